What follows belongs to an exercise in optimizing a design on an open flow for small area; a production flow would make more cautious choices. In this exercise RTL edits were held to simulation tests only and were not proved equivalent to the original. Order is by start time. A run may have started before the one above it ended, and the first run may already hold edits. The series may have gaps, and a smaller design here may also do less where the tests do not look. Power is estimated from default activity; no workload was simulated.

## flow/design.v

```verilog
package dispatch_buffer_pkg;
  localparam int DB_XLEN  = 32;
  localparam int DB_AW    = 32;
  localparam int DB_TAG_W = 3;
  localparam int DB_NALU  = 2;
  typedef logic [7:0]          oper_t;
  typedef logic [DB_AW-1:0]    addr_t;
  typedef logic [DB_XLEN-1:0]  word_t;
  typedef logic [DB_TAG_W-1:0] regtag_t;
  typedef logic [4:0]          regaddr_t;
  localparam regtag_t UNLOCKED   = '0;
  localparam regtag_t TAG_LS     = regtag_t'(DB_NALU + 1);
  localparam regtag_t TAG_BRANCH = regtag_t'(DB_NALU + 2);
  localparam logic [3:0] CLS_ALU_A  = 4'b0001;
  localparam logic [3:0] CLS_ALU_B  = 4'b0010;
  localparam logic [3:0] CLS_ALU_C  = 4'b0101;
  localparam logic [3:0] CLS_ALU_D  = 4'b1101;
  localparam logic [3:0] CLS_STORE  = 4'b0011;
  localparam logic [3:0] CLS_LOAD   = 4'b1001;
  localparam logic [3:0] CLS_BRANCH = 4'b0100;
  typedef enum logic [2:0] {K_NOP, K_ALU, K_LOAD, K_STORE, K_BRANCH} kind_t;
  function automatic kind_t op_kind(input logic [3:0] cls);
    case (cls)
      CLS_ALU_A, CLS_ALU_B, CLS_ALU_C, CLS_ALU_D: op_kind = K_ALU;
      CLS_LOAD:   op_kind = K_LOAD;
      CLS_STORE:  op_kind = K_STORE;
      CLS_BRANCH: op_kind = K_BRANCH;
      default:    op_kind = K_NOP;
    endcase
  endfunction
endpackage
module dispatch_wakeup #(
  parameter int XLEN     = 32,
  parameter int TAG_W    = 3,
  parameter int NWB      = 3,
  parameter bit TAG_ONLY = 1'b0
) (
  input  logic [XLEN-1:0]      data_in,
  input  logic [TAG_W-1:0]     tag_in,
  input  logic [NWB-1:0]       wb_en,
  input  logic [NWB*TAG_W-1:0] wb_tag,
  input  logic [NWB*XLEN-1:0]  wb_data,
  output logic [XLEN-1:0]      data_out,
  output logic [TAG_W-1:0]     tag_out
);
  always_comb begin
    data_out = data_in;
    tag_out  = tag_in;
    for (int k = NWB - 1; k >= 0; k--) begin
      if (wb_en[k] && (tag_in != '0) && (wb_tag[k*TAG_W +: TAG_W] == tag_in)) begin
        tag_out = '0;
        if (!TAG_ONLY) data_out = wb_data[k*XLEN +: XLEN];
      end
    end
  end
endmodule
import dispatch_buffer_pkg::*;
module dispatch_buffer #(
  parameter int DEPTH = 4,
  parameter int NALU  = DB_NALU,
  parameter int NWB   = 3,
  parameter int XLEN  = DB_XLEN,
  parameter int AW    = DB_AW,
  parameter int TAG_W = DB_TAG_W
) (
  input  logic                     clk,
  input  logic                     rst,
  input  logic                     flush,
  input  logic                     in_valid,
  output logic                     in_ready,
  input  logic [7:0]               in_op,
  input  logic [AW-1:0]            in_pc,
  input  logic [XLEN-1:0]          in_imm,
  input  logic [XLEN-1:0]          in_datax,
  input  logic [XLEN-1:0]          in_datay,
  input  logic [TAG_W-1:0]         in_tagx,
  input  logic [TAG_W-1:0]         in_tagy,
  input  logic [TAG_W-1:0]         in_tagw,
  input  logic [4:0]               in_addrw,
  input  logic [NWB-1:0]           wb_en,
  input  logic [NWB*TAG_W-1:0]     wb_tag,
  input  logic [NWB*XLEN-1:0]      wb_data,
  input  logic [NALU+1:0]          unit_busy,
  output logic [NALU+1:0]          iss_en,
  output logic [3:0]               iss_op,
  output logic [AW-1:0]            iss_pc,
  output logic [XLEN-1:0]          iss_imm,
  output logic [XLEN-1:0]          iss_datax,
  output logic [XLEN-1:0]          iss_datay,
  output logic [TAG_W-1:0]         iss_tagx,
  output logic [TAG_W-1:0]         iss_tagy,
  output logic [TAG_W-1:0]         iss_tagw,
  output logic [4:0]               iss_addrw,
  output logic                     ren_en,
  output logic [4:0]               ren_addr,
  output logic [TAG_W-1:0]         ren_tag,
  output logic [$clog2(DEPTH):0]   count
);
  localparam int PW = $clog2(DEPTH);
  localparam int CW = PW + 1;
  localparam int NU = NALU + 2;
  dispatch_buffer_pkg::oper_t            q_op  [DEPTH];
  logic [AW-1:0]    q_pc  [DEPTH];
  logic [XLEN-1:0]  q_imm [DEPTH];
  logic [XLEN-1:0]  q_dx  [DEPTH];
  logic [XLEN-1:0]  q_dy  [DEPTH];
  logic [TAG_W-1:0] q_tx  [DEPTH];
  logic [TAG_W-1:0] q_ty  [DEPTH];
  logic [TAG_W-1:0] q_tw  [DEPTH];
  dispatch_buffer_pkg::regaddr_t         q_aw  [DEPTH];
  logic [XLEN-1:0]  w_dx [DEPTH];
  logic [XLEN-1:0]  w_dy [DEPTH];
  logic [TAG_W-1:0] w_tx [DEPTH];
  logic [TAG_W-1:0] w_ty [DEPTH];
  logic [TAG_W-1:0] w_tw [DEPTH];
  logic [XLEN-1:0]  unused_wdat [DEPTH+1];
  logic [XLEN-1:0]  in_dx_w, in_dy_w;
  logic [TAG_W-1:0] in_tx_w, in_ty_w, in_tw_w;
  logic [PW-1:0]    wr_ptr, rd_ptr;
  logic [CW-1:0]    count_q;
  for (genvar e = 0; e < DEPTH; e++) begin : g_ent
    dispatch_wakeup #(.XLEN(XLEN), .TAG_W(TAG_W), .NWB(NWB)) u_wx (
      .data_in(q_dx[e]), .tag_in(q_tx[e]), .wb_en(wb_en), .wb_tag(wb_tag), .wb_data(wb_data),
      .data_out(w_dx[e]), .tag_out(w_tx[e]));
    dispatch_wakeup #(.XLEN(XLEN), .TAG_W(TAG_W), .NWB(NWB)) u_wy (
      .data_in(q_dy[e]), .tag_in(q_ty[e]), .wb_en(wb_en), .wb_tag(wb_tag), .wb_data(wb_data),
      .data_out(w_dy[e]), .tag_out(w_ty[e]));
    dispatch_wakeup #(.XLEN(XLEN), .TAG_W(TAG_W), .NWB(NWB), .TAG_ONLY(1'b1)) u_ww (
      .data_in('0), .tag_in(q_tw[e]), .wb_en(wb_en), .wb_tag(wb_tag), .wb_data(wb_data),
      .data_out(unused_wdat[e]), .tag_out(w_tw[e]));
  end
  dispatch_wakeup #(.XLEN(XLEN), .TAG_W(TAG_W), .NWB(NWB)) u_in_wx (
    .data_in(in_datax), .tag_in(in_tagx), .wb_en(wb_en), .wb_tag(wb_tag), .wb_data(wb_data),
    .data_out(in_dx_w), .tag_out(in_tx_w));
  dispatch_wakeup #(.XLEN(XLEN), .TAG_W(TAG_W), .NWB(NWB)) u_in_wy (
    .data_in(in_datay), .tag_in(in_tagy), .wb_en(wb_en), .wb_tag(wb_tag), .wb_data(wb_data),
    .data_out(in_dy_w), .tag_out(in_ty_w));
  dispatch_wakeup #(.XLEN(XLEN), .TAG_W(TAG_W), .NWB(NWB), .TAG_ONLY(1'b1)) u_in_ww (
    .data_in('0), .tag_in(in_tagw), .wb_en(wb_en), .wb_tag(wb_tag), .wb_data(wb_data),
    .data_out(unused_wdat[DEPTH]), .tag_out(in_tw_w));
  dispatch_buffer_pkg::oper_t          h_op;
  dispatch_buffer_pkg::kind_t          h_kind;
  logic           head_vld, push, pop, do_iss;
  logic [NU-1:0]  free_u, sel;
  logic [TAG_W-1:0] sel_tag;
  assign h_op     = q_op[rd_ptr];
  assign h_kind   = dispatch_buffer_pkg::op_kind(h_op[7:4]);
  assign head_vld = (count_q != '0);
  assign in_ready = (count_q < CW'(DEPTH)) && !flush;
  assign push     = in_valid && in_ready;
  assign count    = count_q;
  assign free_u = ~unit_busy & ~iss_en;
  always_comb begin
    sel     = '0;
    sel_tag = '0;
    case (h_kind)
      K_ALU: begin
        for (int i = NALU - 1; i >= 0; i--) begin
          if (free_u[i]) begin
            sel     = '0;
            sel[i]  = 1'b1;
            sel_tag = TAG_W'(i + 1);
          end
        end
      end
      K_LOAD, K_STORE: begin
        sel[NALU] = free_u[NALU];
        sel_tag   = TAG_W'(NALU + 1);
      end
      K_BRANCH: sel[NALU+1] = free_u[NALU+1];
      default: ;
    endcase
  end
  assign do_iss = head_vld && !flush && (|sel);
  assign pop    = head_vld && !flush && ((h_kind == K_NOP) || (|sel));
  always_ff @(posedge clk or negedge rst) begin
    if (!rst) begin
      for (int e = 0; e < DEPTH; e++) begin
        q_op[e] <= '0; q_pc[e] <= '0; q_imm[e] <= '0;
        q_dx[e] <= '0; q_dy[e] <= '0;
        q_tx[e] <= '0; q_ty[e] <= '0; q_tw[e] <= '0; q_aw[e] <= '0;
      end
      wr_ptr  <= '0;
      rd_ptr  <= '0;
      count_q <= '0;
    end else if (flush) begin
      wr_ptr  <= '0;
      rd_ptr  <= '0;
      count_q <= '0;
    end else begin
      for (int e = 0; e < DEPTH; e++) begin
        q_dx[e] <= w_dx[e]; q_tx[e] <= w_tx[e];
        q_dy[e] <= w_dy[e]; q_ty[e] <= w_ty[e];
        q_tw[e] <= w_tw[e];
      end
      if (push) begin
        q_op[wr_ptr]  <= in_op;
        q_pc[wr_ptr]  <= in_pc;
        q_imm[wr_ptr] <= in_imm;
        q_dx[wr_ptr]  <= in_dx_w;
        q_tx[wr_ptr]  <= in_tx_w;
        q_dy[wr_ptr]  <= in_dy_w;
        q_ty[wr_ptr]  <= in_ty_w;
        q_tw[wr_ptr]  <= in_tw_w;
        q_aw[wr_ptr]  <= in_addrw;
        wr_ptr        <= wr_ptr + 1'b1;
      end
      if (pop) rd_ptr <= rd_ptr + 1'b1;
      case ({push, pop})
        2'b10:   count_q <= count_q + 1'b1;
        2'b01:   count_q <= count_q - 1'b1;
        default: count_q <= count_q;
      endcase
    end
  end
  always_ff @(posedge clk or negedge rst) begin
    if (!rst) begin
      iss_en    <= '0; iss_op    <= '0; iss_pc    <= '0; iss_imm  <= '0;
      iss_datax <= '0; iss_datay <= '0; iss_tagx  <= '0; iss_tagy <= '0;
      iss_tagw  <= '0; iss_addrw <= '0;
      ren_en    <= 1'b0; ren_addr <= '0; ren_tag <= '0;
    end else begin
      iss_en <= do_iss ? sel : '0;
      ren_en <= do_iss && ((h_kind == K_ALU) || (h_kind == K_LOAD));
      if (do_iss) begin
        iss_op    <= h_op[3:0];
        iss_pc    <= q_pc[rd_ptr];
        iss_imm   <= q_imm[rd_ptr];
        iss_datax <= w_dx[rd_ptr];
        iss_datay <= w_dy[rd_ptr];
        iss_tagx  <= w_tx[rd_ptr];
        iss_tagy  <= w_ty[rd_ptr];
        iss_tagw  <= (h_kind == K_STORE) ? '0 : w_tw[rd_ptr];
        iss_addrw <= q_aw[rd_ptr];
        if ((h_kind == K_ALU) || (h_kind == K_LOAD)) begin
          ren_addr <= q_aw[rd_ptr];
          ren_tag  <= sel_tag;
        end
      end
    end
  end
endmodule
```

## flow/run.sh

```bash
#!/bin/bash
# synth_recipe.tcl (not shown) runs the flow's synth.tcl, then flattens the netlist and writes it again
# the make line also repeats each setting of config.mk as NAME=value (left out here)
make -C /OpenROAD-flow-scripts/flow DESIGN_CONFIG=/design/flow/config.mk WORK_HOME=/design/flow/orfs CLKGATE_MAP_FILE= SYNTH_SCRIPT=/design/flow/synth_recipe.tcl finish
```

## flow/config.mk

```make
export PLATFORM = sky130hd
export DESIGN_NAME = dispatch_buffer
export DESIGN_NICKNAME = dispatch_buffer
export VERILOG_FILES = /design/flow/design.v
export SDC_FILE = /design/flow/constraint.sdc
export NUM_CORES = 4
export LEC_CHECK = 0
export CAP_MARGIN = 20
export CORE_MARGIN = 2
export CORE_UTILIZATION = 40
export SLEW_MARGIN = 20
```

## flow/constraint.sdc

```tcl
create_clock -name core_clock -period 5.0 [get_ports {clk}]
set_input_delay 1.0000 -clock core_clock [delete_from_list [all_inputs] [get_ports {clk}]]
set_output_delay 1.0000 -clock core_clock [all_outputs]
set_load 0.01 [all_outputs]
```

==> flow_metrics.tcl, run 1 <==
set metrics [dict create \
    via_per_inst 6.52 \
    worst_pin_slew_ns 1.21 \
    via_count 48100 \
    io_buffer_count 427 \
    grt_pass1_vias 45800 \
    path_cells "ha_4 > buf_4 > a222oi_1 > mux2_2 > o31ai_1 > o21bai_1 > nand2_1 > nor2_1 > fa_1 > nor4_1 > a21oi_1 > a211oi_1" \
    postRouteAntennaNets 0 \
    power_uw 31700 \
    arrival_ns 4.64 \
    fillCellCount 11300 \
    drive_gt1_share_pct 9.19 \
    r2r_setup_slack_ns 0.97 \
    post-dp-hpwl_mm 131 \
    drc_errors 0 \
    antenna_found_initial 45 \
    worst_r2r_endpoint "count_q[2]$_DFFE_PN0P_" \
    timing.hold.ws_ns 0.332 \
    synth_ff_type "dfrtp_1" \
    finalHoldViolCount 0 \
    wirelength_mm 211 \
    cp_slowest_cell "buf_4" \
    most-common-layout-cells "nand2_1, dfrtp_1, clkdlybuf4s50_1" \
    yosysSeqAreaShare_pct 40.1 \
    synth_nets 5981 \
    finalNetCount 6021 \
    wl_per_cell_um 28.6 \
    syn2layout_area_growth_pct 18.4 \
    fin_skew_ns 0.0435 \
    clockBufferDepth 3 \
    core_sq_um 118000 \
    start_util_pct 40.4 \
    synth_async_sr_flop_share_pct 100 \
    synth_area_sq_um 47800 \
    highest_layer "met5" \
    slew_headroom_pct 19.0 \
    cp_max_fo 41 \
    cts.sinks 765 \
    synth_area_per_cell_sq_um 8.37 \
    insertion_delay_ns 0.72 \
    die_h_um 350 \
    vdd_drop_max_v 0.000370 \
    fin_tns_setup_ns 0 \
    outcome "finished clean" \
    fmaxAchievable_ghz 0.248 \
    cts_tree "built" \
    clkTransAtPathRegs_ns 0.06 \
    worstHoldPathType "primary input to asynchronous set/reset pin" \
    cp.required_ns 5.62 \
    wl_met3_mm 27.3 \
    grt_pass1_wl_mm 309 \
    leakagePower_uw 0.0248 \
    grt_overflow_total 0 \
    synth_edf_count 0 \
    cp-end-kind "flip-flop" \
    cts_resized 0 \
    syn_inst 5706 \
    wl_met2_mm 87.9 \
    dieArea_sq_um 122000 \
    synth_cell_types 98 \
    rows 126 \
    synth_top_area_cell "dfrtp_1" \
    ys_warn_count 27 \
    cap_violations 0 \
    synthTopCellsByArea "dfrtp_1, nand2_1, mux2i_1" \
    period_minus_slack_ns 4.03 \
    worstRegToRegCells 12 \
    start_kind "flip-flop" \
    reg2reg_from "rd_ptr[0]$_DFFE_PN0P_" \
    rsz0062_at_grt "false" \
    finalSetupViolCount 0 \
    hold_buffers 0 \
    max_stage_delay_ns 0.54 \
    grt_max_degree 188 \
    p_per_area_nw_per_um2 561 \
    met1Wirelength_mm 81.8 \
    drv_slew 0 \
    place_congestion 0.940 \
    dr.pass1.iters 9 \
    grt_usage_pct 33.4 \
    cts_root_buf "clkbuf_16" \
    final_common_cell "nand2_1" \
    utilization_pct 47.8 \
    numCtsBuffers 91 \
    worstSetupPathType "flip-flop to flip-flop" \
    yosysTopAreaCellShare_pct 40.1 \
    boundaryPins 429 \
    synth_seq_cells 765 \
    finalCritPeriodShare_pct 80.5 \
    post-cts-setup-buffer-count 0 \
    die_x_um 350 \
    drtIter0Drc 6370 \
    htree_levels 3 \
]
-- worst max-delay path by stage --
| stage | cells past startpoint | start | endpoint |
|---|---|---|---|
| after floorplan | 8 | wb_tag[6] | iss_datay[28]$_DFFE_PN0P_ |
| after global placement | 9 | wb_tag[2] | iss_datax[23]$_DFFE_PN0P_ |
| after detailed placement | 9 | wb_tag[2] | iss_datax[23]$_DFFE_PN0P_ |
| after CTS | 8 | rd_ptr[0]$_DFFE_PN0P_ | ren_addr[0]$_DFFE_PN0P_ |
| after global routing | 14 | rd_ptr[0]$_DFFE_PN0P_ | count_q[2]$_DFFE_PN0P_ |
| final | 12 | rd_ptr[0]$_DFFE_PN0P_ | count_q[2]$_DFFE_PN0P_ |
-- metal layers --
| metal | vias up | GRT usage (%) |
|---|---|---|
| li1 | 20700 | - |
| met1 | 23300 | 43.2 |
| met2 | 3293 | 48.4 |
| met3 | 687 | 11.4 |
| met4 | 52 | 19.7 |
| met5 | - | 0 |
-- synth_stat cells (8+ instances only) --
| cell type | n |
|---|---|
| o2111ai_1 | 14 |
| a221oi_1 | 110 |
| o21a_1 | 34 |
| a221o_1 | 21 |
| xnor2_1 | 75 |
| a2bb2oi_1 | 48 |
| nand3_1 | 142 |
| o21ai_1 | 23 |
| a311oi_1 | 53 |
| and3_1 | 10 |
| o22ai_1 | 78 |
| a22oi_1 | 14 |
| xor2_1 | 33 |
| a21o_1 | 104 |
| dfrtp_1 | 765 |
| buf_2 | 87 |
| buf_6 | 11 |
| mux2_2 | 130 |
| nor2_1 | 291 |
| clkbuf_1 | 478 |
| nor3b_1 | 37 |
| inv_1 | 100 |
| o211ai_1 | 33 |
| a211oi_1 | 199 |
| ha_1 | 8 |
| a22o_1 | 115 |
| a222oi_1 | 78 |
| nor3_1 | 85 |
| nand2b_1 | 13 |
| o31ai_1 | 10 |
| a32o_1 | 12 |
| a21oi_1 | 353 |
| o22a_1 | 15 |
| a211o_1 | 87 |
| o21ai_0 | 408 |
| mux2i_1 | 217 |
| buf_4 | 17 |
| buf_1 | 59 |
| nand2_1 | 1149 |
| nand4_1 | 35 |
| or2_2 | 11 |
| o31a_1 | 15 |
-- logic make-up (layout without fill, tap and decap cells) --
| logic type | Yosys count | in the layout | synth area share, % |
|---|---|---|---|
| compound gates | 1888 | 1888 | 27.4 |
| simple gates | 1834 | 1834 | 16.2 |
| flops | 765 | 765 | 40.1 |
| buf+inv | 754 | 867 | 6.46 |
| mux | 347 | 347 | 7.61 |
| xor+xnor | 108 | 108 | 1.98 |
| fa+ha+maj | 9 | 9 | 0.251 |
| other cells | 1 | 21 | 0.00785 |
-- worst max-delay path, delay by kind of cell (launching register included) --
family / cells / cell delay (ns)
buffers and inverters: 1 / 0.54
AND/OR/NAND/NOR: 3 / 0.57
adder cells (fa/ha/maj): 2 / 0.74
flip-flops: 1 / 0.50
multiplexers: 1 / 0.38
AO/OA/AOI/OAI: 5 / 1.19
-- stage by stage --
stage	cells	worst slack, ns	area [sq um]
after detailed placement	7189	0.520	53300
after floorplan	5706	1.74	47800
after CTS	7355	0.966	56500
after global routing	7361	0.693	56500
after global placement	7189	0.554	53300
final	7375	0.973	56600
-- area by class of cell --
type	count	area [sq um]	area share, %
diodes	20	50.0	0.0885
clock buffers	136	2690	4.75
clock inverters	30	567	1.00
inverters	101	382	0.675
multi-input cells	4187	25900	45.7
flip-flops and latches	765	19100	33.8
well taps	1536	1920	3.40
repair buffers	600	5950	10.5
-- sequential cells by signal, summed over array words and instances, names as in the netlist, 32 cells and up --
register,cells
q_op,32
iss_datay,32
iss_datax,32
q_imm,128
q_dx,128
iss_pc,32
iss_imm,32
q_pc,128
q_dy,128
-- power by group --
group          internal, uW  switching [uW]
Clock                  4310            3000
Sequential             8840            1850
Combinational          5870            7880
Total                 19000           12700
==> run 2: changes to the inputs <==
==> flow/design.v (replaced) <==
package dispatch_buffer_pkg;
  localparam int DB_XLEN  = 32;
  localparam int DB_AW    = 32;
  localparam int DB_TAG_W = 3;
  localparam int DB_NALU  = 2;
  localparam logic [3:0] CLS_ALU_A  = 4'b0001;
  localparam logic [3:0] CLS_ALU_B  = 4'b0010;
  localparam logic [3:0] CLS_ALU_C  = 4'b0101;
  localparam logic [3:0] CLS_ALU_D  = 4'b1101;
  localparam logic [3:0] CLS_STORE  = 4'b0011;
  localparam logic [3:0] CLS_LOAD   = 4'b1001;
  localparam logic [3:0] CLS_BRANCH = 4'b0100;
  localparam logic [1:0] KC_NOP = 2'b00;
  localparam logic [1:0] KC_ALU = 2'b01;
  localparam logic [1:0] KC_LS  = 2'b10;
  localparam logic [1:0] KC_BR  = 2'b11;
endpackage
module dispatch_wakeup #(
  parameter int TAG_W = 3,
  parameter int NWB   = 3
) (
  input  logic [TAG_W-1:0]     tag_in,
  input  logic [NWB-1:0]       wb_vld,    
  input  logic [NWB*TAG_W-1:0] wb_tag,
  output logic [NWB-1:0]       hit,       
  output logic                 any
);
  logic [NWB-1:0] m;
  always_comb begin
    for (int k = 0; k < NWB; k++)
      m[k] = wb_vld[k] && (wb_tag[k*TAG_W +: TAG_W] == tag_in);
    hit[0] = m[0];
    hit[1] = m[1] & ~m[0];
    hit[2] = m[2] & ~m[1] & ~m[0];
  end
  assign any = |m;
endmodule
import dispatch_buffer_pkg::*;
module dispatch_buffer (
  input  logic          clk,
  input  logic          rst,
  input  logic          flush,
  input  logic          in_valid,
  output logic          in_ready,
  input  logic [7:0]    in_op,
  input  logic [31:0]   in_pc,
  input  logic [31:0]   in_imm,
  input  logic [31:0]   in_datax,
  input  logic [31:0]   in_datay,
  input  logic [2:0]    in_tagx,
  input  logic [2:0]    in_tagy,
  input  logic [2:0]    in_tagw,
  input  logic [4:0]    in_addrw,
  input  logic [2:0]    wb_en,
  input  logic [8:0]    wb_tag,
  input  logic [95:0]   wb_data,
  input  logic [3:0]    unit_busy,
  output logic [3:0]    iss_en,
  output logic [3:0]    iss_op,
  output logic [31:0]   iss_pc,
  output logic [31:0]   iss_imm,
  output logic [31:0]   iss_datax,
  output logic [31:0]   iss_datay,
  output logic [2:0]    iss_tagx,
  output logic [2:0]    iss_tagy,
  output logic [2:0]    iss_tagw,
  output logic [4:0]    iss_addrw,
  output logic          ren_en,
  output logic [4:0]    ren_addr,
  output logic [2:0]    ren_tag,
  output logic [2:0]    count
);
  localparam int D = 4;
  logic [3:0]  q_op [D];
  logic [1:0]  q_kc [D];
  logic        q_ld [D];
  logic [31:0] q_pc [D];
  logic [31:0] q_imm[D];
  logic [31:0] q_dx [D];
  logic [31:0] q_dy [D];
  logic [2:0]  q_tx [D];
  logic [2:0]  q_ty [D];
  logic [2:0]  q_tw [D];
  logic [4:0]  q_aw [D];
  logic [1:0]  rd_ptr;
  logic [2:0]  count_q;
  logic [1:0]  wr_ptr;
  logic [2:0] wb_vld;
  for (genvar k = 0; k < 3; k++) begin : g_wbv
    assign wb_vld[k] = wb_en[k] && (wb_tag[3*k +: 3] != 3'd0);
  end
  wire [31:0] wb0 = wb_data[31:0];
  wire [31:0] wb1 = wb_data[63:32];
  wire [31:0] wb2 = wb_data[95:64];
  logic [3:0] cls;
  logic [1:0] in_kc;
  logic       in_ld, in_st;
  assign cls = in_op[7:4];
  always_comb begin
    in_kc = KC_NOP;
    in_ld = 1'b0;
    in_st = 1'b0;
    case (cls)
      CLS_ALU_A, CLS_ALU_B, CLS_ALU_C, CLS_ALU_D: in_kc = KC_ALU;
      CLS_LOAD:   begin in_kc = KC_LS; in_ld = 1'b1; end
      CLS_STORE:  begin in_kc = KC_LS; in_st = 1'b1; end
      CLS_BRANCH: in_kc = KC_BR;
      default: ;
    endcase
  end
  logic [2:0] ihx, ihy, ihw;
  logic       iax, iay, iaw;
  dispatch_wakeup u_iwx (.tag_in(in_tagx), .wb_vld(wb_vld), .wb_tag(wb_tag), .hit(ihx), .any(iax));
  dispatch_wakeup u_iwy (.tag_in(in_tagy), .wb_vld(wb_vld), .wb_tag(wb_tag), .hit(ihy), .any(iay));
  dispatch_wakeup u_iww (.tag_in(in_tagw), .wb_vld(wb_vld), .wb_tag(wb_tag), .hit(ihw), .any(iaw));
  logic push;
  assign in_ready = ~count_q[2] & ~flush;
  assign push     = in_valid & in_ready;
  assign wr_ptr   = rd_ptr + count_q[1:0];
  assign count    = count_q;
  for (genvar e = 0; e < D; e++) begin : g_slot
    logic [2:0] hx, hy, hw;
    logic       ax, ay, aw;
    logic       pe;
    dispatch_wakeup u_wx (.tag_in(q_tx[e]), .wb_vld(wb_vld), .wb_tag(wb_tag), .hit(hx), .any(ax));
    dispatch_wakeup u_wy (.tag_in(q_ty[e]), .wb_vld(wb_vld), .wb_tag(wb_tag), .hit(hy), .any(ay));
    dispatch_wakeup u_ww (.tag_in(q_tw[e]), .wb_vld(wb_vld), .wb_tag(wb_tag), .hit(hw), .any(aw));
    assign pe = push && (wr_ptr == 2'(e));
    logic sx_in, sx_h, sy_in, sy_h;
    logic [2:0] sx_w, sy_w;
    assign sx_in = pe & ~iax;
    assign sx_h  = ~pe & ~ax;
    assign sx_w  = pe ? ihx : hx;
    assign sy_in = pe & ~iay;
    assign sy_h  = ~pe & ~ay;
    assign sy_w  = pe ? ihy : hy;
    always_ff @(posedge clk) begin
      q_dx[e] <= ({32{sx_in}} & in_datax) | ({32{sx_h}} & q_dx[e]) |
                 ({32{sx_w[0]}} & wb0) | ({32{sx_w[1]}} & wb1) | ({32{sx_w[2]}} & wb2);
      q_dy[e] <= ({32{sy_in}} & in_datay) | ({32{sy_h}} & q_dy[e]) |
                 ({32{sy_w[0]}} & wb0) | ({32{sy_w[1]}} & wb1) | ({32{sy_w[2]}} & wb2);
      if (pe) begin
        q_tx[e]  <= iax ? 3'd0 : in_tagx;
        q_ty[e]  <= iay ? 3'd0 : in_tagy;
        q_tw[e]  <= (iaw || in_st) ? 3'd0 : in_tagw;
        q_op[e]  <= in_op[3:0];
        q_kc[e]  <= in_kc;
        q_ld[e]  <= in_ld;
        q_pc[e]  <= in_pc;
        q_imm[e] <= in_imm;
        q_aw[e]  <= in_addrw;
      end else begin
        if (ax) q_tx[e] <= 3'd0;
        if (ay) q_ty[e] <= 3'd0;
        if (aw) q_tw[e] <= 3'd0;
      end
    end
  end
  logic [1:0] h_kc;
  logic [3:0] free_u, sel;
  logic       head_vld, do_iss, pop;
  assign h_kc     = q_kc[rd_ptr];
  assign head_vld = (count_q != 3'd0);
  assign free_u   = ~unit_busy & ~iss_en;
  always_comb begin
    sel = 4'b0000;
    case (h_kc)
      KC_ALU: begin
        sel[0] = free_u[0];
        sel[1] = ~free_u[0] & free_u[1];
      end
      KC_LS:  sel[2] = free_u[2];
      KC_BR:  sel[3] = free_u[3];
      default: ;
    endcase
  end
  assign do_iss = head_vld & ~flush & (|sel);
  assign pop    = head_vld & ~flush & ((h_kc == KC_NOP) | (|sel));
  always_ff @(posedge clk or negedge rst) begin
    if (!rst) begin
      rd_ptr  <= 2'd0;
      count_q <= 3'd0;
      iss_en  <= 4'd0;
    end else begin
      iss_en <= do_iss ? sel : 4'd0;
      if (flush) begin
        rd_ptr  <= 2'd0;
        count_q <= 3'd0;
      end else begin
        if (pop) rd_ptr <= rd_ptr + 2'd1;
        case ({push, pop})
          2'b10:   count_q <= count_q + 3'd1;
          2'b01:   count_q <= count_q - 3'd1;
          default: ;
        endcase
      end
    end
  end
  logic [1:0] o;
  assign o = rd_ptr - 2'd1;
  assign iss_op    = q_op[o];
  assign iss_pc    = q_pc[o];
  assign iss_imm   = q_imm[o];
  assign iss_datax = q_dx[o];
  assign iss_datay = q_dy[o];
  assign iss_tagx  = q_tx[o];
  assign iss_tagy  = q_ty[o];
  assign iss_tagw  = q_tw[o];
  assign iss_addrw = q_aw[o];
  assign ren_en    = iss_en[0] | iss_en[1] | (iss_en[2] & q_ld[o]);
  assign ren_addr  = q_aw[o];
  assign ren_tag   = {1'b0, iss_en[1] | iss_en[2], iss_en[0] | iss_en[2]};
endmodule
==> flow_metrics.tcl, run 2 <==
set metrics [dict create \
    outcome "finished clean" \
    insertion_delay_ns 0.64 \
    start_util_pct 40.5 \
    worstHoldPathType "flip-flop to flip-flop" \
    dieArea_sq_um 77800 \
    start_kind "flip-flop" \
    synthTopCellsByCount "edfxtp_1, nand2_1, o21ai_0" \
    place_congestion 0.901 \
    syn_inst 2784 \
    holdPathStages 1 \
    p_per_area_nw_per_um2 590 \
    vdd_drop_max_v 0.000370 \
    cts_resized 0 \
    rows 100 \
    yosysSeqAreaShare_pct 51.4 \
    rsz0062_at_grt "false" \
    die_h_um 279 \
    numCtsBuffers 68 \
    finalSetupViolCount 0 \
    drtIter0Drc 4264 \
    synth_area_sq_um 30200 \
    slew_headroom_pct 23.1 \
    synth_async_sr_flop_share_pct 1.49 \
    synth_compound_area_share_pct 23.9 \
    synth_nets 3058 \
    p_clk_share_pct 22.5 \
    clkTransAtPathRegs_ns 0.06 \
    synthSimpleGateAreaFrac_pct 7.66 \
    pwr-share-seq_pct 34.3 \
    syn2layout_area_growth_pct 24.6 \
    hold_buffers 0 \
    via_count 27300 \
    postRouteAntennaNets 0 \
    via_per_inst 6.62 \
    cts.sinks 605 \
    fin_skew_ns 0.0221 \
    antenna_found_initial 23 \
    synthMuxAreaShare_pct 5.16 \
    finalCritPeriodShare_pct 91.9 \
    netSwitchingFraction_pct 37.5 \
    path_buf_inv 3 \
    fin_tns_setup_ns 0 \
    most-common-layout-cells "clkdlybuf4s50_1, edfxtp_1, nand2_1" \
    cp.required_ns 4.00 \
    grt_overflow_total 0 \
    synth_comb_area_leader "compound AO/OA/AOI/OAI gates" \
    worstRegToRegCells 10 \
    synth_cell_types 61 \
    cp_slowest_cell "clkdlybuf4s50_1" \
    cap_violations 0 \
    final_common_cell "clkdlybuf4s50_1" \
    place_inst 3991 \
    cts_tree "built" \
    drc_errors 0 \
    yosysTopAreaCellShare_pct 33.8 \
    cp_max_fo 23 \
    worst_pin_slew_ns 1.15 \
    power_frac_comb_pct 43.2 \
    intPower_uw 13900 \
    cts_root_buf "clkbuf_16" \
    drv_slew 0 \
    clockBufferDepth 3 \
    synth_ff_type "edfxtp_1" \
    path_delay_family "buffers and inverters" \
    max_stage_delay_ns 0.62 \
    cp-end-kind "output port" \
    grt_pass1_wl_mm 176 \
    dr.pass1.iters 9 \
    utilization_pct 50.5 \
    post-dp-hpwl_mm 73.1 \
    period_minus_slack_ns 4.60 \
    finalNetCount 3366 \
    synth_seq_cells 605 \
    drive_gt1_share_pct 8.77 \
    fin_cells 4127 \
    worstSetupPathType "flip-flop to output port" \
    yosysMostFrequentCell "edfxtp_1" \
    synth_xor_area_share_pct 4.09 \
    synth_edf_count 340 \
    wl_per_cell_um 29.4 \
    synthAdderAreaFrac_pct 0.389 \
    finalHoldViolCount 0 \
    path_cells "inv_1 > ha_4 > buf_4 > mux2i_1 > clkdlybuf4s50_1" \
    grt_max_degree 79 \
    io_buffer_count 427 \
    grt_pass1_vias 27600 \
    cp.depth 5 \
    synthTopCellsByArea "edfxtp_1, dfxtp_1, o2111ai_1" \
    htree_levels 3 \
    grt_usage_pct 29.9 \
    synth_area_per_cell_sq_um 10.9 \
    ys_warn_count 24 \
    core_sq_um 74700 \
    post-cts-setup-buffer-count 0 \
    die_x_um 279 \
    arrival_ns 3.60 \
    wirelength_mm 121 \
    synth_top_area_cell "edfxtp_1" \
    leakagePower_uw 0.0130 \
    p_switching_uw 8330 \
    boundaryPins 429 \
    fmaxAchievable_ghz 0.218 \
]
run 2: cell types whose count changed in the layout (fill, tap and decap cells not counted), moves of 138 or more:
cell / previous run / this run
dfrtp_1: 765 / 9
nand3_1: 141 / 3
a22oi_1: 14 / 256
a21oi_1: 351 / 5
dfxtp_1: 0 / 256
edfxtp_1: 0 / 340
a211oi_1: 199 / 1
o21ai_0: 408 / 263
o2111ai_1: 11 / 254
nand2_1: 1145 / 264
nor2_1: 286 / 23
run 2: logic make-up after synthesis:
group                      count (synthesis)
AOI/OAI and AO/OA                        951
DFF                                      605
buffers and inverters                    485
and+or+nand+nor                          440
muxes                                    155
xor gates and xnor gates                 138
adders and majority gates                  9
other                                      1
run 2: worst register-to-register path: stages (launching register included):
cell,delay (ns)
dfrtp_1,0.57
ha_4,0.44
buf_12,0.44
a222oi_1,0.20
a21oi_1,0.46
o211a_1,0.40
nor3_1,0.13
fa_1,0.50
nand2b_1,0.07
or4_1,0.41
nand4_1,0.10
run 2: per-layer routing:
metal  wire length, um  vias up  share of wire, %  global-route usage (%)
li1                  -    11500                 -                       -
met1             45700    13300                38                    37.5
met2             55000     1970                45                    46.7
met3             14900      439                12                    9.40
met4              5560       30               4.6                    14.9
met5               198        -              0.16                       0
run 2: area by class of cell:
class / count / area [sq um]
tap: 969 / 1210
timing repair buffer: 529 / 5190
multi-input combinational: 1694 / 12700
sequential: 605 / 15600
inverter: 194 / 738
fill: 6541 / 37000
antenna: 12 / 30.0
clock buffer: 91 / 1870
clock inverter: 33 / 347
run 2: worst paths after layout:
kind	start	end	slack, ns
worst min-delay path	iss_en[3]$_DFF_PN0_	iss_en[3]$_DFF_PN0_	0.46
worst max register to register	rd_ptr[1]$_DFFE_PN0P_	count_q[1]$_DFFE_PN0P_	1.20
worst max-delay path	rd_ptr[1]$_DFFE_PN0P_	iss_datay[11]	0.40
max in group asynchronous	rst	count_q[1]$_DFFE_PN0P_	3.94
worst min register to register	iss_en[3]$_DFF_PN0_	iss_en[3]$_DFF_PN0_	0.46
min in group asynchronous	rst	iss_en[2]$_DFF_PN0_	0.71
run 2: through the flow:
stage | worst slack (ns) | instance area [sq um] | hold slack, ns | total power (uW)
finish | 0.404 | 37700 | 0.460 | 22300
detailed placement | 0.697 | 35400 | 0.456 | 17200
global route | 0.332 | 37700 | 0.493 | 23200
CTS | 0.410 | 37700 | 0.469 | 22200
floorplan | 0.764 | 30200 | 0.448 | 12700
global placement | 0.818 | 35400 | 0.457 | 16900
run 2: power groups by stage:
stage / logic (uW) / registers, uW / clock network, uW
floorplan: 5260 / 7470 / 0
global placement: 9250 / 7630 / 0
detailed placement: 9470 / 7690 / 0
CTS: 9520 / 7600 / 5050
global route: 10200 / 7760 / 5260
finish: 9620 / 7640 / 5000
==> run 3: changes to the inputs <==
--- a/flow/design.v
+++ b/flow/design.v
@@ -72,17 +72,12 @@
 );
-  localparam int D = 4;
-  logic [3:0]  q_op [D];
-  logic [1:0]  q_kc [D];
-  logic        q_ld [D];
-  logic [31:0] q_pc [D];
-  logic [31:0] q_imm[D];
-  logic [31:0] q_dx [D];
-  logic [31:0] q_dy [D];
-  logic [2:0]  q_tx [D];
-  logic [2:0]  q_ty [D];
-  logic [2:0]  q_tw [D];
-  logic [4:0]  q_aw [D];
-  logic [1:0]  rd_ptr;
-  logic [2:0]  count_q;
-  logic [1:0]  wr_ptr;
+  localparam int D  = 4;
+  localparam int SW = 4 + 2 + 1 + 32 + 32 + 5;    
+  logic [SW-1:0] q_s  [D];
+  logic [31:0]   q_dx [D];
+  logic [31:0]   q_dy [D];
+  logic [2:0]    q_tx [D];
+  logic [2:0]    q_ty [D];
+  logic [2:0]    q_tw [D];
+  logic       off;       
+  logic [2:0] count_q;
   logic [2:0] wb_vld;
@@ -94,6 +89,4 @@
   wire [31:0] wb2 = wb_data[95:64];
-  logic [3:0] cls;
   logic [1:0] in_kc;
   logic       in_ld, in_st;
-  assign cls = in_op[7:4];
   always_comb begin
@@ -102,3 +95,3 @@
     in_st = 1'b0;
-    case (cls)
+    case (in_op[7:4])
       CLS_ALU_A, CLS_ALU_B, CLS_ALU_C, CLS_ALU_D: in_kc = KC_ALU;
@@ -110,2 +103,3 @@
   end
+  wire [SW-1:0] in_s = {in_op[3:0], in_kc, in_ld, in_pc, in_imm, in_addrw};
   logic [2:0] ihx, ihy, ihw;
@@ -115,2 +109,5 @@
   dispatch_wakeup u_iww (.tag_in(in_tagw), .wb_vld(wb_vld), .wb_tag(wb_tag), .hit(ihw), .any(iaw));
+  wire [2:0] in_tx_w = iax ? 3'd0 : in_tagx;
+  wire [2:0] in_ty_w = iay ? 3'd0 : in_tagy;
+  wire [2:0] in_tw_w = (iaw || in_st) ? 3'd0 : in_tagw;
   logic push;
@@ -118,40 +115,45 @@
   assign push     = in_valid & in_ready;
-  assign wr_ptr   = rd_ptr + count_q[1:0];
   assign count    = count_q;
+  logic [2:0] hx [D], hy [D], hw [D];
+  logic       ax [D], ay [D], aw [D];
+  for (genvar e = 0; e < D; e++) begin : g_wk
+    dispatch_wakeup u_wx (.tag_in(q_tx[e]), .wb_vld(wb_vld), .wb_tag(wb_tag), .hit(hx[e]), .any(ax[e]));
+    dispatch_wakeup u_wy (.tag_in(q_ty[e]), .wb_vld(wb_vld), .wb_tag(wb_tag), .hit(hy[e]), .any(ay[e]));
+    dispatch_wakeup u_ww (.tag_in(q_tw[e]), .wb_vld(wb_vld), .wb_tag(wb_tag), .hit(hw[e]), .any(aw[e]));
+  end
   for (genvar e = 0; e < D; e++) begin : g_slot
-    logic [2:0] hx, hy, hw;
-    logic       ax, ay, aw;
-    logic       pe;
-    dispatch_wakeup u_wx (.tag_in(q_tx[e]), .wb_vld(wb_vld), .wb_tag(wb_tag), .hit(hx), .any(ax));
-    dispatch_wakeup u_wy (.tag_in(q_ty[e]), .wb_vld(wb_vld), .wb_tag(wb_tag), .hit(hy), .any(ay));
-    dispatch_wakeup u_ww (.tag_in(q_tw[e]), .wb_vld(wb_vld), .wb_tag(wb_tag), .hit(hw), .any(aw));
-    assign pe = push && (wr_ptr == 2'(e));
-    logic sx_in, sx_h, sy_in, sy_h;
-    logic [2:0] sx_w, sy_w;
-    assign sx_in = pe & ~iax;
-    assign sx_h  = ~pe & ~ax;
-    assign sx_w  = pe ? ihx : hx;
-    assign sy_in = pe & ~iay;
-    assign sy_h  = ~pe & ~ay;
-    assign sy_w  = pe ? ihy : hy;
+    logic pe, keep, shf;
+    assign pe   = push && (count_q[1:0] == 2'(e));
+    assign keep = ~pe & ~off;
+    if (e < D - 1) begin : g_shift
+      assign shf = ~pe & off;
+    end else begin : g_last
+      assign shf = 1'b0;
+    end
+    wire [SW-1:0] up_s  = (e < D - 1) ? q_s [(e + 1) % D] : '0;
+    wire [31:0]   up_dx = (e < D - 1) ? q_dx[(e + 1) % D] : '0;
+    wire [31:0]   up_dy = (e < D - 1) ? q_dy[(e + 1) % D] : '0;
+    wire [2:0]    up_tx = (e < D - 1) ? q_tx[(e + 1) % D] : '0;
+    wire [2:0]    up_ty = (e < D - 1) ? q_ty[(e + 1) % D] : '0;
+    wire [2:0]    up_tw = (e < D - 1) ? q_tw[(e + 1) % D] : '0;
+    wire [2:0]    up_hx = (e < D - 1) ? hx[(e + 1) % D] : '0;
+    wire [2:0]    up_hy = (e < D - 1) ? hy[(e + 1) % D] : '0;
+    wire          up_ax = (e < D - 1) ? ax[(e + 1) % D] : 1'b0;
+    wire          up_ay = (e < D - 1) ? ay[(e + 1) % D] : 1'b0;
+    wire          up_aw = (e < D - 1) ? aw[(e + 1) % D] : 1'b0;
+    wire kx = keep & ~ax[e], ux = shf & ~up_ax;
+    wire ky = keep & ~ay[e], uy = shf & ~up_ay;
+    wire kw = keep & ~aw[e], uw = shf & ~up_aw;
+    wire       ix = pe & ~iax, iy = pe & ~iay;
+    wire [2:0] wx = ({3{pe}} & ihx) | ({3{keep}} & hx[e]) | ({3{shf}} & up_hx);
+    wire [2:0] wy = ({3{pe}} & ihy) | ({3{keep}} & hy[e]) | ({3{shf}} & up_hy);
     always_ff @(posedge clk) begin
-      q_dx[e] <= ({32{sx_in}} & in_datax) | ({32{sx_h}} & q_dx[e]) |
-                 ({32{sx_w[0]}} & wb0) | ({32{sx_w[1]}} & wb1) | ({32{sx_w[2]}} & wb2);
-      q_dy[e] <= ({32{sy_in}} & in_datay) | ({32{sy_h}} & q_dy[e]) |
-                 ({32{sy_w[0]}} & wb0) | ({32{sy_w[1]}} & wb1) | ({32{sy_w[2]}} & wb2);
-      if (pe) begin
-        q_tx[e]  <= iax ? 3'd0 : in_tagx;
-        q_ty[e]  <= iay ? 3'd0 : in_tagy;
-        q_tw[e]  <= (iaw || in_st) ? 3'd0 : in_tagw;
-        q_op[e]  <= in_op[3:0];
-        q_kc[e]  <= in_kc;
-        q_ld[e]  <= in_ld;
-        q_pc[e]  <= in_pc;
-        q_imm[e] <= in_imm;
-        q_aw[e]  <= in_addrw;
-      end else begin
-        if (ax) q_tx[e] <= 3'd0;
-        if (ay) q_ty[e] <= 3'd0;
-        if (aw) q_tw[e] <= 3'd0;
-      end
+      q_s[e]  <= ({SW{pe}} & in_s) | ({SW{keep}} & q_s[e]) | ({SW{shf}} & up_s);
+      q_dx[e] <= ({32{ix}} & in_datax) | ({32{kx}} & q_dx[e]) | ({32{ux}} & up_dx) |
+                 ({32{wx[0]}} & wb0) | ({32{wx[1]}} & wb1) | ({32{wx[2]}} & wb2);
+      q_dy[e] <= ({32{iy}} & in_datay) | ({32{ky}} & q_dy[e]) | ({32{uy}} & up_dy) |
+                 ({32{wy[0]}} & wb0) | ({32{wy[1]}} & wb1) | ({32{wy[2]}} & wb2);
+      q_tx[e] <= ({3{pe}} & in_tx_w) | ({3{kx}} & q_tx[e]) | ({3{ux}} & up_tx);
+      q_ty[e] <= ({3{pe}} & in_ty_w) | ({3{ky}} & q_ty[e]) | ({3{uy}} & up_ty);
+      q_tw[e] <= ({3{pe}} & in_tw_w) | ({3{kw}} & q_tw[e]) | ({3{uw}} & up_tw);
     end
@@ -161,3 +163,3 @@
   logic       head_vld, do_iss, pop;
-  assign h_kc     = q_kc[rd_ptr];
+  assign h_kc     = off ? q_s[1][SW-5 -: 2] : q_s[0][SW-5 -: 2];
   assign head_vld = (count_q != 3'd0);
@@ -180,3 +182,3 @@
     if (!rst) begin
-      rd_ptr  <= 2'd0;
+      off     <= 1'b0;
       count_q <= 3'd0;
@@ -185,7 +187,6 @@
       iss_en <= do_iss ? sel : 4'd0;
+      off    <= pop;
       if (flush) begin
-        rd_ptr  <= 2'd0;
         count_q <= 3'd0;
       end else begin
-        if (pop) rd_ptr <= rd_ptr + 2'd1;
         case ({push, pop})
@@ -198,15 +199,14 @@
   end
-  logic [1:0] o;
-  assign o = rd_ptr - 2'd1;
-  assign iss_op    = q_op[o];
-  assign iss_pc    = q_pc[o];
-  assign iss_imm   = q_imm[o];
-  assign iss_datax = q_dx[o];
-  assign iss_datay = q_dy[o];
-  assign iss_tagx  = q_tx[o];
-  assign iss_tagy  = q_ty[o];
-  assign iss_tagw  = q_tw[o];
-  assign iss_addrw = q_aw[o];
-  assign ren_en    = iss_en[0] | iss_en[1] | (iss_en[2] & q_ld[o]);
-  assign ren_addr  = q_aw[o];
+  logic [3:0] o_op;
+  logic [1:0] o_kc;
+  logic       o_ld;
+  assign {o_op, o_kc, o_ld, iss_pc, iss_imm, iss_addrw} = q_s[0];
+  assign iss_op    = o_op;
+  assign iss_datax = q_dx[0];
+  assign iss_datay = q_dy[0];
+  assign iss_tagx  = q_tx[0];
+  assign iss_tagy  = q_ty[0];
+  assign iss_tagw  = q_tw[0];
+  assign ren_en    = iss_en[0] | iss_en[1] | (iss_en[2] & o_ld);
+  assign ren_addr  = iss_addrw;
   assign ren_tag   = {1'b0, iss_en[1] | iss_en[2], iss_en[0] | iss_en[2]};
==> flow/flow/run.sh (new file) <==
#!/bin/bash
# The standard layout, except that synthesis maps the logic with an area-oriented ABC
# script (flow/abc.script) in place of ORFS's delay-oriented one. Everything else, including
# the rest of synthesis (register names and cells), is ORFS's own scripts unchanged.
set -euo pipefail
W=$(pwd)
rm -rf "$W/scripts_area"
cp -r "$FLOW_HOME/scripts" "$W/scripts_area"
cp "$W/flow/abc.script" "$W/scripts_area/abc_speed.script"
sed 's#^make -C #make SCRIPTS_DIR='"$W"'/scripts_area -C #' standard.sh > standard_area.sh
grep -q 'SCRIPTS_DIR=' standard_area.sh
bash standard_area.sh synth > synth.log 2>&1
bash standard.sh > layout.log 2>&1
==> flow/flow/abc.script (new file) <==
strash
dc2
dch -f
amap
==> flow/standard.sh (new file) <==
#!/bin/bash
# synth_recipe.tcl (not shown) runs the flow's synth.tcl, then flattens the netlist and writes it again
# the make line also repeats each setting of config.mk as NAME=value (left out here)
make -C /OpenROAD-flow-scripts/flow DESIGN_CONFIG=/design/flow/config.mk WORK_HOME=/design/flow/orfs CLKGATE_MAP_FILE= SYNTH_SCRIPT=/design/flow/synth_recipe.tcl "${@:-finish}"
removed: flow/run.sh
==> flow_metrics.tcl, run 3 <==
set metrics [dict create \
    yosysMostFrequentCell "dfxtp_1" \
    start_util_pct 40.2 \
    yosysTopAreaCellShare_pct 46.3 \
    worst_pin_slew_ns 1.13 \
    highest_layer "met5" \
    synth_async_sr_flop_share_pct 1.32 \
    largest_reg_flops 304 \
    p_clk_share_pct 23.4 \
    rows 93 \
    place_congestion 0.933 \
    fmaxAchievable_ghz 0.228 \
    top_regs "q_s x304, q_dx x128, q_dy x128" \
    grt_max_degree 85 \
    worst_path_most_repeated_cell "clkinv_1" \
    fillCellCount 5700 \
    synth_edf_count 0 \
    synth_top_area_cell "dfxtp_1" \
    drive_gt1_share_pct 8.21 \
    htree_levels 3 \
    clockBufferDepth 3 \
    synth_cell_types 35 \
    hold_buffers 0 \
    grt_usage_pct 35.4 \
    wl_per_cell_um 29.0 \
    placed_area_sq_um 32500 \
    clkTransAtPathRegs_ns 0.06 \
    final_cell_area_sq_um 35000 \
    yosysSeqAreaShare_pct 47.1 \
    drv_slew 0 \
    cts_resized 0 \
    io_buffer_count 427 \
    reg2reg_from "off$_DFF_PN0_" \
    syn2layout_area_growth_pct 35.6 \
    boundaryPins 429 \
    hp-start "q_s[2][75]$_DFF_P_" \
    postRouteAntennaNets 0 \
    synth_nets 2991 \
    pwr-share-seq_pct 35.7 \
    synthTopCellsByCount "dfxtp_1, clkinv_1, o22ai_1" \
    max_stage_delay_ns 0.79 \
    power_frac_comb_pct 40.9 \
    cp_slowest_cell "nor2_1" \
    final_common_cell "dfxtp_1" \
    outcome "finished clean" \
    drc_errors 0 \
    insertion_delay_ns 0.62 \
    worstHoldPathType "flip-flop to flip-flop" \
    path_buf_inv 6 \
    p_per_area_nw_per_um2 655 \
    cts_tree "built" \
    most-common-layout-cells "dfxtp_1, clkinv_1, clkdlybuf4s50_1" \
    synthTopCellsByArea "dfxtp_1, a222oi_1, o221ai_1" \
    dieArea_sq_um 66500 \
    finalNetCount 3596 \
    numCtsBuffers 70 \
    wl_met3_mm 15.3 \
    met1Wirelength_mm 46.5 \
    via_count 29700 \
    synth_ff_type "dfxtp_1" \
    intPower_uw 14100 \
    wirelength_mm 123 \
    finalHoldViolCount 0 \
    cp-end-kind "flip-flop" \
    top_register "q_s" \
    cp_max_fo 22 \
    dr.pass1.iters 10 \
    wl_met2_mm 54.7 \
    synth_seq_cells 604 \
    path_delay_family "buffers and inverters" \
    cts.sinks 604 \
    synth_area_per_cell_sq_um 9.46 \
    path_cells "clkdlybuf4s50_1 > clkinv_1 > a22oi_1 > nor4_1 > buf_4 > clkinv_1 > nand3b_1 > nor2_1 > clkinv_1 > buf_12 > o22ai_1 > a221oi_1 > o221ai_1" \
    p_switching_uw 8800 \
    cts_root_buf "clkbuf_16" \
    power_uw 22900 \
    worstSetupPathType "primary input to flip-flop" \
    core_sq_um 64100 \
    cap_violations 0 \
    multi_input_area_sq_um 12200 \
    slew_headroom_pct 24.5 \
    fin_tns_setup_ns 0 \
    grt_pass1_wl_mm 184 \
    grt_overflow_total 0 \
    die_x_um 258 \
    start_kind "primary input" \
    netSwitchingFraction_pct 38.4 \
    syn_inst 2724 \
    cp.required_ns 5.53 \
    ys_warn_count 20 \
    rsz0062_at_grt "false" \
    drtIter0Drc 4077 \
    die_h_um 258 \
    fin_skew_ns 0.0222 \
    finalCritPeriodShare_pct 87.8 \
    leakagePower_uw 0.0122 \
    grt_pass1_vias 29400 \
    post-cts-setup-buffer-count 0 \
    arrival_ns 4.92 \
    antenna_found_initial 12 \
    finalSetupViolCount 0 \
    synth_area_sq_um 25800 \
    via_per_inst 7.00 \
    post-dp-hpwl_mm 77.4 \
    vdd_drop_max_v 0.000433 \
    period_minus_slack_ns 4.39 \
    critPathLaunch "in_tagx[2]" \
    seq_area_sq_um 12100 \
]
## run 3: worst register-to-register path: stages, from the launching register on
cell      delay [ns]
dfrtp_1         0.71
clkinv_2        0.58
buf_4           0.56
nand2_1         0.65
nor2_1          0.17
a21oi_4         0.13
buf_4           0.52
o22ai_1         0.20
a21oi_1         0.21
o221ai_1        0.15
## run 3: cell families (layout without fill, tap and decap cells)
logic type	count (synthesis)	after routing	share of synthesized area, %
buf+inv	486	1147	7.17
simple gates	312	312	5.41
compound gates	1320	1320	40.3
flops	604	604	47.1
fa+ha+maj	1	1	0.0777
other cells	1	7	0.0145
## run 3: cell type report
cell class              count  share of cell area [%]
multi-input cells        1634                    34.8
flip-flops and latches    604                    34.7
repair buffers            539                    15.3
clock buffers             107                    6.07
inverters                 480                    5.19
well taps                 855                    3.06
clock inverters            21                   0.859
diodes                      6                  0.0430
## run 3: stage by stage
step	std cells	worst slack (ns)	util, %	hold WS, ns
4_1_cts	4240	0.791	54.5	0.463
6_report	4246	0.612	54.5	0.467
2_1_floorplan	2724	-2.39	-	0.433
3_5_place_dp	4112	0.153	50.7	0.453
5_1_grt	4240	0.528	54.5	0.486
3_3_place_gp	4111	0.348	50.7	0.446
## run 3: path summary, 6_finish.rpt
check,endpoint,slack (ns),cells after the start
worst max register to register,q_dx[3][6]$_DFF_P_,0.98,9
max in group asynchronous,count_q[2]$_DFFE_PN0P_,4.03,1
worst max-delay path,q_dx[0][6]$_DFF_P_,0.61,13
worst min-delay path,q_s[2][75]$_DFF_P_,0.47,2
worst min register to register,q_s[2][75]$_DFF_P_,0.47,2
min in group asynchronous,off$_DFF_PN0_,0.68,1
## run 3: power groups by stage
stage / Combinational, uW / Sequential (uW) / Clock (uW)
4_1_cts: 9180 / 8100 / 5410
2_1_floorplan: 5090 / 8000 / 0
3_3_place_gp: 8860 / 8110 / 0
5_1_grt: 10000 / 8330 / 5600
6_report: 9370 / 8170 / 5370
3_5_place_dp: 9140 / 8180 / 0
## run 3: routing by layer
layer	track usage, %	vias up
li1	-	12600
met5	0	-
met2	56.1	2175
met4	17.0	16
met1	44.2	14400
met3	10.2	504
==> run 4: changes to the inputs <==
==> flow/flow/run.sh (replaced) <==
#!/bin/bash
# The standard layout with two changes:
#  - synthesis maps the logic with an area-oriented ABC script (flow/abc.script) in place of
#    ORFS's delay-oriented one; the rest of synthesis (register names and cells) is unchanged;
#  - every input and output port still gets its own buffer, but a sky130_fd_sc_hd__buf_1
#    instead of the delay cell buffer_ports picks by default.
set -euo pipefail
W=$(pwd)
rm -rf "$W/scripts_area"
cp -r "$FLOW_HOME/scripts" "$W/scripts_area"
cp "$W/flow/abc.script" "$W/scripts_area/abc_speed.script"
sed 's#^make -C #make SCRIPTS_DIR='"$W"'/scripts_area -C #' standard.sh > standard_area.sh
grep -q 'SCRIPTS_DIR=' standard_area.sh
bash standard_area.sh synth > synth.log 2>&1
export BUFFER_PORTS_ARGS="-buffer_cell sky130_fd_sc_hd__buf_1"
bash standard.sh > layout.log 2>&1
==> flow/flow/abc.script (replaced) <==
strash
dc2
dc2
dch -f
amap -F 20 -A 20
--- a/flow/config.mk
+++ b/flow/config.mk
@@ -7,5 +7,8 @@
 export LEC_CHECK = 0
-export CAP_MARGIN = 20
+export CAP_MARGIN = 0
 export CORE_MARGIN = 2
 export CORE_UTILIZATION = 40
-export SLEW_MARGIN = 20
+export CTS_BUF_LIST = sky130_fd_sc_hd__clkbuf_4 sky130_fd_sc_hd__clkbuf_8
+export CTS_CLUSTER_DIAMETER = 60
+export CTS_CLUSTER_SIZE = 18
+export SLEW_MARGIN = 0
==> flow_metrics.tcl, run 4 <==
set metrics [dict create \
    boundaryPins 429 \
    timing.hold.ws_ns 0.217 \
    utilization_pct 49.0 \
    syn2layout_area_growth_pct 21.3 \
    cp_slowest_cell "buf_1" \
    fin_skew_ns 0.0617 \
    start_util_pct 40.4 \
    cts_tree "built" \
    max_stage_delay_ns 0.64 \
    outcome "finished clean" \
    die_x_um 254 \
    rows 91 \
    synth_area_per_cell_sq_um 10.2 \
    synth_seq_cells 604 \
    synthTopCellsByCount "a222oi_1, dfxtp_1, clkinv_1" \
    clockBufferDepth 3 \
    path_buf_inv 4 \
    htree_levels 2 \
    cts.sinks 604 \
    leakagePower_uw 0.0108 \
    post-cts-setup-buffer-count 0 \
    synth_nets 2703 \
    synth_edf_count 0 \
    place_congestion 0.932 \
    via_per_inst 7.35 \
    cts_resized 0 \
    yosysSeqAreaShare_pct 48.6 \
    core_sq_um 61700 \
    wl_per_cell_um 30.2 \
    die_h_um 254 \
    yosysTopAreaCellShare_pct 47.8 \
    finalCritPeriodShare_pct 77.9 \
    cp.depth 10 \
    vdd_drop_max_v 0.000362 \
    drc_errors 0 \
    worstSetupPathType "primary input to flip-flop" \
    reg2reg_from "off$_DFF_PN0_" \
    critPathLaunch "wb_tag[5]" \
    post-place-ws_ns 0.494 \
    arrival_ns 4.50 \
    ys_warn_count 20 \
    cap_violations 0 \
    power_uw 19900 \
    cts_root_buf "clkbuf_8" \
    grt_overflow_total 0 \
    wirelength_mm 118 \
    most-common-layout-cells "a222oi_1, dfxtp_1, buf_1" \
    period_minus_slack_ns 3.89 \
    power_frac_comb_pct 44.2 \
    synth_cell_types 33 \
    slew_headroom_pct 10.4 \
    hold_buffers 0 \
    p_switching_uw 8690 \
    path_delay_family "buffers and inverters" \
    yosysMostFrequentCell "a222oi_1" \
    dr.pass1.iters 13 \
    worstRegToRegCells 12 \
    synth_async_sr_flop_share_pct 1.32 \
    top_register "q_s" \
    syn_inst 2436 \
    path_cells "buf_1 > buf_4 > a22oi_1 > nor4_1 > nor3b_1 > a222oi_1 > clkinv_1 > buf_12 > a222oi_1 > nand2_1" \
    numCtsBuffers 49 \
    cp_max_fo 24 \
    antenna_found_initial 32 \
    p_per_area_nw_per_um2 658 \
    final_common_cell "a222oi_1" \
    top_regs "q_s x304, q_dx x128, q_dy x128" \
    worstHoldPathType "primary input to asynchronous set/reset pin" \
    synth_ff_type "dfxtp_1" \
    grt_pass1_wl_mm 173 \
    cp-end-kind "flip-flop" \
    grt_usage_pct 34.9 \
    rsz0062_at_grt "false" \
    dieArea_sq_um 64400 \
    worst_path_most_repeated_cell "a222oi_1" \
    netSwitchingFraction_pct 43.6 \
    drive_gt1_share_pct 8.36 \
    intPower_uw 11200 \
    synth_top_area_cell "dfxtp_1" \
    finalNetCount 3289 \
    finalHoldViolCount 0 \
    layout_setup_ws_ns 1.11 \
    worst_pin_slew_ns 1.34 \
    finalSetupViolCount 0 \
    synthTopCellsByArea "dfxtp_1, a222oi_1, clkinv_1" \
    via_count 28700 \
    clkTransAtPathRegs_ns 0.12 \
    drtIter0Drc 6537 \
    drv_slew 0 \
    grt_max_degree 75 \
    start_kind "primary input" \
    synth_area_sq_um 24900 \
    io_buffer_count 427 \
    grt_pass1_vias 27700 \
    insertion_delay_ns 0.73 \
    largest_reg_flops 304 \
    fmaxAchievable_ghz 0.257 \
    post-dp-hpwl_mm 70.9 \
    cp.required_ns 5.61 \
    postRouteAntennaNets 0 \
    pwr-share-seq_pct 40.7 \
    p_clk_share_pct 15.1 \
]
-- run 4: changes by cell type in the layout (fill, tap and decap cells not counted), sizes merged, moves of 152 or more --
| cell | before | now |
|---|---|---|
| a222oi | 226 | 681 |
| nand2 | 105 | 257 |
| o221ai | 239 | 6 |
| clkdlybuf4s50 | 427 | 0 |
| buf | 112 | 541 |
| o22ai | 268 | 111 |
| a221oi | 159 | 0 |
-- run 4: cells by family after synthesis --
family,Yosys count,share of synthesized area (%)
buffers and inverters,373,5.70
AOI/OAI and AO/OA,1058,38.7
other,1,0.0150
and+or+nand+nor,399,6.86
DFF,604,48.6
adders and majority gates,1,0.0803
-- run 4: through the flow --
step           area [sq um]  cells  TNS (ns)
5_1_grt               30200   3901         0
3_5_place_dp          29200   3808         0
6_report              30300   3911         0
2_1_floorplan         25100   2436   -427.78
4_1_cts               30200   3886         0
3_3_place_gp          29200   3808         0
-- run 4: routing by layer --
layer | part of all wire (%) | vias up | track usage [%]
met4 | 5.0 | 22 | 17.6
met2 | 44 | 2303 | 53.0
met1 | 36 | 14000 | 44.3
li1 | - | 12000 | -
met5 | 0.12 | - | 0
met3 | 14 | 448 | 11.3
-- run 4: worst register-to-register path: stages, from the launching register on --
cell and delay (ns):
dfrtp_1 0.64, clkinv_2 0.41, o22ai_1 0.39, clkinv_1 0.18
nand2_1 0.12, nor4_1 0.07, o41ai_1 0.58, nor2_1 0.19
fa_1 0.43, a21oi_1 0.24, nor2_1 0.07, a21oi_1 0.13
o22ai_1 0.08
-- run 4: layout make-up --
type	instances	area, sq um
diodes	25	62.6
fillers	5912	31500
well taps	837	1050
repair buffers	541	2900
multi-input cells	1459	11700
clock buffers	53	704
clock inverters	25	309
flip-flops and latches	604	12100
inverters	367	1400
-- run 4: worst paths after layout --
path	slack, ns	end
setup / recovery	1.11	q_dy[2][19]$_DFF_P_
hold / removal	0.22	count_q[0]$_DFFE_PN0P_
setup reg to reg	1.34	count_q[2]$_DFFE_PN0P_
hold reg to reg	0.46	q_dx[2][18]$_DFF_P_
max in group asynchronous	4.47	off$_DFF_PN0_
min in group core_clock	0.46	q_dx[2][18]$_DFF_P_
-- run 4: power groups by stage --
stage / Combinational [uW] / Sequential (uW) / Clock (uW)
final: 8810 / 8110 / 3000
after global routing: 9390 / 8280 / 3230
after CTS: 8600 / 8040 / 3040
after detailed placement: 8570 / 8150 / 0
after global placement: 8340 / 8050 / 0
after floorplan: 4970 / 8020 / 0
==> run 5: changes to the inputs <==
--- a/flow/flow/run.sh
+++ b/flow/flow/run.sh
@@ -5,3 +5,4 @@
 #  - every input and output port still gets its own buffer, but a sky130_fd_sc_hd__buf_1
-#    instead of the delay cell buffer_ports picks by default.
+#    instead of the delay cell buffer_ports picks by default;
+#  - clock tree synthesis uses clkbuf_4/clkbuf_8 in small clusters and adds no dummy loads.
 set -euo pipefail
@@ -15,2 +16,3 @@
 export BUFFER_PORTS_ARGS="-buffer_cell sky130_fd_sc_hd__buf_1"
+export CTS_ARGS="-sink_clustering_enable -repair_clock_nets -dont_use_dummy_load -sink_clustering_size 14 -sink_clustering_max_diameter 50 -buf_list {sky130_fd_sc_hd__clkbuf_4 sky130_fd_sc_hd__clkbuf_8}"
 bash standard.sh > layout.log 2>&1
--- a/flow/config.mk
+++ b/flow/config.mk
@@ -10,5 +10,2 @@
 export CORE_UTILIZATION = 40
-export CTS_BUF_LIST = sky130_fd_sc_hd__clkbuf_4 sky130_fd_sc_hd__clkbuf_8
-export CTS_CLUSTER_DIAMETER = 60
-export CTS_CLUSTER_SIZE = 18
 export SLEW_MARGIN = 0
==> flow_metrics.tcl, run 5 <==
set metrics [dict create \
    outcome "finished clean" \
    die_h_um 254 \
    antenna_found_initial 29 \
    cts_tree "built" \
    most-common-layout-cells "a222oi_1, dfxtp_1, buf_1" \
    top_register "q_s" \
    htree_levels 3 \
    fmaxAchievable_ghz 0.253 \
    post-cts-setup-buffer-count 0 \
    p_switching_uw 8570 \
    finalNetCount 3311 \
    insertion_delay_ns 0.69 \
    finalSetupViolCount 0 \
    synthTopCellsByArea "dfxtp_1, a222oi_1, clkinv_1" \
    rows 91 \
    hold_buffers 0 \
    synth_edf_count 0 \
    clockBufferDepth 3 \
    leakagePower_uw 0.0108 \
    drtIter0Drc 6967 \
    cap_violations 0 \
    rsz0062_at_grt "false" \
    worstRegToRegCells 12 \
    fin_skew_ns 0.0920 \
    dieArea_sq_um 64400 \
    post-dp-hpwl_mm 70.9 \
    final_cell_area_sq_um 30200 \
    period_minus_slack_ns 3.95 \
    grt_pass1_wl_mm 173 \
    cp-end-kind "flip-flop" \
    syn_inst 2436 \
    clkTransAtPathRegs_ns 0.10 \
    vdd_drop_max_v 0.000366 \
    start_util_pct 40.4 \
    synthTopCellsByCount "a222oi_1, dfxtp_1, clkinv_1" \
    worstHoldPathType "primary input to asynchronous set/reset pin" \
    finalHoldViolCount 0 \
    via_per_inst 7.37 \
    synth_area_per_cell_sq_um 10.2 \
    start_kind "primary input" \
    cp.required_ns 5.53 \
    synth_seq_cells 604 \
    synth_async_sr_flop_share_pct 1.32 \
    drc_errors 0 \
    synth_area_sq_um 24900 \
    intPower_uw 11400 \
    finalCritPeriodShare_pct 79.1 \
    power_frac_comb_pct 44.3 \
    multi_input_area_sq_um 11700 \
    cts_resized 0 \
    synth_ff_type "dfxtp_1" \
    boundaryPins 429 \
    fin_cells 3900 \
    synth_nets 2703 \
    power_uw 19900 \
    p_per_area_nw_per_um2 660 \
    ys_warn_count 20 \
    dr.pass1.iters 14 \
    yosysSeqAreaShare_pct 48.6 \
    place_inst 3808 \
    drive_gt1_share_pct 8.15 \
    place_congestion 0.932 \
    netSwitchingFraction_pct 43.0 \
    via_count 28800 \
    worstSetupPathType "primary input to flip-flop" \
    synth_cell_types 33 \
    postRouteAntennaNets 0 \
    core_sq_um 61700 \
    grt_usage_pct 35.0 \
    cts.sinks 604 \
    fillCellCount 5918 \
    wl_per_cell_um 30.4 \
    cp_max_fo 24 \
    die_x_um 254 \
    numCtsBuffers 71 \
    syn2layout_area_growth_pct 21.1 \
    drv_slew 0 \
    synth_top_area_cell "dfxtp_1" \
    slew_headroom_pct 9.20 \
    top_regs "q_s x304, q_dx x128, q_dy x128" \
    io_buffer_count 427 \
    p_clk_share_pct 15.0 \
    placed_area_sq_um 29200 \
    arrival_ns 4.48 \
    yosysMostFrequentCell "a222oi_1" \
    largest_reg_flops 304 \
    cts_root_buf "clkbuf_8" \
    yosysTopAreaCellShare_pct 47.8 \
    grt_max_degree 75 \
    final_common_cell "a222oi_1" \
    grt_pass1_vias 27700 \
    pwr-share-seq_pct 40.8 \
    wirelength_mm 119 \
    seq_area_sq_um 12100 \
    worst_pin_slew_ns 1.36 \
    grt_overflow_total 0 \
]
[run 5: cell type report]
class                      instances  share of cell area [%]
sequential                       604                    40.2
multi-input combinational       1459                    38.8
timing repair buffer             541                    9.59
inverter                         367                    4.62
tap                              837                    3.47
clock buffer                      71                    3.23
antenna                           21                   0.174
[run 5: power groups by stage]
stage	registers, uW	logic (uW)	clock network [uW]
3_5_place_dp	8150	8570	0
3_3_place_gp	8050	8340	0
5_1_grt	8300	9400	3200
4_1_cts	8050	8600	3010
2_1_floorplan	8020	4970	0
6_report	8120	8830	2980
[run 5: cells by family after synthesis]
group,count (synthesis),share of synthesized area [%]
compound gates,1058,38.7
fa+ha+maj,1,0.0803
buf+inv,373,5.70
flops,604,48.6
other cells,1,0.0150
simple gates,399,6.86
[run 5: stage by stage]
| step | utilization (%) | setup TNS [ns] | hold slack, ns | setup WS (ns) |
|---|---|---|---|---|
| floorplan | - | -427.78 | 0.433 | -1.77 |
| global placement | 47.3 | 0 | 0.444 | 0.543 |
| detailed placement | 47.3 | 0 | 0.456 | 0.494 |
| CTS | 48.9 | 0 | 0.246 | 1.18 |
| global route | 48.9 | 0 | 0.267 | 0.869 |
| finish | 49.0 | 0 | 0.275 | 1.05 |
[run 5: path summary, 6_finish.rpt]
| check | slack (ns) | to | from |
|---|---|---|---|
| setup / recovery | 1.05 | q_dy[2][15]$_DFF_P_ | wb_tag[5] |
| hold / removal | 0.28 | count_q[2]$_DFFE_PN0P_ | rst |
| setup reg to reg | 1.32 | count_q[2]$_DFFE_PN0P_ | off$_DFF_PN0_ |
| hold reg to reg | 0.44 | q_dy[2][1]$_DFF_P_ | q_dy[3][1]$_DFF_P_ |
| max in group asynchronous | 4.41 | iss_en[3]$_DFF_PN0_ | rst |
| min in group core_clock | 0.44 | q_dy[2][1]$_DFF_P_ | q_dy[3][1]$_DFF_P_ |
[run 5: per-layer routing]
layer / GRT usage [%] / wire [um]
met4: 17.2 / 5690
met1: 44.8 / 42800
met2: 53.4 / 52700
met3: 11.0 / 17300
met5: 0 / 151
[run 5: critical path: stages]
cell	delay, ns
buf_1	0.62
buf_4	0.29
a22oi_1	0.08
nor4_1	0.63
nor3b_1	0.19
a222oi_1	0.37
clkinv_1	0.52
buf_12	0.37
a222oi_1	0.28
nand2_1	0.10
==> run 6: changes to the inputs <==
--- a/flow/flow/run.sh
+++ b/flow/flow/run.sh
@@ -6,3 +6,3 @@
 #    instead of the delay cell buffer_ports picks by default;
-#  - clock tree synthesis uses clkbuf_4/clkbuf_8 in small clusters and adds no dummy loads.
+#  - clock tree synthesis uses clkbuf_4 leaf buffers in small clusters and adds no dummy loads.
 set -euo pipefail
@@ -16,3 +16,3 @@
 export BUFFER_PORTS_ARGS="-buffer_cell sky130_fd_sc_hd__buf_1"
-export CTS_ARGS="-sink_clustering_enable -repair_clock_nets -dont_use_dummy_load -sink_clustering_size 14 -sink_clustering_max_diameter 50 -buf_list {sky130_fd_sc_hd__clkbuf_4 sky130_fd_sc_hd__clkbuf_8}"
+export CTS_ARGS="-sink_clustering_enable -repair_clock_nets -dont_use_dummy_load -sink_clustering_size 10 -sink_clustering_max_diameter 35 -buf_list {sky130_fd_sc_hd__clkbuf_4 sky130_fd_sc_hd__clkbuf_8} -root_buf sky130_fd_sc_hd__clkbuf_8 -sink_clustering_buffer sky130_fd_sc_hd__clkbuf_4"
 bash standard.sh > layout.log 2>&1
==> flow_metrics.tcl, run 6 <==
set metrics [dict create \
    fin_skew_ns 0.128 \
    drtIter0Drc 6514 \
    drc_errors 0 \
    wl_per_cell_um 30.2 \
    p_per_area_nw_per_um2 657 \
    critPathLaunch "wb_tag[5]" \
    cts_resized 0 \
    finalNetCount 3351 \
    slew_headroom_pct 10.5 \
    cp-end-kind "flip-flop" \
    grt_overflow_total 0 \
    p_clk_share_pct 14.3 \
    fillCellCount 5952 \
    utilization_pct 48.8 \
    cp_max_fo 24 \
    fin_tns_setup_ns 0 \
    worstHoldPathType "primary input to asynchronous set/reset pin" \
    die_x_um 254 \
    grt_usage_pct 35.1 \
    io_buffer_count 427 \
    synth_seq_cells 604 \
    synthTopCellsByCount "a222oi_1, dfxtp_1, clkinv_1" \
    synth_area_sq_um 24900 \
    cp.required_ns 5.55 \
    period_minus_slack_ns 3.93 \
    synth_ff_type "dfxtp_1" \
    via_count 29100 \
    top_register "q_s" \
    vdd_drop_max_v 0.000364 \
    grt_pass1_vias 28100 \
    core_sq_um 61700 \
    synth_area_per_cell_sq_um 10.2 \
    post-dp-hpwl_mm 70.9 \
    via_per_inst 7.38 \
    worst_pin_slew_ns 1.34 \
    synth_cell_types 33 \
    cap_violations 0 \
    power_frac_comb_pct 44.7 \
    ys_warn_count 20 \
    start_util_pct 40.4 \
    finalCritPeriodShare_pct 78.6 \
    synth_edf_count 0 \
    drv_slew 0 \
    clkTransAtPathRegs_ns 0.06 \
    final_common_cell "a222oi_1" \
    pwr-share-seq_pct 41.0 \
    finalHoldViolCount 0 \
    worstRegToRegCells 12 \
    netSwitchingFraction_pct 43.4 \
    drive_gt1_share_pct 9.34 \
    top_regs "q_s x304, q_dx x128, q_dy x128" \
    r2r_setup_slack_ns 1.34 \
    finalSetupViolCount 0 \
    place_congestion 0.932 \
    insertion_delay_ns 0.75 \
    reg2reg_from "off$_DFF_PN0_" \
    die_h_um 254 \
    numCtsBuffers 111 \
    antenna_found_initial 32 \
    clockBufferDepth 3 \
    wirelength_mm 119 \
    rows 91 \
    post-cts-setup-buffer-count 0 \
    yosysMostFrequentCell "a222oi_1" \
    p_switching_uw 8590 \
    cts.sinks 604 \
    intPower_uw 11200 \
    htree_levels 3 \
    boundaryPins 429 \
    largest_reg_flops 304 \
    syn_inst 2436 \
    leakagePower_uw 0.0108 \
    grt_pass1_wl_mm 173 \
    cts_root_buf "clkbuf_8" \
    fmaxAchievable_ghz 0.255 \
    arrival_ns 4.48 \
    power_uw 19800 \
    synth_async_sr_flop_share_pct 1.32 \
    most-common-layout-cells "a222oi_1, dfxtp_1, buf_1" \
    synth_nets 2703 \
    dr.pass1.iters 14 \
    cts_tree "built" \
    worstSetupPathType "primary input to flip-flop" \
    rsz0062_at_grt "false" \
    yosysTopAreaCellShare_pct 47.8 \
    hold_buffers 0 \
    worst_r2r_endpoint "count_q[2]$_DFFE_PN0P_" \
    synthTopCellsByArea "dfxtp_1, a222oi_1, clkinv_1" \
    start_kind "primary input" \
    outcome "finished clean" \
    yosysSeqAreaShare_pct 48.6 \
    synth_top_area_cell "dfxtp_1" \
    dieArea_sq_um 64400 \
    syn2layout_area_growth_pct 20.7 \
    postRouteAntennaNets 0 \
    grt_max_degree 75 \
]
-- run 6: power by group through the flow --
| stage | clock network [uW] | registers (uW) | logic (uW) |
|---|---|---|---|
| 2_1_floorplan | 0 | 8020 | 4970 |
| 3_3_place_gp | 0 | 8050 | 8340 |
| 3_5_place_dp | 0 | 8150 | 8570 |
| 4_1_cts | 2870 | 8050 | 8590 |
| 5_1_grt | 3080 | 8300 | 9390 |
| 6_report | 2830 | 8120 | 8840 |
-- run 6: logic make-up after synthesis --
kind of cell,count (synthesis),share of synthesized area [%]
buf+inv,373,5.70
compound gates,1058,38.7
simple gates,399,6.86
flops,604,48.6
fa+ha+maj,1,0.0803
other cells,1,0.0150
-- run 6: stage by stage --
| stage | area, sq um | worst slack (ns) | std cells | hold slack [ns] |
|---|---|---|---|---|
| floorplan | 25100 | -1.77 | 2436 | 0.433 |
| global placement | 29200 | 0.543 | 3808 | 0.444 |
| detailed placement | 29200 | 0.494 | 3808 | 0.456 |
| CTS | 30100 | 1.21 | 3919 | 0.222 |
| global route | 30100 | 0.892 | 3935 | 0.244 |
| finish | 30100 | 1.07 | 3939 | 0.252 |
-- run 6: final cells by class --
| cell class | instances | area (sq um) | area share, % |
|---|---|---|---|
| tap | 837 | 1050 | 3.48 |
| timing repair buffer | 541 | 2900 | 9.62 |
| multi-input combinational | 1459 | 11700 | 38.9 |
| sequential | 604 | 12100 | 40.3 |
| inverter | 367 | 1400 | 4.63 |
| antenna | 20 | 50.0 | 0.166 |
| clock buffer | 111 | 890 | 2.95 |
-- run 6: worst max path at each step --
stage	to	slack (ns)
floorplan	q_dy[3][14]$_DFF_P_	-1.77
global placement	q_dy[2][18]$_DFF_P_	0.54
detailed placement	q_dy[2][1]$_DFF_P_	0.49
CTS	q_dy[2][22]$_DFF_P_	1.21
global route	q_dy[2][22]$_DFF_P_	0.89
finish	q_dy[2][22]$_DFF_P_	1.07
-- run 6: critical path: stages --
cell and delay [ns]:
buf_1 0.62, buf_4 0.29, a22oi_1 0.08, nor4_1 0.63, nor3b_1 0.20, a222oi_1 0.38
clkinv_1 0.52, buf_12 0.37, a222oi_1 0.28, nand2_1 0.09
-- run 6: metal layers --
layer | GRT usage, % | wire, um | part of all wire (%)
met5 | 0.772 | 133 | 0.11
met4 | 19.2 | 6560 | 5.5
met3 | 11.6 | 17700 | 15
met2 | 52.7 | 51900 | 44
met1 | 44.4 | 42600 | 36
==> run 7: changes to the inputs <==
--- a/flow/flow/run.sh
+++ b/flow/flow/run.sh
@@ -6,3 +6,3 @@
 #    instead of the delay cell buffer_ports picks by default;
-#  - clock tree synthesis uses clkbuf_4 leaf buffers in small clusters and adds no dummy loads.
+#  - clock tree synthesis uses clkbuf_4/clkbuf_8 in small clusters and adds no dummy loads.
 set -euo pipefail
@@ -16,3 +16,3 @@
 export BUFFER_PORTS_ARGS="-buffer_cell sky130_fd_sc_hd__buf_1"
-export CTS_ARGS="-sink_clustering_enable -repair_clock_nets -dont_use_dummy_load -sink_clustering_size 10 -sink_clustering_max_diameter 35 -buf_list {sky130_fd_sc_hd__clkbuf_4 sky130_fd_sc_hd__clkbuf_8} -root_buf sky130_fd_sc_hd__clkbuf_8 -sink_clustering_buffer sky130_fd_sc_hd__clkbuf_4"
+export CTS_ARGS="-sink_clustering_enable -repair_clock_nets -dont_use_dummy_load -sink_clustering_size 14 -sink_clustering_max_diameter 50 -buf_list {sky130_fd_sc_hd__clkbuf_4 sky130_fd_sc_hd__clkbuf_8}"
 bash standard.sh > layout.log 2>&1
--- a/flow/config.mk
+++ b/flow/config.mk
@@ -9,3 +9,3 @@
 export CORE_MARGIN = 2
-export CORE_UTILIZATION = 40
+export CORE_UTILIZATION = 50
 export SLEW_MARGIN = 0
==> flow_metrics.tcl, run 7 <==
set metrics [dict create \
    dieArea_sq_um 51700 \
    path_cells "buf_1 > buf_4 > o31ai_1 > buf_4 > nor4_1 > nor3b_1 > a222oi_1 > clkinv_2 > a222oi_1 > nand2_1" \
    cts_root_buf "clkbuf_8" \
    htree_levels 2 \
    fin_skew_ns 0.0880 \
    rows 81 \
    drc_errors 0 \
    synth_cell_types 33 \
    cp.required_ns 5.55 \
    worst_pin_slew_ns 1.36 \
    worstHoldPathType "primary input to asynchronous set/reset pin" \
    grt_overflow_total 0 \
    slew_headroom_pct 9.37 \
    cts_tree "built" \
    fmaxAchievable_ghz 0.260 \
    synthTopCellsByCount "a222oi_1, dfxtp_1, clkinv_1" \
    period_minus_slack_ns 3.85 \
    start_kind "primary input" \
    synth_compound_area_share_pct 38.7 \
    p_per_area_nw_per_um2 653 \
    finalSetupViolCount 0 \
    syn_inst 2436 \
    grt_pass1_wl_mm 165 \
    synthMuxAreaShare_pct 0 \
    top_regs "q_s x304, q_dx x128, q_dy x128" \
    clockBufferDepth 3 \
    path_delay_family "buffers and inverters" \
    vdd_drop_max_v 0.000372 \
    utilization_pct 60.2 \
    finalHoldViolCount 0 \
    drive_gt1_share_pct 7.36 \
    synth_edf_count 0 \
    synth_comb_area_leader "compound AO/OA/AOI/OAI gates" \
    clkTransAtPathRegs_ns 0.08 \
    grt_usage_pct 41.2 \
    finalNetCount 3287 \
    die_h_um 227 \
    outcome "finished clean" \
    worstSetupPathType "primary input to flip-flop" \
    wl_per_cell_um 30.2 \
    finalCritPeriodShare_pct 76.9 \
    top_register "q_s" \
    grt_max_degree 77 \
    cap_violations 0 \
    post-cts-setup-buffer-count 0 \
    synthSimpleGateAreaFrac_pct 6.86 \
    antenna_found_initial 29 \
    timing.hold.ws_ns 0.225 \
    cp-end-kind "flip-flop" \
    synthTopCellsByArea "dfxtp_1, a222oi_1, clkinv_1" \
    cp_max_fo 32 \
    post-dp-hpwl_mm 67.8 \
    arrival_ns 4.39 \
    via_per_inst 7.73 \
    synthAdderAreaFrac_pct 0.0802 \
    path_buf_inv 4 \
    yosysSeqAreaShare_pct 48.6 \
    insertion_delay_ns 0.70 \
    rsz0062_at_grt "false" \
    fin_cells 3701 \
    yosysTopAreaCellShare_pct 47.8 \
    start_util_pct 50.9 \
    leakagePower_uw 0.0106 \
    synth_ff_type "dfxtp_1" \
    ys_warn_count 20 \
    drtIter0Drc 7608 \
    postRouteAntennaNets 0 \
    die_x_um 227 \
    synth_top_area_cell "dfxtp_1" \
    most-common-layout-cells "a222oi_1, dfxtp_1, buf_1" \
    numCtsBuffers 58 \
    cp_slowest_cell "clkinv_2" \
    synth_seq_cells 604 \
    syn2layout_area_growth_pct 18.5 \
    synth_area_per_cell_sq_um 10.2 \
    boundaryPins 429 \
    max_stage_delay_ns 0.65 \
    largest_reg_flops 304 \
    synth_async_sr_flop_share_pct 1.32 \
    core_sq_um 49100 \
    wirelength_mm 112 \
    hold_buffers 0 \
    synth_area_sq_um 24900 \
    dr.pass1.iters 15 \
    synth_nets 2703 \
    via_count 28600 \
    cts_resized 0 \
    place_inst 3624 \
    yosysMostFrequentCell "a222oi_1" \
    cts.sinks 604 \
    drv_slew 0 \
    io_buffer_count 427 \
    place_congestion 0.936 \
    synth_xor_area_share_pct 0 \
    final_common_cell "a222oi_1" \
    grt_pass1_vias 27300 \
]
-- run 7: cell counts after synthesis --
Identical to the previous run, type by type.
-- run 7: cell families (layout without fill, tap and decap cells) --
logic type	Yosys count	count (layout)
and+or+nand+nor	399	399
buffers and inverters	373	955
DFF	604	604
AOI/OAI and AO/OA	1058	1058
other	1	20
adders and majority gates	1	1
-- run 7: power breakdown --
group          internal (uW)  leakage, uW  switching, uW
clock                   1030     0.000417           1590
combinational           3180      0.00516           5340
sequential              6830      0.00504           1320
-- run 7: worst register-to-register path, stage by stage (launching register included) --
cell and delay, ns:
dfrtp_1 0.54, clkinv_2 0.25, buf_4 0.77, nor2_4 0.24, a222oi_1 0.52, clkinv_2 0.65, a222oi_1 0.55, nand2_1 0.09
-- run 7: path summary, 6_finish.rpt --
kind,startpoint,end,slack [ns],cells after the start
max in group asynchronous,rst,iss_en[0]$_DFF_PN0_,4.41,1
min in group core_clock,q_dx[2][0]$_DFF_P_,q_dx[1][0]$_DFF_P_,0.47,2
hold / removal,rst,iss_en[3]$_DFF_PN0_,0.23,1
setup / recovery,wb_tag[0],q_dy[1][9]$_DFF_P_,1.15,10
hold reg to reg,q_dx[2][0]$_DFF_P_,q_dx[1][0]$_DFF_P_,0.47,2
setup reg to reg,off$_DFF_PN0_,q_dy[1][9]$_DFF_P_,1.25,7
-- run 7: metrics by stage --
stage / TNS (ns) / total power [uW] / area [sq um] / setup slack, ns
after floorplan: -427.78 / 13000 / 25100 / -1.77
after global placement: 0 / 16100 / 28700 / 0.665
after detailed placement: 0 / 16400 / 28700 / 0.561
after CTS: 0 / 19000 / 29500 / 1.28
after global routing: 0 / 20200 / 29500 / 0.872
final: 0 / 19300 / 29600 / 1.15
-- run 7: layout make-up --
cell class	instances	area (sq um)
Fill cell	4388	19500
Timing Repair Buffer	530	2650
Inverter	367	1400
Tap cell	664	831
Sequential cell	604	12100
Multi-Input combinational cell	1459	11700
Clock buffer	58	798
Antenna cell	19	47.5
-- run 7: layer usage --
| layer | share of wire, % | GRT usage, % | up-vias |
|---|---|---|---|
| met2 | 44 | 62.8 | 2512 |
| met5 | 0.14 | 0 | - |
| met1 | 36 | 51.9 | 13700 |
| li1 | - | - | 11900 |
| met4 | 5.3 | 21.5 | 22 |
| met3 | 15 | 13.6 | 518 |
==> run 8: changes to the inputs <==
--- a/flow/flow/run.sh
+++ b/flow/flow/run.sh
@@ -6,3 +6,3 @@
 #    instead of the delay cell buffer_ports picks by default;
-#  - clock tree synthesis uses clkbuf_4/clkbuf_8 in small clusters and adds no dummy loads.
+#  - clock tree synthesis uses clkbuf_4 leaf buffers in small clusters and adds no dummy loads.
 set -euo pipefail
@@ -16,3 +16,3 @@
 export BUFFER_PORTS_ARGS="-buffer_cell sky130_fd_sc_hd__buf_1"
-export CTS_ARGS="-sink_clustering_enable -repair_clock_nets -dont_use_dummy_load -sink_clustering_size 14 -sink_clustering_max_diameter 50 -buf_list {sky130_fd_sc_hd__clkbuf_4 sky130_fd_sc_hd__clkbuf_8}"
+export CTS_ARGS="-sink_clustering_enable -repair_clock_nets -dont_use_dummy_load -sink_clustering_size 10 -sink_clustering_max_diameter 35 -buf_list {sky130_fd_sc_hd__clkbuf_4 sky130_fd_sc_hd__clkbuf_8} -root_buf sky130_fd_sc_hd__clkbuf_8 -sink_clustering_buffer sky130_fd_sc_hd__clkbuf_4"
 bash standard.sh > layout.log 2>&1
==> flow_metrics.tcl, run 8 <==
set metrics [dict create \
    yosysTopAreaCellShare_pct 47.8 \
    top_register "q_s" \
    synth_edf_count 0 \
    most-common-layout-cells "a222oi_1, dfxtp_1, buf_1" \
    synth_seq_cells 604 \
    cp_max_fo 32 \
    intPower_uw 11000 \
    yosysSeqAreaShare_pct 48.6 \
    critPathLaunch "wb_tag[0]" \
    worstSetupPathType "primary input to flip-flop" \
    vdd_drop_max_v 0.000359 \
    outcome "finished clean" \
    path_delay_family "compound AO/OA/AOI/OAI gates" \
    reg2reg_from "off$_DFF_PN0_" \
    die_x_um 227 \
    grt_pass1_wl_mm 166 \
    post-cts-setup-buffer-count 0 \
    cp-end-kind "flip-flop" \
    multi_input_area_sq_um 11700 \
    cts.sinks 604 \
    fmaxAchievable_ghz 0.259 \
    syn_inst 2436 \
    fin_skew_ns 0.0919 \
    htree_levels 3 \
    rsz0062_at_grt "false" \
    seq_area_sq_um 12100 \
    synth_area_sq_um 24900 \
    drtIter0Drc 7206 \
    p_switching_uw 8320 \
    boundaryPins 429 \
    io_buffer_count 427 \
    timing.hold.ws_ns 0.207 \
    rows 81 \
    synth_ff_type "dfxtp_1" \
    die_h_um 227 \
    synthTopCellsByCount "a222oi_1, dfxtp_1, clkinv_1" \
    core_sq_um 49100 \
    cp_slowest_cell "o21ai_4" \
    period_minus_slack_ns 3.87 \
    numCtsBuffers 101 \
    synthTopCellsByArea "dfxtp_1, a222oi_1, clkinv_1" \
    synth_nets 2703 \
    grt_overflow_total 0 \
    pwr-share-seq_pct 42.2 \
    synth_area_per_cell_sq_um 10.2 \
    place_congestion 0.936 \
    netSwitchingFraction_pct 43.0 \
    syn2layout_area_growth_pct 18.5 \
    yosysMostFrequentCell "a222oi_1" \
    dieArea_sq_um 51700 \
    cts_resized 0 \
    synth_async_sr_flop_share_pct 1.32 \
    fillCellCount 4378 \
    grt_usage_pct 41.6 \
    worst_path_most_repeated_cell "buf_4" \
    cts_root_buf "clkbuf_8" \
    start_util_pct 50.9 \
    top_regs "q_s x304, q_dx x128, q_dy x128" \
    via_count 28900 \
    worstHoldPathType "primary input to asynchronous set/reset pin" \
    power_frac_comb_pct 44.0 \
    finalSetupViolCount 0 \
    place_inst 3624 \
    ys_warn_count 20 \
    dr.pass1.iters 15 \
    worst_pin_slew_ns 1.34 \
    arrival_ns 4.45 \
    insertion_delay_ns 0.71 \
    largest_reg_flops 304 \
    utilization_pct 60.3 \
    drive_gt1_share_pct 8.66 \
    grt_max_degree 77 \
    clockBufferDepth 3 \
    max_stage_delay_ns 1.12 \
    wirelength_mm 112 \
    fin_cells 3745 \
    finalHoldViolCount 0 \
    worstRegToRegCells 7 \
    p_clk_share_pct 13.8 \
    cap_violations 0 \
    slew_headroom_pct 10.6 \
    cts_tree "built" \
    final_common_cell "a222oi_1" \
    drc_errors 0 \
    grt_pass1_vias 27600 \
    antenna_found_initial 32 \
    postRouteAntennaNets 0 \
    p_per_area_nw_per_um2 654 \
    synth_top_area_cell "dfxtp_1" \
    path_buf_inv 4 \
    start_kind "primary input" \
    via_per_inst 7.71 \
    path_cells "buf_1 > buf_4 > o31ai_1 > buf_4 > nor4_1 > clkinv_1 > o21ai_4 > a222oi_1 > nand2_1" \
    drv_slew 0 \
    finalNetCount 3330 \
    synth_cell_types 33 \
    wl_per_cell_um 30.0 \
    leakagePower_uw 0.0107 \
    clkTransAtPathRegs_ns 0.10 \
    cp.required_ns 5.59 \
    finalCritPeriodShare_pct 77.3 \
    cp.depth 9 \
    post-dp-hpwl_mm 67.8 \
    hold_buffers 0 \
]
run 8: cell counts after synthesis:
Identical to the previous run, type by type.
run 8: worst reg2reg max path: stages, from the launching register on:
cell	delay [ns]
dfrtp_1	0.54
clkinv_2	0.25
buf_4	0.78
nor2_4	0.24
a222oi_1	0.52
clkinv_2	0.64
a222oi_1	0.56
nand2_1	0.09
run 8: kinds of logic (layout without fill, tap and decap cells):
kind of cell    Yosys count  after routing  share of synthesized area, %
compound gates         1058           1058                          38.7
fa+ha+maj                 1              1                        0.0803
buf+inv                 373            998                          5.70
flops                   604            604                          48.6
other cells               1             21                        0.0150
simple gates            399            399                          6.86
run 8: per-layer routing:
layer | vias up | GRT usage (%) | part of all wire [%]
met5 | - | 0.285 | 0.13
met4 | 22 | 23.4 | 5.8
met3 | 566 | 15.5 | 15
met2 | 2514 | 62.7 | 43
met1 | 13700 | 51.2 | 36
li1 | 12000 | - | -
run 8: area by class of cell:
type,instances,share of cell area (%)
antenna,20,0.169
multi-input combinational,1459,39.6
timing repair buffer,530,8.97
inverter,367,4.72
sequential,604,41.0
clock buffer,101,2.75
tap,664,2.81
run 8: final timing paths:
kind,to,slack [ns]
setup / recovery,q_dy[0][13]$_DFF_P_,1.13
hold / removal,off$_DFF_PN0_,0.21
setup reg to reg,q_dy[1][9]$_DFF_P_,1.22
hold reg to reg,q_s[1][20]$_DFF_P_,0.43
max in group asynchronous,iss_en[0]$_DFF_PN0_,4.47
min in group core_clock,q_s[1][20]$_DFF_P_,0.43
run 8: metrics by stage:
step / total power, uW / area [sq um] / setup slack, ns / TNS [ns]
final: 19300 / 29600 / 1.13 / 0
after global placement: 16100 / 28700 / 0.665 / 0
after floorplan: 13000 / 25100 / -1.77 / -427.78
after global routing: 20300 / 29600 / 0.880 / 0
after detailed placement: 16400 / 28700 / 0.561 / 0
after CTS: 19000 / 29500 / 1.27 / 0
run 8: power groups by stage:
stage	combinational [uW]	sequential, uW	clock [uW]
global route	9100	8310	2900
CTS	8280	8080	2700
global placement	8040	8070	0
finish	8520	8150	2670
detailed placement	8260	8170	0
floorplan	4970	8020	0
==> run 9: changes to the inputs <==
--- a/flow/flow/run.sh
+++ b/flow/flow/run.sh
@@ -6,3 +6,3 @@
 #    instead of the delay cell buffer_ports picks by default;
-#  - clock tree synthesis uses clkbuf_4 leaf buffers in small clusters and adds no dummy loads.
+#  - clock tree synthesis uses clkbuf_4/clkbuf_8 in small clusters and adds no dummy loads.
 set -euo pipefail
@@ -16,3 +16,3 @@
 export BUFFER_PORTS_ARGS="-buffer_cell sky130_fd_sc_hd__buf_1"
-export CTS_ARGS="-sink_clustering_enable -repair_clock_nets -dont_use_dummy_load -sink_clustering_size 10 -sink_clustering_max_diameter 35 -buf_list {sky130_fd_sc_hd__clkbuf_4 sky130_fd_sc_hd__clkbuf_8} -root_buf sky130_fd_sc_hd__clkbuf_8 -sink_clustering_buffer sky130_fd_sc_hd__clkbuf_4"
+export CTS_ARGS="-sink_clustering_enable -repair_clock_nets -dont_use_dummy_load -sink_clustering_size 14 -sink_clustering_max_diameter 50 -buf_list {sky130_fd_sc_hd__clkbuf_4 sky130_fd_sc_hd__clkbuf_8}"
 bash standard.sh > layout.log 2>&1
--- a/flow/config.mk
+++ b/flow/config.mk
@@ -7,5 +7,5 @@
 export LEC_CHECK = 0
-export CAP_MARGIN = 0
+export CAP_MARGIN = 10
 export CORE_MARGIN = 2
-export CORE_UTILIZATION = 50
-export SLEW_MARGIN = 0
+export CORE_UTILIZATION = 55
+export SLEW_MARGIN = 10
==> flow_metrics.tcl, run 9 <==
set metrics [dict create \
    synthTopCellsByCount "a222oi_1, dfxtp_1, clkinv_1" \
    top_regs "q_s x304, q_dx x128, q_dy x128" \
    start_util_pct 55.3 \
    vdd_drop_max_v 0.000363 \
    synthMuxAreaShare_pct 0 \
    rows 78 \
    wirelength_mm 110 \
    cts.sinks 604 \
    final_common_cell "a222oi_1" \
    grt_pass1_wl_mm 163 \
    synthTopCellsByArea "dfxtp_1, a222oi_1, clkinv_1" \
    core_sq_um 45100 \
    outcome "finished clean" \
    synth_async_sr_flop_share_pct 1.32 \
    period_minus_slack_ns 4.13 \
    cts_root_buf "clkbuf_8" \
    synth_edf_count 0 \
    cp_max_fo 32 \
    synth_area_sq_um 24900 \
    cp.required_ns 5.55 \
    largest_reg_flops 304 \
    worstSetupPathType "primary input to flip-flop" \
    hold_buffers 0 \
    synth_nets 2703 \
    finalSetupViolCount 0 \
    finalHoldViolCount 0 \
    worstHoldPathType "primary input to asynchronous set/reset pin" \
    power_uw 19200 \
    synthSimpleGateAreaFrac_pct 6.86 \
    syn2layout_area_growth_pct 17.4 \
    cp-end-kind "flip-flop" \
    yosysSeqAreaShare_pct 48.6 \
    io_buffer_count 427 \
    worst_pin_slew_ns 1.32 \
    fmaxAchievable_ghz 0.242 \
    placed_area_sq_um 28500 \
    boundaryPins 429 \
    rsz0062_at_grt "false" \
    clkTransAtPathRegs_ns 0.09 \
    grt_usage_pct 44.2 \
    syn_inst 2436 \
    arrival_ns 4.67 \
    die_x_um 217 \
    post-dp-hpwl_mm 65.0 \
    antenna_found_initial 28 \
    synth_cell_types 33 \
    drc_errors 0 \
    most-common-layout-cells "a222oi_1, dfxtp_1, buf_1" \
    finalNetCount 3277 \
    grt_max_degree 79 \
    cts_tree "built" \
    final_cell_area_sq_um 29300 \
    synth_compound_area_share_pct 38.7 \
    clockBufferDepth 3 \
    synth_ff_type "dfxtp_1" \
    place_congestion 0.946 \
    postRouteAntennaNets 0 \
    fillCellCount 3808 \
    yosysMostFrequentCell "a222oi_1" \
    synth_seq_cells 604 \
    numCtsBuffers 55 \
    grt_overflow_total 0 \
    insertion_delay_ns 0.71 \
    htree_levels 2 \
    synth_comb_area_leader "compound AO/OA/AOI/OAI gates" \
    dieArea_sq_um 47100 \
    via_count 28900 \
    drive_gt1_share_pct 7.05 \
    synth_xor_area_share_pct 0 \
    p_per_area_nw_per_um2 656 \
    timing.hold.ws_ns 0.207 \
    die_h_um 217 \
    post-cts-setup-buffer-count 0 \
    synth_area_per_cell_sq_um 10.2 \
    synthAdderAreaFrac_pct 0.0802 \
    slew_headroom_pct 11.2 \
    drtIter0Drc 7128 \
    cap_violations 0 \
    grt_pass1_vias 27900 \
    cts_resized 0 \
    dr.pass1.iters 15 \
    finalCritPeriodShare_pct 82.5 \
    ys_warn_count 20 \
    start_kind "primary input" \
    via_per_inst 7.97 \
    leakagePower_uw 0.0105 \
    wl_per_cell_um 30.3 \
    drv_slew 0 \
    synth_top_area_cell "dfxtp_1" \
    top_register "q_s" \
    yosysTopAreaCellShare_pct 47.8 \
    fin_skew_ns 0.0599 \
]
run 9: cell counts after synthesis:
No cell type changed its count.
run 9: area by class of cell:
class	count	area, sq um	share of cell area (%)
antenna	20	50.0	0.171
clock buffer	55	757	2.58
inverter	367	1400	4.76
multi-input combinational	1459	11700	39.9
sequential	604	12100	41.4
tap	600	751	2.56
timing repair buffer	523	2520	8.61
run 9: kinds of logic after synthesis:
logic type                 count (synthesis)
adders and majority gates                  1
buffers and inverters                    373
DFF                                      604
and+or+nand+nor                          399
other                                      1
AOI/OAI and AO/OA                       1058
run 9: where the power goes:
group          total [uW]  leakage (uW)  internal [uW]  switching (uW)
sequential           8120       0.00504           6830            1290
combinational        8530       0.00509           3130            5400
clock                2580      0.000396            975            1600
total               19200        0.0105          10900            8290
run 9: worst max-delay path: stages:
cell and delay, ns:
buf_1 0.50, buf_4 0.26, a22oi_1 0.07, nor4_1 0.78
nor3b_1 0.14, a222oi_1 0.46, clkinv_2 0.77, a222oi_1 0.56
nand2_1 0.11
run 9: final timing paths:
kind	startpoint	end	slack, ns	cells past startpoint
setup / recovery	wb_tag[2]	q_dx[2][11]$_DFF_P_	0.87	9
hold / removal	rst	count_q[1]$_DFFE_PN0P_	0.21	1
setup reg to reg	count_q[1]$_DFFE_PN0P_	q_dx[2][11]$_DFF_P_	1.20	7
hold reg to reg	q_s[2][71]$_DFF_P_	q_s[1][71]$_DFF_P_	0.46	2
max in group asynchronous	rst	count_q[0]$_DFFE_PN0P_	4.48	1
min in group core_clock	q_s[2][71]$_DFF_P_	q_s[1][71]$_DFF_P_	0.46	2
run 9: per-layer routing:
metal / track usage (%) / share of wire (%) / vias to the layer above
met5: 0 / 0.14 / -
met1: 54.2 / 34 / 13700
met4: 26.8 / 6.9 / 22
met2: 67.2 / 43 / 2627
met3: 14.9 / 16 / 634
li1: - / - / 11900
run 9: through the flow:
| step | setup TNS [ns] | util, % | setup WS [ns] | std cells |
|---|---|---|---|---|
| 2_1_floorplan | -427.78 | - | -1.77 | 2436 |
| 4_1_cts | 0 | 64.8 | 1.13 | 3607 |
| 3_3_place_gp | 0 | 63.1 | 0.621 | 3552 |
| 5_1_grt | 0 | 64.9 | 0.768 | 3618 |
| 3_5_place_dp | 0 | 63.1 | 0.439 | 3552 |
| 6_report | 0 | 65.0 | 0.874 | 3628 |

[static timing again, ports no longer ideal]
The results above use ideal ports. As a check the final layouts listed here were re-extracted and re-timed, cells and wires unchanged. Step 1 assumes that a clkbuf_16 drives the clock port and a buf_2 every other input. Step 2 also shifts input and output timing later by t, the mid clock arrival at the registers, as if the neighbouring blocks saw the same clock. Three values: ideal, step 1, step 2; two values: the first two.
run	shift t [ns]	setup slack, ns	hold WS [ns]	clock arrival spread, ns	slew at the worst register clock pin (ns)
run 1	0.772	0.973 / 0.973 / 0.435	0.332 / 0.309 / 0.470	0.044 / 0.045	0.07 / 0.07
run 2	0.684	0.404 / 0.343 / 0.535	0.460 / 0.460 / 0.460	0.027 / 0.027	0.06 / 0.06
run 3	0.676	0.612 / 0.631 / -0.045	0.467 / 0.467 / 0.467	0.027 / 0.027	0.06 / 0.06
run 4	0.751	1.106 / 1.138 / 0.387	0.217 / 0.184 / 0.462	0.079 / 0.080	0.12 / 0.12
run 5	0.709	1.046 / 1.079 / 0.370	0.275 / 0.243 / 0.436	0.100 / 0.100	0.10 / 0.10
run 6	0.737	1.071 / 1.103 / 0.366	0.252 / 0.221 / 0.454	0.155 / 0.154	0.11 / 0.11
run 7	0.719	1.153 / 1.193 / 0.474	0.225 / 0.194 / 0.467	0.091 / 0.091	0.10 / 0.10
run 8	0.733	1.135 / 1.174 / 0.441	0.207 / 0.175 / 0.427	0.104 / 0.104	0.11 / 0.11
run 9	0.741	0.874 / 0.902 / 0.161	0.207 / 0.171 / 0.456	0.062 / 0.062	0.10 / 0.10
With both steps, setup timing fails in run 3, where it was met with ideal ports. For run 4, which loses most, drivers alone change the setup slack by +0.032 ns; drivers and shift together by -0.719 ns.
